Background: an optimization exercise with open tools, aiming at small area, a short achievable clock period and few clock cycles per item. Do not read the settings as production practice. RTL that was checked went through simulation tests only; none was proved equivalent to the original. Order is by start time. A run may have started before the one above it ended, and the first run may already hold edits. Some runs may be left out. An edit can pass the tests and still lose a function that they never use. No functional check of the RTL was part of runs 2 and 3. Power is estimated from default activity; no workload was simulated.

<file path="design/flow/design.v">
package odo_pkg;
	localparam int unsigned CORDIC_STEPS_DEF = 24;
	localparam int unsigned CFG_W = 31;
	localparam logic [CFG_W-1:0] SPACING_RST = 31'd36438;
	localparam logic [CFG_W-1:0] CIRC_RST = 31'd39716;
	localparam logic signed [63:0] ANG_PI = 64'sd1686629713;
	localparam logic signed [63:0] ANG_TWO_PI = 64'sd3373259426;
	localparam logic signed [63:0] ANG_HALF_PI = 64'sd843314857;
	localparam logic signed [63:0] Q29_ONE = 64'sd536870912;
	localparam logic signed [63:0] THETA_CLAMP = 64'sd562949953421312;
	localparam logic signed [63:0] DEG_FULL = 64'sd360;
	localparam logic signed [63:0] MEGA = 64'sd1000000;
	localparam logic signed [63:0] TURN_SCALE = 64'sd15625;
	localparam logic signed [33:0] CORDIC_GAIN = 34'sd326016437;
	typedef enum logic [1:0] {
		MD_MUL,
		MD_DIVR,
		MD_UMOD
	} md_op_t;
	typedef struct packed {
		logic   start;
		md_op_t op;
	} md_req_t;
	typedef enum logic {
		REG_SPACING = 1'b0,
		REG_CIRC    = 1'b1
	} cfg_reg_t;
	typedef enum logic [1:0] {
		ST_IDLE,
		ST_ISSUE,
		ST_WAIT,
		ST_OUT
	} state_t;
	typedef enum logic [4:0] {
		S_DL_MUL, S_DL_DIV, S_DR_MUL, S_DR_DIV, S_TH_DIV,
		S_TW_MOD, S_TW_COR, S_DX_MUL, S_DX_DIV, S_DY_MUL,
		S_DY_DIV, S_DX_STR, S_H_COR, S_WX_M1, S_WX_M2,
		S_WX_DIV, S_WY_M1, S_WY_M2, S_WY_DIV, S_HD_MOD,
		S_VX_MUL, S_VX_DIV, S_VY_MUL, S_VY_DIV, S_VL_MUL,
		S_VL_DIV, S_VR_MUL, S_VR_DIV, S_VT_MUL, S_VT_DIV,
		S_DONE
	} step_t;
endpackage
import odo_pkg::*;
module odo_muldiv (
	input  logic               clk,
	input  logic               arst_n,
	input  odo_pkg::md_req_t   req,
	input  logic signed [63:0] a,
	input  logic signed [63:0] b,
	output logic               done,
	output logic [63:0]        result
);
	logic        run_q, fin_q;
	logic [5:0]  cnt_q;
	odo_pkg::md_op_t      op_q;
	logic [63:0] x_q, y_q;
	logic [64:0] acc_q;
	logic        neg_q, zero_q;
	logic [63:0] abs_a, abs_b, y_init;
	logic [64:0] rem_sh, add_a, add_b, add_sum;
	logic        add_sub;
	always_comb begin
		abs_a = a[63] ? 64'd0 - 64'(a) : 64'(a);
		abs_b = b[63] ? 64'd0 - 64'(b) : 64'(b);
		y_init = abs_a + {1'b0, abs_b[63:1]};
		rem_sh = {acc_q[63:0], y_q[63]};
		if (op_q == MD_MUL) begin
			add_a = acc_q;
			add_sub = 1'b0;
		end else begin
			add_a = rem_sh;
			add_sub = 1'b1;
		end
		add_b = {1'b0, x_q};
		add_sum = add_a + (add_sub ? ~add_b : add_b) + 65'(add_sub);
	end
	always_ff @(posedge clk or negedge arst_n) begin
		if (!arst_n) begin
			run_q <= 1'b0;
			fin_q <= 1'b0;
			cnt_q <= '0;
		end else begin
			fin_q <= 1'b0;
			if (req.start) begin
				run_q <= 1'b1;
				cnt_q <= '0;
			end else if (run_q) begin
				cnt_q <= cnt_q + 6'd1;
				if (cnt_q == 6'd63) begin
					run_q <= 1'b0;
					fin_q <= 1'b1;
				end
			end
		end
	end
	always_ff @(posedge clk) begin
		if (req.start) begin
			op_q <= req.op;
			acc_q <= '0;
			neg_q <= a[63] ^ b[63];
			zero_q <= (b == '0);
			case (req.op)
				MD_MUL: begin
					x_q <= 64'(a);
					y_q <= 64'(b);
				end
				MD_DIVR: begin
					x_q <= abs_b;
					y_q <= y_init;
				end
				default: begin
					x_q <= 64'(b);
					y_q <= 64'(a);
				end
			endcase
		end else if (run_q) begin
			if (op_q == MD_MUL) begin
				if (y_q[0]) begin
					acc_q <= {1'b0, add_sum[63:0]};
				end
				x_q <= {x_q[62:0], 1'b0};
				y_q <= {1'b0, y_q[63:1]};
			end else begin
				if (!add_sum[64]) begin
					acc_q <= add_sum;
					y_q <= {y_q[62:0], 1'b1};
				end else begin
					acc_q <= rem_sh;
					y_q <= {y_q[62:0], 1'b0};
				end
			end
		end
	end
	always_comb begin
		case (op_q)
			MD_MUL: result = acc_q[63:0];
			MD_DIVR: result = zero_q ? 64'd0 : (neg_q ? 64'd0 - y_q : y_q);
			default: result = acc_q[63:0];
		endcase
	end
	assign done = fin_q;
endmodule
import odo_pkg::*;
module odo_cordic #(
	parameter int unsigned STEPS = CORDIC_STEPS_DEF
) (
	input  logic               clk,
	input  logic               arst_n,
	input  logic               start,
	input  logic signed [33:0] angle,
	output logic               done,
	output logic signed [33:0] cos_o,
	output logic signed [33:0] sin_o
);
	localparam logic [5:0] LAST = 6'(STEPS - 1);
	localparam logic signed [33:0] HALF = 34'(ANG_HALF_PI);
	localparam logic signed [33:0] PI34 = 34'(ANG_PI);
	function automatic logic [31:0] atan_q29(input logic [4:0] i);
		logic [31:0] v;
		case (i)
			5'd0: v = 32'd421657428;
			5'd1: v = 32'd248918915;
			5'd2: v = 32'd131521918;
			5'd3: v = 32'd66762579;
			5'd4: v = 32'd33510843;
			5'd5: v = 32'd16771758;
			5'd6: v = 32'd8387925;
			5'd7: v = 32'd4194219;
			5'd8: v = 32'd2097141;
			5'd9: v = 32'd1048575;
			5'd10: v = 32'd524288;
			5'd11: v = 32'd262144;
			5'd12: v = 32'd131072;
			5'd13: v = 32'd65536;
			5'd14: v = 32'd32768;
			5'd15: v = 32'd16384;
			5'd16: v = 32'd8192;
			5'd17: v = 32'd4096;
			5'd18: v = 32'd2048;
			5'd19: v = 32'd1024;
			5'd20: v = 32'd512;
			5'd21: v = 32'd256;
			5'd22: v = 32'd128;
			5'd23: v = 32'd64;
			5'd24: v = 32'd32;
			5'd25: v = 32'd16;
			5'd26: v = 32'd8;
			5'd27: v = 32'd4;
			5'd28: v = 32'd2;
			5'd29: v = 32'd1;
			default: v = 32'd0;
		endcase
		atan_q29 = v;
	endfunction
	logic               run_q, fin_q, flip_q;
	logic [5:0]         i_q;
	logic signed [33:0] x_q, y_q, z_q;
	logic signed [33:0] x_sh, y_sh, at;
	always_comb begin
		x_sh = x_q >>> i_q[4:0];
		y_sh = y_q >>> i_q[4:0];
		at = $signed({2'b00, atan_q29(i_q[4:0])});
	end
	always_ff @(posedge clk or negedge arst_n) begin
		if (!arst_n) begin
			run_q <= 1'b0;
			fin_q <= 1'b0;
			i_q <= '0;
		end else begin
			fin_q <= 1'b0;
			if (start) begin
				run_q <= 1'b1;
				i_q <= '0;
			end else if (run_q) begin
				i_q <= i_q + 6'd1;
				if (i_q == LAST) begin
					run_q <= 1'b0;
					fin_q <= 1'b1;
				end
			end
		end
	end
	always_ff @(posedge clk) begin
		if (start) begin
			x_q <= CORDIC_GAIN;
			y_q <= '0;
			if (angle > HALF) begin
				z_q <= angle - PI34;
				flip_q <= 1'b1;
			end else if (angle < -HALF) begin
				z_q <= angle + PI34;
				flip_q <= 1'b1;
			end else begin
				z_q <= angle;
				flip_q <= 1'b0;
			end
		end else if (run_q) begin
			if (!z_q[33]) begin
				x_q <= x_q - y_sh;
				y_q <= y_q + x_sh;
				z_q <= z_q - at;
			end else begin
				x_q <= x_q + y_sh;
				y_q <= y_q - x_sh;
				z_q <= z_q + at;
			end
		end
	end
	assign cos_o = flip_q ? -x_q : x_q;
	assign sin_o = flip_q ? -y_q : y_q;
	assign done = fin_q;
endmodule
import odo_pkg::*;
module diff_drive_odometry #(
	parameter int unsigned CORDIC_STEPS = CORDIC_STEPS_DEF
) (
	input  logic               clk,
	input  logic               arst_n,
	input  logic               in_valid,
	output logic               in_stall,
	input  logic signed [31:0] left_angle,
	input  logic signed [31:0] right_angle,
	input  logic [23:0]        elapsed_us,
	output logic               out_valid,
	input  logic               out_stall,
	output logic signed [31:0] pos_x,
	output logic signed [31:0] pos_y,
	output logic signed [31:0] heading,
	output logic signed [31:0] speed_x,
	output logic signed [31:0] speed_y,
	output logic signed [31:0] turn_rate,
	output logic signed [31:0] left_speed,
	output logic signed [31:0] right_speed,
	output logic               rate_invalid,
	input  logic               cfg_we,
	input  logic               cfg_index,
	input  logic [CFG_W-1:0]   cfg_data
);
	function automatic signed [31:0] sat32(input logic signed [63:0] v);
		logic signed [31:0] r;
		if (v > 64'sd2147483647) begin
			r = 32'sh7fffffff;
		end else if (v < -64'sd2147483648) begin
			r = 32'sh80000000;
		end else begin
			r = v[31:0];
		end
		sat32 = r;
	endfunction
	odo_pkg::state_t state_q, state_d;
	odo_pkg::step_t  step_q, step_d;
	logic [CFG_W-1:0]   spacing_q, circ_q;
	logic signed [31:0] last_l_q, last_r_q, acc_x_q, acc_y_q, acc_h_q;
	logic signed [31:0] l_q, r_q, dl_q, dr_q, tw_q;
	logic [23:0]        us_q;
	logic signed [63:0] theta_q, s_q, dx_q, dy_q, t1_q, tmp_q;
	logic signed [33:0] c_q, sn_q, ch_q, sh_q;
	logic signed [31:0] vx_q, vy_q, vt_q, vl_q, vr_q;
	logic               out_valid_q, out_rinv_q;
	logic signed [31:0] out_x_q, out_y_q, out_h_q, out_vx_q, out_vy_q, out_vt_q;
	logic signed [31:0] out_vl_q, out_vr_q;
	odo_pkg::md_req_t            md_req;
	logic signed [63:0] md_a, md_b, md_res;
	logic [63:0]        md_result;
	logic               md_done;
	logic               cor_start, cor_done;
	logic signed [33:0] cor_angle, cor_cos, cor_sin;
	logic               accept, use_cor, unit_done, latch, out_load;
	logic signed [63:0] dl64, dr64, dleft, dright, spacing64, us64;
	logic signed [63:0] wrap_in, wrap_v, wrap_abs, wrap_m, tc;
	logic signed [31:0] wrap_out;
	odo_muldiv u_md (
		.clk    (clk),
		.arst_n (arst_n),
		.req    (md_req),
		.a      (md_a),
		.b      (md_b),
		.done   (md_done),
		.result (md_result)
	);
	odo_cordic #(.STEPS(CORDIC_STEPS)) u_cor (
		.clk    (clk),
		.arst_n (arst_n),
		.start  (cor_start),
		.angle  (cor_angle),
		.done   (cor_done),
		.cos_o  (cor_cos),
		.sin_o  (cor_sin)
	);
	always_comb begin
		md_res = $signed(md_result);
		dl64 = 64'(dl_q);
		dr64 = 64'(dr_q);
		dleft = 64'(l_q) - 64'(last_l_q);
		dright = 64'(r_q) - 64'(last_r_q);
		spacing64 = (spacing_q == '0) ? 64'sd1 : $signed(64'(spacing_q));
		us64 = $signed(64'(us_q));
		wrap_in = (step_q == S_HD_MOD) ? 64'(acc_h_q) + 64'(tw_q) : theta_q;
		wrap_v = wrap_in + ANG_PI;
		wrap_abs = wrap_v[63] ? -wrap_v : wrap_v;
		if (!wrap_v[63]) begin
			wrap_m = md_res;
		end else begin
			wrap_m = (md_res == '0) ? 64'sd0 : ANG_TWO_PI - md_res;
		end
		wrap_out = 32'(wrap_m - ANG_PI);
		if (theta_q > THETA_CLAMP) begin
			tc = THETA_CLAMP;
		end else if (theta_q < -THETA_CLAMP) begin
			tc = -THETA_CLAMP;
		end else begin
			tc = theta_q;
		end
	end
	always_comb begin
		md_req.op = MD_MUL;
		md_a = '0;
		md_b = '0;
		cor_angle = '0;
		use_cor = 1'b0;
		case (step_q)
			S_DL_MUL: begin
				md_a = dleft;
				md_b = $signed(64'(circ_q));
			end
			S_DR_MUL: begin
				md_a = dright;
				md_b = $signed(64'(circ_q));
			end
			S_DL_DIV, S_DR_DIV: begin
				md_req.op = MD_DIVR;
				md_a = tmp_q;
				md_b = DEG_FULL;
			end
			S_TH_DIV: begin
				md_req.op = MD_DIVR;
				md_a = (dr64 - dl64) <<< 29;
				md_b = spacing64;
			end
			S_TW_MOD, S_HD_MOD: begin
				md_req.op = MD_UMOD;
				md_a = wrap_abs;
				md_b = ANG_TWO_PI;
			end
			S_TW_COR: begin
				use_cor = 1'b1;
				cor_angle = 34'(tw_q);
			end
			S_H_COR: begin
				use_cor = 1'b1;
				cor_angle = 34'(acc_h_q);
			end
			S_DX_MUL: begin
				md_a = s_q;
				md_b = 64'(sn_q);
			end
			S_DY_MUL: begin
				md_a = s_q;
				md_b = Q29_ONE - 64'(c_q);
			end
			S_DX_DIV, S_DY_DIV: begin
				md_req.op = MD_DIVR;
				md_a = tmp_q;
				md_b = theta_q <<< 1;
			end
			S_DX_STR: begin
				md_req.op = MD_DIVR;
				md_a = s_q;
				md_b = 64'sd2;
			end
			S_WX_M1, S_WY_M2: begin
				md_a = 64'(ch_q);
				md_b = (step_q == S_WX_M1) ? dx_q : dy_q;
			end
			S_WX_M2, S_WY_M1: begin
				md_a = 64'(sh_q);
				md_b = (step_q == S_WY_M1) ? dx_q : dy_q;
			end
			S_WX_DIV: begin
				md_req.op = MD_DIVR;
				md_a = t1_q - tmp_q;
				md_b = Q29_ONE;
			end
			S_WY_DIV: begin
				md_req.op = MD_DIVR;
				md_a = t1_q + tmp_q;
				md_b = Q29_ONE;
			end
			S_VX_MUL: begin
				md_a = dx_q;
				md_b = MEGA;
			end
			S_VY_MUL: begin
				md_a = dy_q;
				md_b = MEGA;
			end
			S_VL_MUL: begin
				md_a = dl64;
				md_b = MEGA;
			end
			S_VR_MUL: begin
				md_a = dr64;
				md_b = MEGA;
			end
			S_VT_MUL: begin
				md_a = tc;
				md_b = TURN_SCALE;
			end
			S_VX_DIV, S_VY_DIV, S_VL_DIV, S_VR_DIV: begin
				md_req.op = MD_DIVR;
				md_a = tmp_q;
				md_b = us64;
			end
			S_VT_DIV: begin
				md_req.op = MD_DIVR;
				md_a = tmp_q;
				md_b = us64 <<< 7;
			end
			default: begin
				md_req.op = MD_MUL;
			end
		endcase
		md_req.start = (state_q == ST_ISSUE) && !use_cor;
		cor_start = (state_q == ST_ISSUE) && use_cor;
	end
	always_comb begin
		unit_done = use_cor ? cor_done : md_done;
		accept = in_valid && (state_q == ST_IDLE);
		latch = (state_q == ST_WAIT) && unit_done;
		out_load = (state_q == ST_OUT) && (!out_valid_q || !out_stall);
		in_stall = (state_q != ST_IDLE);
		state_d = state_q;
		step_d = step_q;
		case (step_q)
			S_DL_MUL: step_d = S_DL_DIV;
			S_DL_DIV: step_d = S_DR_MUL;
			S_DR_MUL: step_d = S_DR_DIV;
			S_DR_DIV: step_d = S_TH_DIV;
			S_TH_DIV: step_d = (md_res != '0) ? S_TW_MOD : S_DX_STR;
			S_TW_MOD: step_d = S_TW_COR;
			S_TW_COR: step_d = S_DX_MUL;
			S_DX_MUL: step_d = S_DX_DIV;
			S_DX_DIV: step_d = S_DY_MUL;
			S_DY_MUL: step_d = S_DY_DIV;
			S_DY_DIV: step_d = S_H_COR;
			S_DX_STR: step_d = S_H_COR;
			S_H_COR: step_d = S_WX_M1;
			S_WX_M1: step_d = S_WX_M2;
			S_WX_M2: step_d = S_WX_DIV;
			S_WX_DIV: step_d = S_WY_M1;
			S_WY_M1: step_d = S_WY_M2;
			S_WY_M2: step_d = S_WY_DIV;
			S_WY_DIV: step_d = S_HD_MOD;
			S_HD_MOD: step_d = (us_q != '0) ? S_VX_MUL : S_DONE;
			S_VX_MUL: step_d = S_VX_DIV;
			S_VX_DIV: step_d = S_VY_MUL;
			S_VY_MUL: step_d = S_VY_DIV;
			S_VY_DIV: step_d = S_VL_MUL;
			S_VL_MUL: step_d = S_VL_DIV;
			S_VL_DIV: step_d = S_VR_MUL;
			S_VR_MUL: step_d = S_VR_DIV;
			S_VR_DIV: step_d = S_VT_MUL;
			S_VT_MUL: step_d = S_VT_DIV;
			default: step_d = S_DONE;
		endcase
		case (state_q)
			ST_IDLE: begin
				if (in_valid) begin
					state_d = ST_ISSUE;
				end
			end
			ST_ISSUE: state_d = ST_WAIT;
			ST_WAIT: begin
				if (unit_done) begin
					state_d = (step_d == S_DONE) ? ST_OUT : ST_ISSUE;
				end
			end
			ST_OUT: begin
				if (out_load) begin
					state_d = ST_IDLE;
				end
			end
			default: state_d = ST_IDLE;
		endcase
	end
	always_ff @(posedge clk or negedge arst_n) begin
		if (!arst_n) begin
			state_q <= ST_IDLE;
			step_q <= S_DL_MUL;
			spacing_q <= SPACING_RST;
			circ_q <= CIRC_RST;
			last_l_q <= '0;
			last_r_q <= '0;
			acc_x_q <= '0;
			acc_y_q <= '0;
			acc_h_q <= '0;
			out_valid_q <= 1'b0;
		end else begin
			state_q <= state_d;
			if (accept) begin
				step_q <= S_DL_MUL;
			end else if (latch) begin
				step_q <= step_d;
			end
			if (cfg_we) begin
				case (cfg_index)
					REG_SPACING: spacing_q <= cfg_data;
					REG_CIRC: circ_q <= cfg_data;
					default: ;
				endcase
			end
			if (latch) begin
				case (step_q)
					S_WX_DIV: acc_x_q <= acc_x_q + md_result[31:0];
					S_WY_DIV: acc_y_q <= acc_y_q + md_result[31:0];
					S_HD_MOD: acc_h_q <= wrap_out;
					default: ;
				endcase
			end
			if (out_load) begin
				last_l_q <= l_q;
				last_r_q <= r_q;
				out_valid_q <= 1'b1;
			end else if (out_valid_q && !out_stall) begin
				out_valid_q <= 1'b0;
			end
		end
	end
	always_ff @(posedge clk) begin
		if (accept) begin
			l_q <= left_angle;
			r_q <= right_angle;
			us_q <= elapsed_us;
		end
		if (latch) begin
			case (step_q)
				S_DL_DIV: dl_q <= sat32(md_res);
				S_DR_DIV: dr_q <= sat32(md_res);
				S_TH_DIV: begin
					theta_q <= md_res;
					s_q <= dl64 + dr64;
					tw_q <= '0;
				end
				S_TW_MOD: tw_q <= wrap_out;
				S_TW_COR: begin
					c_q <= cor_cos;
					sn_q <= cor_sin;
				end
				S_H_COR: begin
					ch_q <= cor_cos;
					sh_q <= cor_sin;
				end
				S_DX_DIV: dx_q <= md_res;
				S_DY_DIV: dy_q <= md_res;
				S_DX_STR: begin
					dx_q <= md_res;
					dy_q <= '0;
				end
				S_WX_M1, S_WY_M1: t1_q <= md_res;
				S_HD_MOD: begin
					vx_q <= '0;
					vy_q <= '0;
					vt_q <= '0;
					vl_q <= '0;
					vr_q <= '0;
				end
				S_VX_DIV: vx_q <= sat32(md_res);
				S_VY_DIV: vy_q <= sat32(md_res);
				S_VL_DIV: vl_q <= sat32(md_res);
				S_VR_DIV: vr_q <= sat32(md_res);
				S_VT_DIV: vt_q <= sat32(md_res);
				default: tmp_q <= md_res;
			endcase
		end
		if (out_load) begin
			out_x_q <= acc_x_q;
			out_y_q <= acc_y_q;
			out_h_q <= acc_h_q;
			out_vx_q <= vx_q;
			out_vy_q <= vy_q;
			out_vt_q <= vt_q;
			out_vl_q <= vl_q;
			out_vr_q <= vr_q;
			out_rinv_q <= (us_q == '0);
		end
	end
	assign out_valid = out_valid_q;
	assign pos_x = out_x_q;
	assign pos_y = out_y_q;
	assign heading = out_h_q;
	assign speed_x = out_vx_q;
	assign speed_y = out_vy_q;
	assign turn_rate = out_vt_q;
	assign left_speed = out_vl_q;
	assign right_speed = out_vr_q;
	assign rate_invalid = out_rinv_q;
endmodule
</file>
<file path="design/flow/run.sh">
#!/bin/bash
# synth_recipe.tcl (not shown) runs the flow's synth.tcl, then flattens the netlist and writes it again
# the make line also repeats each setting of config.mk as NAME=value (left out here)
make -C /OpenROAD-flow-scripts/flow DESIGN_CONFIG=/design/flow/config.mk WORK_HOME=/design/flow/orfs CLKGATE_MAP_FILE= SYNTH_SCRIPT=/design/flow/synth_recipe.tcl finish
</file>
<file path="design/flow/config.mk">
export PLATFORM = sky130hd
export DESIGN_NAME = diff_drive_odometry
export DESIGN_NICKNAME = diff_drive_odometry
export VERILOG_FILES = /design/flow/design.v
export SDC_FILE = /design/flow/constraint.sdc
export NUM_CORES = 8
export LEC_CHECK = 0
export CAP_MARGIN = 20
export CORE_MARGIN = 2
export CORE_UTILIZATION = 40
export SLEW_MARGIN = 20
</file>
<file path="design/flow/constraint.sdc">
create_clock -name core_clock -period 12.0 [get_ports {clk}]
set_input_delay 2.4000 -clock core_clock [delete_from_list [all_inputs] [get_ports {clk}]]
set_output_delay 2.4000 -clock core_clock [all_outputs]
set_load 0.01 [all_outputs]
</file>
==> impl_metrics.env, run 1 <==
export IMPL_place_hpwl_um=441000
export IMPL_area_growth_syn_to_layout_pct=15.2
export IMPL_timing_hold_violations_final=0
export IMPL_end_kind="register"
export IMPL_slew_headroom_pct=8.42
export IMPL_grt_pass1_wl_um=785000
export IMPL_ant_nets=0
export IMPL_clockRootBuffer="clkbuf_16"
export IMPL_clkSinkCount=1635
export IMPL_crit_type="reg2reg"
export IMPL_vias=109000
export IMPL_crit_path_start_kind="register"
export IMPL_ys_warn_count=3
export IMPL_peakVddDrop_v=0.000226
export IMPL_final_layout_size_suffix_gt1_share_pct=9.88
export IMPL_grt_total_usage_pct=38.2
export IMPL_finish_utilization_pct=46.2
export IMPL_slew_viol_final=0
export IMPL_layout_common_cells="nand2_1 (1486), edfxtp_1 (1257), nor2_1 (1062)"
export IMPL_grt_ovfl_total=0
export IMPL_cts_max_level=4
export IMPL_syn_nets=13100
export IMPL_clkTransAtPathRegs_ns=0.06
export IMPL_finalCriticalPeriod_ns=11.65
export IMPL_route_met3_wl_um=66500
export IMPL_arrival_ns=12.23
export IMPL_powerDensity_mw_per_mm2=264
export IMPL_fillers=27000
export IMPL_start_util_pct=40.1
export IMPL_die_w_um=538
export IMPL_route_met2_wl_um=241000
export IMPL_max_freq_ghz=0.0858
export IMPL_hold_slack_ns=0.364
export IMPL_seq_area_frac_synth_pct=40.8
export IMPL_grt_max_degree=151
export IMPL_ys_seq_elements=1635
export IMPL_final_cell_count_no_fill=16800
export IMPL_drv_cap=0
export IMPL_wl_met1_um=219000
export IMPL_cts_tree="built"
export IMPL_outcome="timing/DRC/antenna clean"
export IMPL_fin_worst_skew_ns=0.102
export IMPL_wl_um=572000
export IMPL_viasPerCell=6.49
export IMPL_first_pass_iters=11
export IMPL_synth_edf_count=1257
export IMPL_async_reset_ff_share_pct=15.0
export IMPL_hp_class="reg2reg"
export IMPL_cts_hold_buf=0
export IMPL_final_setup_viol_count=0
export IMPL_port_buffers=383
export IMPL_core_area_sq_mm=0.284
export IMPL_grt_pass1_vias=101000
export IMPL_synth_distinct_cells=131
export IMPL_path_max_fanout=7
export IMPL_antenna_found_initial=84
export IMPL_dp_cells=16400
export IMPL_worst_slew_pin_transition_ns=1.36
export IMPL_cts_buffer_depth=4
export IMPL_drt_iter0_drc=15900
export IMPL_wl_per_cell_um=34.0
export IMPL_synthCells=12500
export IMPL_clock_latency_ns=0.94
export IMPL_post_route_period_util_pct=97.1
export IMPL_syn_area_per_cell_sq_um=9.16
export IMPL_io_pins=384
export IMPL_top_layer="met5"
export IMPL_setup_slack_ns=0.346
export IMPL_cpMaxStageDelayCell="nor2_2"
export IMPL_cts_made_buffers=197
export IMPL_drc=0
export IMPL_cp_required_ns=12.58
export IMPL_dp_slack_ns=0.186
export IMPL_final_cell_area_sq_mm=0.131
export IMPL_syn_cell_area_sq_mm=0.114
export IMPL_final_common_cell="nand2_1"
export IMPL_die_h_um=538
export IMPL_synth_ff_type="edfxtp_1"
export IMPL_nets=13500
export IMPL_gp_congestion=1.14
export IMPL_rows=196
export IMPL_dpl_instance_area_sq_mm=0.124
export IMPL_critPathMaxStageDelay_ns=0.82
export IMPL_fp_dieArea_sq_mm=0.290
export IMPL_p_leak_nw=50.0
==> repair_timing <==
action / in CTS / in global routing
gates resized for setup: 0 / 22
setup buffers: 0 / 2
setup endpoints to repair: 0 / 19
==> critical path, delay by kind of cell, from the launching register on <==
| kind | cells | cell delay [ns] |
|---|---|---|
| muxes | 1 | 0.36 |
| DFF | 1 | 0.42 |
| buffers and inverters | 6 | 1.13 |
| adders and majority gates | 2 | 0.67 |
| and+or+nand+nor | 12 | 3.09 |
| xor gates and xnor gates | 3 | 0.51 |
| AOI/OAI and AO/OA | 24 | 5.10 |
==> routing by layer <==
metal / vias to the layer above / GRT usage, %
met5: - / 0
met4: 48 / 24.8
met3: 1652 / 12.6
met2: 6897 / 56.7
li1: 47200 / -
met1: 53400 / 47.4
==> registers in the layout (all words and copies together) (netlist names), 33 cells and up <==
signal	count
c_q	34
sn_q	34
tmp_q	64
u_md.acc_q	64
dy_q	64
dx_q	64
t1_q	64
u_md.y_q	64
u_md.x_q	64
s_q	33
theta_q	64
u_cor.x_q	34
u_cor.z_q	34
u_cor.y_q	34
ch_q	34
sh_q	34
==> per-stage QoR <==
stage / total power [W] / setup TNS, ns
finish: 0.0348 / 0
global route: 0.0364 / -0.115
CTS: 0.0342 / 0
detailed placement: 0.0278 / 0
global placement: 0.0275 / 0
floorplan: 0.0205 / 0
==> Yosys cell counts, types with 211 or more instances <==
| cell | count | area [sq um] |
|---|---|---|
| nand2_1 | 1494 | 5610 |
| edfxtp_1 | 1257 | 37700 |
| nor2_1 | 1083 | 4070 |
| o21ai_0 | 876 | 4380 |
| a21oi_1 | 849 | 4250 |
| xnor2_1 | 652 | 5710 |
| clkbuf_1 | 561 | 2110 |
| ha_1 | 537 | 6720 |
| inv_1 | 407 | 1530 |
| xor2_1 | 370 | 3240 |
| nand3_1 | 271 | 1360 |
| nor3_1 | 246 | 1230 |
| dfrtp_1 | 231 | 5780 |
| a21o_1 | 211 | 1580 |
==> kinds of logic (layout without fill, tap and decap cells) <==
group                      Yosys count  after routing  synth area share [%]
muxes                              282            282                  3.15
xor gates and xnor gates          1026           1026                  7.91
and+or+nand+nor                   4255           4255                  17.6
DFF                               1635           1635                  40.8
adders and majority gates          551            551                  6.12
AOI/OAI and AO/OA                 3625           3625                  20.8
other                                0             37                     0
buffers and inverters             1088           1659                  3.61
==> power by group <==
part	total, W	internal (W)	switching, W
clock network	0.00637	0.00366	0.00271
logic	0.0199	0.00729	0.0126
registers	0.00854	0.00737	0.00117
total	0.0348	0.0183	0.0164
==> worst paths after layout <==
check | start | to | slack (ns) | cells after the start
min in group asynchronous | arst_n | acc_x_q[16] | 1.46 | 1
hold reg to reg | vx_q[8] | out_vx_q[8] | 0.36 | 0
setup reg to reg | step_q[3] | u_md.y_q[59] | 0.35 | 48
hold / removal | vx_q[8] | out_vx_q[8] | 0.36 | 0
max in group asynchronous | arst_n | last_r_q[17] | 8.31 | 3
setup / recovery | step_q[3] | u_md.y_q[59] | 0.35 | 48
==> cell type report <==
| cell class | count | area (sq um) | area share [%] |
|---|---|---|---|
| Tap cell | 3762 | 4710 | 3.58 |
| Multi-Input combinational cell | 9739 | 64200 | 48.9 |
| Clock buffer | 224 | 5140 | 3.91 |
| Sequential cell | 1635 | 46600 | 35.4 |
| Inverter | 417 | 1570 | 1.19 |
| Clock inverter | 140 | 1560 | 1.19 |
| Timing Repair Buffer | 878 | 7580 | 5.77 |
| Antenna cell | 37 | 92.6 | 0.0704 |
Testbench counts, summed over its fixed seeds: cycles 1,690,468, items 960.
==> run 2, diff against run 1 <==
==> design/flow/design.v (replaced) <==
package odo_pkg;
	localparam int unsigned CFG_W = 31;
	localparam logic [CFG_W-1:0] SPACING_RST = 31'd36438;
	localparam logic [CFG_W-1:0] CIRC_RST = 31'd39716;
	localparam logic [63:0] ANG_PI = 64'd1686629713;
	localparam logic [63:0] ANG_TWO_PI = 64'd3373259426;
	localparam logic [31:0] ANG_HALF_PI = 32'd843314857;
	localparam logic [31:0] CORDIC_GAIN = 32'd326016437;
endpackage
module odo_add #(
	parameter int W = 64
) (
	input  logic [W-1:0] a,
	input  logic [W-1:0] b,
	input  logic         ci,
	output logic [W:0]   s
);
	localparam int N = W + 1;
	function automatic int levels(input int n);
		int l;
		l = 0;
		while ((1 << l) < n) l++;
		levels = l;
	endfunction
	localparam int L = levels(N);
	logic [N-1:0] g [L+1];
	logic [N-1:0] p [L+1];
	assign g[0] = {a & b, ci};
	assign p[0] = {a ^ b, 1'b0};
	for (genvar l = 0; l < L; l++) begin : g_lvl
		for (genvar i = 0; i < N; i++) begin : g_bit
			if (((i >> l) & 1) == 1) begin : g_op
				localparam int J = ((i >> l) << l) - 1;
				assign g[l+1][i] = g[l][i] | (p[l][i] & g[l][J]);
				assign p[l+1][i] = p[l][i] & p[l][J];
			end else begin : g_pass
				assign g[l+1][i] = g[l][i];
				assign p[l+1][i] = p[l][i];
			end
		end
	end
	assign s = {g[L][N-1], p[0][N-1:1] ^ g[L][N-2:0]};
endmodule
import odo_pkg::*;
module odo_muldiv #(
	parameter int NQ = 3
) (
	input  logic        clk,
	input  logic        arst_n,
	input  logic        load,
	input  logic [1:0]  sel,
	input  logic        zero,
	input  logic [63:0] n,
	input  logic        neg,
	input  logic [23:0] us,
	input  logic [25:0] us3,
	output logic        busy,
	output logic [31:0] q0,
	output logic [31:0] q1,
	output logic [31:0] q2
);
	logic        busy_q, first_q, fin_q, hi_q, neg_q;
	logic [1:0]  sel_q;
	logic [3:0]  cnt_q;
	logic [23:0] r_q, rn;
	logic [30:0] d_q;
	logic [31:0] res;
	logic [29:0] qinc;
	logic [1:0]  qd;
	logic [25:0] v, a1, a2, b2;
	logic [26:0] t1, t2, t3;
	logic        c, wr, sat, ok1, ok2, ok3;
	logic [27:0] t1w, t2w, t3w;
	odo_add #(27) u_s1 (.a({1'b0, a1}), .b(~{3'b000, us}), .ci(1'b1), .s(t1w));
	odo_add #(27) u_s2 (.a({1'b0, a2}), .b(~{1'b0, b2}), .ci(1'b1), .s(t2w));
	odo_add #(27) u_s3 (.a({1'b0, v}), .b(~{1'b0, us3}), .ci(1'b1), .s(t3w));
	assign t1 = t1w[26:0];
	assign t2 = t2w[26:0];
	assign t3 = t3w[26:0];
	always_comb begin
		v = {r_q, d_q[30:29]};
		a1 = first_q ? {2'b00, r_q} : v;
		a2 = first_q ? {1'b0, r_q, d_q[30]} : v;
		b2 = first_q ? {2'b00, us} : {1'b0, us, 1'b0};
		ok1 = !t1[26];
		ok2 = !t2[26];
		ok3 = !t3[26];
		sat = hi_q || ok1;
		if (ok3) rn = t3[23:0];
		else if (ok2) rn = t2[23:0];
		else if (ok1) rn = t1[23:0];
		else rn = v[23:0];
		qd = {ok2 | ok3, ok3 | (ok1 & !ok2)};
		c = 1'b1;
		for (int i = 0; i < 29; i++) begin
			qinc[i] = !d_q[i] ^ c;
			c = c & !d_q[i];
		end
		qinc[29] = c;
		wr = 1'b0;
		if (!neg_q) res = {1'b0, d_q[28:0], qd};
		else if (qd == 2'b00) res = {!qinc[29], qinc[28:0], 2'b00};
		else res = {1'b1, ~d_q[28:0], 2'd0 - qd};
		if (load && zero) begin
			wr = 1'b1;
			res = 32'd0;
		end else if (busy_q && first_q && sat) begin
			wr = 1'b1;
			res = neg_q ? 32'h80000000 : 32'h7fffffff;
		end else if (busy_q && fin_q) begin
			wr = 1'b1;
		end
	end
	always_ff @(posedge clk or negedge arst_n) begin
		if (!arst_n) begin
			busy_q <= 1'b0;
		end else begin
			if (load) begin
				busy_q <= !zero;
			end else if (busy_q) begin
				if ((first_q && sat) || (!first_q && fin_q)) begin
					busy_q <= 1'b0;
				end
			end
		end
	end
	always_ff @(posedge clk) begin
		if (load) begin
			sel_q <= sel;
			r_q <= n[54:31];
			d_q <= n[30:0];
			hi_q <= |n[63:55];
			neg_q <= neg;
			first_q <= 1'b1;
			fin_q <= 1'b0;
			cnt_q <= '0;
		end else if (busy_q) begin
			first_q <= 1'b0;
			if (first_q) begin
				r_q <= ok2 ? t2[23:0] : a2[23:0];
				d_q <= {d_q[29:0], ok2};
			end else begin
				r_q <= rn;
				d_q <= {d_q[28:0], ok2 | ok3, ok3 | (ok1 & !ok2)};
				cnt_q <= cnt_q + 4'd1;
				if (cnt_q == 4'd13) begin
					fin_q <= 1'b1;
				end
			end
		end
		if (wr && ((load ? sel : sel_q) == 2'd0)) q0 <= res;
		if (wr && ((load ? sel : sel_q) == 2'd1)) q1 <= res;
		if (wr && ((load ? sel : sel_q) == 2'd2) && NQ > 2) q2 <= res;
	end
	assign busy = busy_q;
endmodule
import odo_pkg::*;
module odo_cordic (
	input  logic        clk,
	input  logic        arst_n,
	input  logic        start,
	input  logic [31:0] angle,
	output logic        busy,
	output logic [31:0] x_o,
	output logic [31:0] y_o,
	output logic        flip_o
);
	function automatic logic [31:0] atan_q29(input logic [4:0] i);
		logic [31:0] v;
		case (i)
			5'd0: v = 32'd421657428;
			5'd1: v = 32'd248918915;
			5'd2: v = 32'd131521918;
			5'd3: v = 32'd66762579;
			5'd4: v = 32'd33510843;
			5'd5: v = 32'd16771758;
			5'd6: v = 32'd8387925;
			5'd7: v = 32'd4194219;
			5'd8: v = 32'd2097141;
			5'd9: v = 32'd1048575;
			default: v = 32'd1 << (5'd29 - i);
		endcase
		atan_q29 = v;
	endfunction
	logic        run_q, flip_q;
	logic [4:0]  i_q;
	logic [31:0] x_q, y_q, z_q;
	logic [31:0] x_sh, y_sh, z_in, z_op, x_nx, y_nx, z_nx;
	logic        dsub, zsub, fold_hi, fold_lo;
	logic [32:0] x_w, y_w, z_w;
	odo_add #(32) u_ax (.a(x_q), .b(y_sh ^ {32{dsub}}), .ci(dsub), .s(x_w));
	odo_add #(32) u_ay (.a(y_q), .b(x_sh ^ {32{!dsub}}), .ci(!dsub), .s(y_w));
	odo_add #(32) u_az (.a(z_in), .b(z_op ^ {32{zsub}}), .ci(zsub), .s(z_w));
	always_comb begin
		x_sh = $signed(x_q) >>> i_q;
		y_sh = $signed(y_q) >>> i_q;
		fold_hi = $signed(angle) > $signed(ANG_HALF_PI);
		fold_lo = $signed(angle) < -$signed(ANG_HALF_PI);
		dsub = !z_q[31];
		x_nx = x_w[31:0];
		y_nx = y_w[31:0];
		if (start) begin
			z_in = angle;
			z_op = (fold_hi || fold_lo) ? ANG_PI[31:0] : 32'd0;
			zsub = fold_hi;
		end else begin
			z_in = z_q;
			z_op = atan_q29(i_q);
			zsub = dsub;
		end
		z_nx = z_w[31:0];
	end
	always_ff @(posedge clk or negedge arst_n) begin
		if (!arst_n) begin
			run_q <= 1'b0;
			i_q <= '0;
		end else begin
			if (start) begin
				run_q <= 1'b1;
				i_q <= '0;
			end else if (run_q) begin
				i_q <= i_q + 5'd1;
				if (i_q == 5'd23) begin
					run_q <= 1'b0;
				end
			end
		end
	end
	always_ff @(posedge clk) begin
		if (start || run_q) begin
			z_q <= z_nx;
		end
		if (start) begin
			x_q <= CORDIC_GAIN;
			y_q <= '0;
			flip_q <= fold_hi || fold_lo;
		end else if (run_q) begin
			x_q <= x_nx;
			y_q <= y_nx;
		end
	end
	assign busy = run_q;
	assign x_o = x_q;
	assign y_o = y_q;
	assign flip_o = flip_q;
endmodule
import odo_pkg::*;
module diff_drive_odometry (
	input  logic               clk,
	input  logic               arst_n,
	input  logic               in_valid,
	output logic               in_stall,
	input  logic signed [31:0] left_angle,
	input  logic signed [31:0] right_angle,
	input  logic [23:0]        elapsed_us,
	output logic               out_valid,
	input  logic               out_stall,
	output logic signed [31:0] pos_x,
	output logic signed [31:0] pos_y,
	output logic signed [31:0] heading,
	output logic signed [31:0] speed_x,
	output logic signed [31:0] speed_y,
	output logic signed [31:0] turn_rate,
	output logic signed [31:0] left_speed,
	output logic signed [31:0] right_speed,
	output logic               rate_invalid,
	input  logic               cfg_we,
	input  logic               cfg_index,
	input  logic [CFG_W-1:0]   cfg_data
);
	localparam int
		IDLE = 0, DELTA = 1, MUL1 = 2, N360 = 3, NRA1 = 4, NRB1 = 5, DIV1 = 6, RES1 = 7,
		CA1 = 8, CB1 = 9, CC1 = 10, CD1 = 11, SPN1 = 12, TH1 = 13, TH2 = 14, NRA2 = 15,
		NRB2 = 16, DIV2 = 17, TH3 = 18, NRA3 = 19, NRB3 = 20, DIV3 = 21, WAD1 = 22,
		WAD2 = 23, PH1 = 24, PH2 = 25, PH3 = 26, TC = 27, CA2 = 28, CB2 = 29, CC2 = 30,
		CD2 = 31, SPN2 = 32, DXY = 33, MUL2 = 34, NDX = 35, NRA4 = 36, NRB4 = 37,
		DIV4 = 38, SGN = 39, CA3 = 40, CB3 = 41, CC3 = 42, CD3 = 43, SPN3 = 44, W1 = 45,
		MUL3 = 46, W2 = 47, MUL4 = 48, RP = 49, FIN1 = 50, FIN2 = 51, RPF = 52, NS = 53;
	logic [NS-1:0] st, st_d;
	logic [CFG_W-1:0] spacing_q, circ_q;
	logic [31:0] pl_q, pr_q, px_q, py_q, ph_q;
	logic        ov_q, stall_q, rinv_q;
	logic [23:0] us_q;
	logic [25:0] us3_q;
	logic        thclamp_q;
	logic [64:0] acc_a, acc_b;
	logic [63:0] x_a, x_b, m_q, th_q;
	logic [6:0]  cnt_q;
	logic [5:0]  kd_q;
	logic        neg_a, neg_b, negth_q, mode_a, mode_b;
	logic        mz1_q, straight_q, btwo_q, bone_q, sneg_q;
	logic        lnld0_q, lnld1_q, lnsh_q, lnneg0_q, lnneg1_q, mfirst_q;
	logic        ia_a_q, ia_b_q, ib_a_q, ib_b_q, oa_acc_a_q, oa_acc_b_q, tcclamp_q;
	logic [1:0]  lnsel0_q, lnsel1_q;
	logic        f1_q, f2_q, f3_q, f4_q;
	logic        cor_start, cor_busy, cor_flip;
	logic [31:0] cor_angle, cor_x, cor_y;
	odo_cordic u_cor (
		.clk    (clk),
		.arst_n (arst_n),
		.start  (cor_start),
		.angle  (cor_angle),
		.busy   (cor_busy),
		.x_o    (cor_x),
		.y_o    (cor_y),
		.flip_o (cor_flip)
	);
	logic        ln_load0, ln_load1;
	logic [1:0]  ln_sel0, ln_sel1;
	logic        ln_busy0, ln_busy1;
	logic [63:0] ln_n0;
	logic        ln_neg0, ln_neg1;
	logic [31:0] q_vl, q_vx, q_vr, q_vy, q_vt, q_unused;
	logic        us_zero;
	logic [64:0] sum_a, sum_b;
	odo_muldiv #(.NQ(3)) u_ln0 (
		.clk(clk), .arst_n(arst_n), .load(lnld0_q), .sel(lnsel0_q), .zero(us_zero),
		.n(lnsh_q ? {7'd0, acc_a[63:7]} : acc_a[63:0]), .neg(lnneg0_q), .us(us_q), .us3(us3_q), .busy(ln_busy0),
		.q0(q_vl), .q1(q_vx), .q2(q_vt)
	);
	odo_muldiv #(.NQ(2)) u_ln1 (
		.clk(clk), .arst_n(arst_n), .load(lnld1_q), .sel(lnsel1_q), .zero(us_zero),
		.n(acc_b[63:0]), .neg(lnneg1_q), .us(us_q), .us3(us3_q), .busy(ln_busy1),
		.q0(q_vr), .q1(q_vy), .q2(q_unused)
	);
	function automatic logic [6:0] lzc64(input logic [63:0] v);
		logic [7:0] nz;
		logic [2:0] gl [8];
		logic [7:0] b;
		logic [2:0] g;
		logic [2:0] l;
		for (int k = 0; k < 8; k++) begin
			b = v[8*k +: 8];
			nz[k] = |b;
			if (b[7]) l = 3'd0;
			else if (b[6]) l = 3'd1;
			else if (b[5]) l = 3'd2;
			else if (b[4]) l = 3'd3;
			else if (b[3]) l = 3'd4;
			else if (b[2]) l = 3'd5;
			else if (b[1]) l = 3'd6;
			else l = 3'd7;
			gl[k] = l;
		end
		if (nz[7]) g = 3'd0;
		else if (nz[6]) g = 3'd1;
		else if (nz[5]) g = 3'd2;
		else if (nz[4]) g = 3'd3;
		else if (nz[3]) g = 3'd4;
		else if (nz[2]) g = 3'd5;
		else if (nz[1]) g = 3'd6;
		else g = 3'd7;
		lzc64 = (nz == 8'd0) ? 7'd64 : {1'b0, g, gl[3'd7 - g]};
	endfunction
	function automatic logic [64:0] sx(input logic [63:0] v);
		sx = {v[63], v};
	endfunction
	logic c_mul, c_div, c_nra, c_nrb, c_ca, c_cb, c_cc, c_cd, c_spn, c_enb;
	logic c_oa_acc, c_oa_x, c_ob_acc, c_ob_x, c_bk_a, c_bk_b, c_bx_a, c_th_a;
	logic c_iabs_a, c_iabs_b, c_acc_sx_a, c_acc_65_a, c_acc_sx_b, c_acc_65_b;
	logic c_acc_clr_a, c_acc_clr_b, c_xsum_a, c_xsum_b;
	function automatic logic [31:0] ctl(input logic [NS-1:0] s);
		logic mul, div, divb, ca, cb, cc, cd, spn;
		logic [31:0] r;
		mul = s[MUL1] | s[MUL2] | s[MUL3] | s[MUL4];
		div = s[DIV1] | s[DIV2] | s[DIV3] | s[DIV4];
		divb = s[DIV1] | s[DIV3] | s[DIV4];
		ca = s[CA1] | s[CA2] | s[CA3];
		cb = s[CB1] | s[CB2] | s[CB3];
		cc = s[CC1] | s[CC2] | s[CC3];
		cd = s[CD1] | s[CD2] | s[CD3];
		spn = s[SPN1] | s[SPN3];
		r[0] = mul;
		r[1] = div;
		r[2] = 1'b0;
		r[3] = s[NRA1] | s[NRA2] | s[NRA3] | s[NRA4];
		r[4] = ca;
		r[5] = cb;
		r[6] = cc;
		r[7] = cd;
		r[8] = spn;
		r[9] = !(s[TH2] | s[NRA2] | s[NRB2] | s[DIV2] | s[TH3] | s[NRA3] | s[NRB3] | s[DIV3]
			| s[WAD1] | s[WAD2] | s[PH1] | s[PH2] | s[PH3] | s[TC] | s[CA2] | s[CB2] | s[CC2]
			| s[CD2] | s[SPN2]);
		r[10] = mul | div | s[N360] | cb | cc | cd | s[PH1] | s[PH3] | s[SPN2]
			| s[NDX] | s[RP] | s[RPF];
		r[11] = s[DELTA] | s[RES1] | s[TH3] | s[SGN];
		r[12] = mul | divb | s[N360] | cb | cc | cd | s[NDX] | s[RP] | s[RPF];
		r[13] = s[DELTA] | s[RES1] | s[TH1] | s[SGN];
		r[14] = !(s[DELTA] | mul | div | ca | cb | cc | cd | s[TH1] | s[PH1] | s[TC] | s[NDX]);
		r[15] = !(s[DELTA] | mul | divb | ca | cb | cc | cd | s[TH1] | s[NDX]);
		r[16] = cd | s[TH1];
		r[17] = s[TC] | s[NDX];
		r[18] = s[N360] | s[NDX] | s[SPN2] | s[TH2];
		r[19] = s[N360] | s[NDX];
		r[20] = mul | ca | cb | cc | cd | s[TH1] | s[TH3] | s[WAD2] | s[PH1] | s[RP] | s[RPF];
		r[21] = div | s[N360] | s[TH2] | s[NDX] | s[SPN1] | s[SPN2] | s[SPN3];
		r[22] = mul | s[CA1] | s[CB1] | s[CC1] | s[CD1] | s[CA3] | s[CB3] | s[CC3] | s[CD3]
			| s[RP] | s[RPF];
		r[23] = s[DIV1] | s[DIV4] | s[N360] | s[NDX] | s[DIV2] | s[TH3] | s[SPN1] | s[SPN3];
		r[24] = s[IDLE] | s[W1] | s[DXY];
		r[25] = s[IDLE] | s[W1] | s[NRA2];
		r[26] = s[DELTA] | s[TC] | s[SGN];
		r[27] = s[DELTA] | s[SGN] | s[TH1];
		r[28] = s[DIV2] | s[TH3];
		r[29] = s[DIV1] | s[DIV3] | s[DIV4];
		r[31:30] = '0;
		ctl = r;
	endfunction
	logic [31:0] ctl_q;
	logic        c_horn, c_divb;
	assign c_horn = ctl_q[28];
	assign c_divb = ctl_q[29];
	assign {c_xsum_b, c_xsum_a, c_acc_clr_b, c_acc_clr_a, c_acc_65_b, c_acc_sx_b, c_acc_65_a,
		c_acc_sx_a, c_iabs_b, c_iabs_a, c_th_a, c_bx_a, c_bk_b, c_bk_a, c_ob_x, c_ob_acc,
		c_oa_x, c_oa_acc, c_enb, c_spn, c_cd, c_cc, c_cb, c_ca, c_nrb, c_nra, c_div,
		c_mul} = ctl_q[27:0];
	logic [64:0] opa_a, opb_a, opa_b, opb_b;
	logic [65:0] sum2_a, sum2_b;
	odo_add #(65) u_adda (.a(opa_a ^ {65{ia_a}}), .b(opb_a ^ {65{ib_a}}), .ci(ia_a | ib_a), .s(sum2_a));
	odo_add #(65) u_addb (.a(opa_b ^ {65{ia_b}}), .b(opb_b ^ {65{ib_b}}), .ci(ia_b | ib_b), .s(sum2_b));
	logic        ia_a, ib_a, ia_b, ib_b;
	logic [64:0] k_a, k_b;
	logic [63:0] dval, xm_a, xm_b, thc;
	logic [6:0]  lz_n;
	logic [7:0]  kdiff;
	logic [5:0]  kclamp;
	logic [31:0] spacing1;
	logic [31:0] sat_a, sat_b;
	always_comb begin
		spacing1 = (spacing_q == '0) ? 32'd1 : {1'b0, spacing_q};
		dval = '0;
		if (st[NRA1]) dval = 64'd360;
		if (st[NRA2]) dval = {32'd0, spacing1};
		if (st[NRA3]) dval = ANG_TWO_PI;
		if (st[NRA4]) dval = {th_q[62:0], 1'b0};
		lz_n = lzc64(acc_a[63:0] | (c_enb ? acc_b[63:0] : 64'd0));
		kdiff = {1'b0, lzc64(dval)} - {1'b0, lz_n};
		kclamp = kdiff[7] ? 6'd0 : kdiff[5:0];
		xm_a = ({64{bone_q}} & x_a) | ({64{btwo_q}} & {x_a[62:0], 1'b0});
		xm_b = ({64{bone_q}} & x_b) | ({64{btwo_q}} & {x_b[62:0], 1'b0});
		thc = tcclamp_q ? 64'h0002000000000000 : th_q;
		k_a = '0;
		k_b = '0;
		if (st[N360]) begin k_a = 65'd180; k_b = 65'd180; end
		if (c_horn) k_b = sx(ANG_TWO_PI);
		if (st[TH2]) k_a = {34'd0, spacing1[31:1]};
		if (c_spn) begin k_a = {42'd0, us_q[23:1]}; k_b = {42'd0, us_q[23:1]}; end
		if (st[SPN2]) k_a = {35'd0, us_q, 6'd0};
		if (st[WAD2]) begin
			if (!negth_q) k_a = f1_q ? sx(ANG_TWO_PI) : (f3_q ? -sx(ANG_TWO_PI) : 65'd0);
			else k_a = f2_q ? -sx(ANG_TWO_PI) : (f4_q ? sx(ANG_TWO_PI) : 65'd0);
		end
		if (st[PH3]) k_a = f1_q ? -sx(ANG_TWO_PI) : (f2_q ? sx(ANG_TWO_PI) : 65'd0);
		if (st[RP] | st[RPF]) begin
			k_a = {4'd0, px_q, 29'h0fffffff + {28'd0, !acc_a[63]}};
			k_b = {4'd0, py_q, 29'h0fffffff + {28'd0, !acc_b[63]}};
		end
		opa_a = ({65{oa_acc_a_q}} & acc_a)
			| ({65{c_oa_x}} & sx(x_a))
			| ({65{st[TH1]}} & sx(x_b))
			| ({65{c_ca}} & sx(x_a << 14))
			| ({65{c_spn}} & sx(acc_a[63:0] << 6))
			| ({65{st[TH2]}} & sx(acc_a[63:0] << 29))
			| ({65{st[WAD2]}} & acc_b);
		opa_b = ({65{oa_acc_b_q}} & acc_b)
			| ({65{c_ob_x}} & sx(x_b))
			| ({65{c_ca}} & sx(x_b << 14))
			| ({65{c_spn}} & sx(acc_b[63:0] << 6))
			| ({65{c_horn}} & {acc_b[63:0], x_a[0]});
		opb_a = ({65{c_bk_a}} & k_a)
			| ({65{st[DELTA]}} & {{33{pl_q[31]}}, pl_q})
			| sx(xm_a)
			| ({65{c_div}} & {1'b0, m_q})
			| ({65{c_ca}} & sx(x_a << 10))
			| ({65{c_cb}} & sx(x_a << 8))
			| ({65{c_cc}} & sx(x_a << 3))
			| ({65{c_bx_a}} & sx(x_a))
			| ({65{st[PH1]}} & {{33{ph_q[31]}}, ph_q})
			| ({65{c_th_a}} & {1'b0, thc});
		opb_b = ({65{c_bk_b}} & k_b)
			| ({65{st[DELTA]}} & {{33{pr_q[31]}}, pr_q})
			| sx(xm_b)
			| ({65{c_divb}} & {1'b0, m_q})
			| ({65{c_ca}} & sx(x_b << 10))
			| ({65{c_cb}} & sx(x_b << 8))
			| ({65{c_cc}} & sx(x_b << 3))
			| ({65{c_cd}} & sx(x_b))
			| ({65{st[TH1]}} & sx(x_a))
			| ({65{st[NDX]}} & {1'b0, th_q});
		ia_a = ia_a_q;
		ia_b = ia_b_q;
		ib_a = ib_a_q;
		ib_b = ib_b_q;
		sum_a = sum2_a[64:0];
		sum_b = sum2_b[64:0];
		if (|x_a[63:31]) sat_a = neg_a ? 32'h80000000 : 32'h7fffffff;
		else sat_a = sum_a[31:0];
		if (|x_b[63:31]) sat_b = neg_b ? 32'h80000000 : 32'h7fffffff;
		else sat_b = sum_b[31:0];
		ln_n0 = st[SPN2] ? {7'd0, sum_a[63:7]} : sum_a[63:0];
		ln_neg0 = st[SPN2] ? acc_a[63] : (st[SPN3] ? ((acc_a[57] ^ neg_a) | (acc_a[57] & ~|acc_a[56:0]))
			: neg_a);
		ln_neg1 = st[SPN3] ? ((acc_b[57] ^ neg_b) | (acc_b[57] & ~|acc_b[56:0])) : neg_b;
	end
	logic mul_last, div_last, ln0_free, ln01_free, spn_hold;
	always_comb begin
		mul_last = mz1_q;
		div_last = (cnt_q == '0);
		ln0_free = !ln_busy0 && !lnld0_q;
		ln01_free = !ov_q && !ln_busy0 && !ln_busy1 && !lnld0_q && !lnld1_q;
		spn_hold = (c_spn & !ln01_free) | (st[SPN2] & !ln0_free);
		st_d = '0;
		if (st[IDLE]) begin
			if (in_valid) st_d[DELTA] = 1'b1;
			else st_d[IDLE] = 1'b1;
		end
		if (st[DELTA]) st_d[MUL1] = 1'b1;
		if (st[MUL1]) begin st_d[NRA1] = mul_last; st_d[MUL1] = !mul_last; end
		if (st[N360]) st_d[NRA1] = 1'b1;
		if (st[NRA1]) st_d[DIV1] = 1'b1;
		if (st[NRB1]) st_d[DIV1] = 1'b1;
		if (st[DIV1]) begin st_d[CA1] = div_last; st_d[DIV1] = !div_last; end
		if (st[RES1]) st_d[CA1] = 1'b1;
		if (st[CA1]) st_d[CB1] = 1'b1;
		if (st[CB1]) st_d[CC1] = 1'b1;
		if (st[CC1]) st_d[CD1] = 1'b1;
		if (st[CD1]) st_d[SPN1] = 1'b1;
		if (st[SPN1]) begin st_d[TH1] = ln01_free; st_d[SPN1] = !ln01_free; end
		if (st[TH1]) st_d[TH2] = 1'b1;
		if (st[TH2]) st_d[NRA2] = 1'b1;
		if (st[NRA2]) st_d[DIV2] = 1'b1;
		if (st[NRB2]) st_d[DIV2] = 1'b1;
		if (st[DIV2]) begin st_d[TH3] = div_last; st_d[DIV2] = !div_last; end
		if (st[TH3]) begin
			if (x_a == '0) st_d[TC] = 1'b1;
			else st_d[WAD2] = 1'b1;
		end
		if (st[NRA3]) st_d[NRB3] = 1'b1;
		if (st[NRB3]) st_d[DIV3] = 1'b1;
		if (st[DIV3]) begin st_d[WAD1] = div_last; st_d[DIV3] = !div_last; end
		if (st[WAD1]) st_d[WAD2] = 1'b1;
		if (st[WAD2]) st_d[PH1] = 1'b1;
		if (st[PH1]) st_d[PH2] = 1'b1;
		if (st[PH2]) st_d[PH3] = 1'b1;
		if (st[PH3]) st_d[TC] = 1'b1;
		if (st[TC]) st_d[CA2] = 1'b1;
		if (st[CA2]) st_d[CB2] = 1'b1;
		if (st[CB2]) st_d[CC2] = 1'b1;
		if (st[CC2]) st_d[CD2] = 1'b1;
		if (st[CD2]) st_d[SPN2] = 1'b1;
		if (st[SPN2]) begin st_d[DXY] = ln0_free; st_d[SPN2] = !ln0_free; end
		if (st[DXY]) begin st_d[MUL2] = !cor_busy; st_d[DXY] = cor_busy; end
		if (st[MUL2]) begin st_d[NDX] = mul_last; st_d[MUL2] = !mul_last; end
		if (st[NDX]) st_d[NRA4] = 1'b1;
		if (st[NRA4]) st_d[DIV4] = 1'b1;
		if (st[NRB4]) st_d[DIV4] = 1'b1;
		if (st[DIV4]) begin st_d[CA3] = div_last; st_d[DIV4] = !div_last; end
		if (st[SGN]) st_d[CA3] = 1'b1;
		if (st[CA3]) st_d[CB3] = 1'b1;
		if (st[CB3]) st_d[CC3] = 1'b1;
		if (st[CC3]) st_d[CD3] = 1'b1;
		if (st[CD3]) st_d[SPN3] = 1'b1;
		if (st[SPN3]) begin
			st_d[MUL3] = ln01_free & !cor_busy;
			st_d[W1] = ln01_free & cor_busy;
			st_d[SPN3] = !ln01_free;
		end
		if (st[W1]) begin st_d[MUL3] = !cor_busy; st_d[W1] = cor_busy; end
		if (st[MUL3]) begin st_d[MUL4] = mul_last; st_d[MUL3] = !mul_last; end
		if (st[W2]) st_d[MUL4] = 1'b1;
		if (st[MUL4]) begin
			st_d[RP] = mul_last & (ln_busy0 | ln_busy1);
			st_d[RPF] = mul_last & !ln_busy0 & !ln_busy1;
			st_d[MUL4] = !mul_last;
		end
		if (st[RPF]) st_d[IDLE] = 1'b1;
		if (st[RP]) begin
			if (!ln_busy0 && !ln_busy1) st_d[FIN2] = 1'b1;
			else st_d[FIN1] = 1'b1;
		end
		if (st[FIN1]) begin
			if (!ln_busy0 && !ln_busy1) st_d[FIN2] = 1'b1;
			else st_d[FIN1] = 1'b1;
		end
		if (st[FIN2]) st_d[IDLE] = 1'b1;
		cor_start = st[PH1] | (st[DXY] & !cor_busy);
		cor_angle = st[PH1] ? acc_a[31:0] : (straight_q ? ph_q : acc_b[31:0]);
		ln_load0 = (c_spn & ln01_free) | (st[SPN2] & ln0_free);
		ln_load1 = c_spn & ln01_free;
		ln_sel0 = st[SPN2] ? 2'd2 : (st[SPN3] ? 2'd1 : 2'd0);
		ln_sel1 = st[SPN3] ? 2'd1 : 2'd0;
	end
	always_ff @(posedge clk or negedge arst_n) begin
		if (!arst_n) begin
			st <= NS'(1);
			ctl_q <= ctl(NS'(1));
			spacing_q <= SPACING_RST;
			circ_q <= CIRC_RST;
			pl_q <= '0;
			pr_q <= '0;
			px_q <= '0;
			py_q <= '0;
			ph_q <= '0;
			ov_q <= 1'b0;
			stall_q <= 1'b1;
		end else begin
			st <= st_d;
			ctl_q <= ctl(st_d);
			stall_q <= !(st_d[FIN2] | st_d[RPF]);
			if (cfg_we) begin
				if (cfg_index) circ_q <= cfg_data;
				else spacing_q <= cfg_data;
			end
			if (st[FIN2] | st[RPF]) begin
				pl_q <= left_angle;
				pr_q <= right_angle;
				ov_q <= 1'b1;
			end else if (ov_q && !out_stall) begin
				ov_q <= 1'b0;
			end
			if (st[PH3]) ph_q <= sum_a[31:0];
			if (st[RP] | st[RPF]) begin
				px_q <= sum_a[60:29];
				py_q <= sum_b[60:29];
			end
		end
	end
	logic        we_xa, we_xb, we_m, w1go, w2go, dxygo, sat1_a, sat1_b;
	logic [63:0] xa_nx, xb_nx, m_nx, msrc;
	logic [64:0] acca_nx, accb_nx;
	always_comb begin
		sat1_a = st[DIV1] & div_last & (|x_a[62:30]);
		sat1_b = st[DIV1] & div_last & (|x_b[62:30]);
		w1go = (st[W1] & !cor_busy) | (st[SPN3] & ln01_free & !cor_busy);
		w2go = st[W2] | (st[MUL3] & mul_last);
		dxygo = st[DXY] & !cor_busy;
		acca_nx = ({65{c_acc_sx_a}} & sx(sum_a[63:0])) | ({65{c_acc_65_a}} & sum_a)
			| ({65{st[IDLE]}} & 65'd180);
		accb_nx = ({65{c_acc_sx_b}} & sx(sum_b[63:0])) | ({65{c_acc_65_b}} & sum_b)
			| ({65{st[IDLE]}} & 65'd180)
			| ({65{st[DXY] & !straight_q}} & sx(x_b << 29))
			| ({65{st[PH3]}} & {33'd0, ph_q});
		xa_nx = ({64{st[IDLE]}} & {{32{left_angle[31]}}, left_angle})
			| ({64{c_xsum_a}} & sum_a[63:0])
			| ({64{c_mul & !w2go}} & {x_a[61:0], 2'b00})
			| ({64{c_div & !sat1_a}} & {x_a[62:0], !sum_a[64]})
			| ({64{sat1_a}} & {32'd0, neg_a, {31{!neg_a}}})
			| ({64{st[RES1]}} & {{32{sat_a[31]}}, sat_a})
			| ({64{(st[DXY] & !straight_q) | w2go}} & {{32{cor_y[31]}}, cor_y})
			| ({64{w1go}} & {{32{cor_x[31]}}, cor_x})
			| {63'd0, st[DXY] & straight_q};
		we_xa = st[IDLE] | c_xsum_a | c_mul | c_nrb | c_div | st[RES1] | dxygo | w1go | w2go;
		xb_nx = ({64{st[IDLE]}} & {{32{right_angle[31]}}, right_angle})
			| ({64{c_xsum_b}} & sum_b[63:0])
			| ({64{c_mul & !w2go}} & {x_b[61:0], 2'b00})
			| ({64{c_div & !sat1_b}} & {x_b[62:0], !sum_b[64]})
			| ({64{sat1_b}} & {32'd0, neg_b, {31{!neg_b}}})
			| ({64{st[RES1]}} & {{32{sat_b[31]}}, sat_b})
			| ({64{(st[DXY] & !straight_q) | w2go}} & {{32{cor_x[31]}}, cor_x})
			| ({64{w1go}} & {{32{cor_y[31]}}, cor_y});
		we_xb = st[IDLE] | c_xsum_b | c_mul | ((c_nrb | c_div) & c_enb) | st[RES1] | dxygo
			| w1go | w2go;
		msrc = ({64{st[IDLE]}} & {33'd0, circ_q})
			| ({64{st[DXY]}} & x_b)
			| ({64{w1go}} & x_a)
			| ({64{w2go}} & th_q);
		m_nx = msrc
			| ({64{c_nra}} & dval)
			| ({64{c_nrb}} & (dval << kclamp))
			| ({64{c_mul & !w2go}} & {{2{m_q[63]}}, m_q[63:2]})
			| ({64{c_div}} & {1'b0, m_q[63:1]});
		we_m = st[IDLE] | dxygo | w1go | w2go | c_nra | c_nrb | c_mul | (c_div & !div_last);
	end
	logic        mul_nx, mode_a_nx, mode_b_nx;
	logic [2:0]  bd;
	always_comb begin
		mul_nx = st_d[MUL1] | st_d[MUL2] | st_d[MUL3] | st_d[MUL4];
		if (c_mul & !w2go) bd = m_q[3:1];
		else if (st[DELTA]) bd = {m_q[1:0], 1'b0};
		else bd = {msrc[1:0], 1'b0};
		mode_a_nx = mode_a;
		mode_b_nx = mode_b;
		if (st[IDLE]) begin
			mode_a_nx = 1'b0;
			mode_b_nx = 1'b0;
		end
		if (st[DELTA]) begin
			mode_a_nx = sum_a[63];
			mode_b_nx = sum_b[63];
		end
		if (dxygo) begin
			mode_a_nx = !straight_q & cor_flip;
			mode_b_nx = !straight_q & !cor_flip;
		end
		if (w1go) begin
			mode_a_nx = cor_flip ^ neg_a;
			mode_b_nx = cor_flip ^ neg_a;
		end
		if (w2go) begin
			mode_a_nx = !cor_flip ^ neg_b;
			mode_b_nx = cor_flip ^ neg_b;
		end
	end
	logic [31:0] ctl_d;
	logic [64:0] acca_next, accb_next;
	logic        nega_next, negb_next, negth_next, mfirst_next, minva_next, minvb_next;
	always_comb begin
		ctl_d = ctl(st_d);
		acca_next = ((c_acc_clr_a | c_acc_sx_a | c_acc_65_a) & !spn_hold) ? acca_nx : acc_a;
		accb_next = ((c_acc_clr_b | c_acc_sx_b | c_acc_65_b | dxygo | st[PH3]) & !spn_hold)
			? accb_nx : acc_b;
		nega_next = st[DELTA] ? sum_a[63] : (st[NDX] ? acc_a[63] ^ negth_q ^ sneg_q : neg_a);
		negb_next = st[DELTA] ? sum_b[63] : (st[NDX] ? acc_b[63] ^ negth_q ^ sneg_q : neg_b);
		negth_next = negth_q;
		if (st[TH2]) negth_next = acc_a[63] ^ sneg_q;
		if (st[TH3] && x_a == '0) negth_next = 1'b0;
		mfirst_next = st[SPN3] & ln01_free & !cor_busy;
		minva_next = mul_nx & (mode_a_nx ^ (bd[2] & !(bd[1] & bd[0])));
		minvb_next = mul_nx & (mode_b_nx ^ (bd[2] & !(bd[1] & bd[0])));
	end
	always_ff @(posedge clk) begin
		ia_a_q <= ((ctl_d[18]) & acca_next[63]) | (ctl_d[8] & acca_next[57])
			| ((st_d[RES1] | st_d[SGN]) & nega_next) | (st_d[WAD2] & negth_next);
		ia_b_q <= ((ctl_d[19]) & accb_next[63]) | (ctl_d[8] & accb_next[57])
			| ((st_d[RES1] | st_d[SGN]) & negb_next);
		ib_a_q <= st_d[DELTA] | (st_d[TH1] & !(nega_next ^ negb_next)) | ctl_d[4] | (st_d[TC] & negth_next) | minva_next
			| (ctl_d[1] & !acca_next[64]);
		ib_b_q <= st_d[DELTA] | (st_d[TH1] & (nega_next ^ negb_next)) | ctl_d[4] | minvb_next | ((ctl_d[1] | ctl_d[28]) & !accb_next[64]);
		oa_acc_a_q <= ctl_d[10] & !mfirst_next;
		oa_acc_b_q <= ctl_d[12] & !mfirst_next;
		tcclamp_q <= st_d[TC] & (st[TH3] ? |x_a[63:49] : thclamp_q);
	end
	always_ff @(posedge clk) begin
		if ((c_acc_clr_a | c_acc_sx_a | c_acc_65_a) & !spn_hold) acc_a <= acca_nx;
		if ((c_acc_clr_b | c_acc_sx_b | c_acc_65_b | dxygo | st[PH3]) & !spn_hold) acc_b <= accb_nx;
		if (we_xa) x_a <= xa_nx;
		if (we_xb) x_b <= xb_nx;
		if (we_m) m_q <= m_nx;
		if (c_nrb) cnt_q <= {1'b0, kclamp};
		if (c_div) cnt_q <= cnt_q - 7'd1;
		if (c_mul) mz1_q <= (m_q[63:3] == '0) | (m_q[63:3] == '1);
		if (st[IDLE] | dxygo | w1go | w2go) mz1_q <= (msrc[63:1] == '0) | (msrc[63:1] == '1);
		bone_q <= mul_nx & (bd[1] ^ bd[0]);
		btwo_q <= mul_nx & ((bd[2] & !bd[1] & !bd[0]) | (!bd[2] & bd[1] & bd[0]));
		mfirst_q <= st[SPN3] & ln01_free & !cor_busy;
		lnld0_q <= (c_spn & ln01_free) | (st[SPN2] & ln0_free);
		lnld1_q <= c_spn & ln01_free;
		lnsh_q <= st[SPN2];
		lnsel0_q <= st[SPN2] ? 2'd2 : (st[SPN3] ? 2'd1 : 2'd0);
		lnsel1_q <= st[SPN3] ? 2'd1 : 2'd0;
		lnneg0_q <= ln_neg0;
		lnneg1_q <= ln_neg1;
		if (st[DELTA] | st[NDX]) begin
			neg_a <= nega_next;
			neg_b <= negb_next;
		end
		if (st[TH2]) negth_q <= acc_a[63] ^ sneg_q;
		if (st[TH1]) sneg_q <= neg_b;
		if (st[TH3]) begin
			th_q <= x_a;
			thclamp_q <= |x_a[63:49];
			straight_q <= (x_a == '0);
			if (x_a == '0) negth_q <= 1'b0;
		end
		if (st[DXY] & !cor_busy & straight_q) th_q <= 64'd1;
		if (w1go) th_q <= x_b;
		if (st[DELTA]) begin
			mode_a <= sum_a[63];
			mode_b <= sum_b[63];
		end
		if (st[IDLE]) begin
			mode_a <= 1'b0;
			mode_b <= 1'b0;
			us_q <= elapsed_us;
		end
		if (st[DXY] & !cor_busy) begin
			mode_a <= !straight_q & cor_flip;
			mode_b <= !straight_q & !cor_flip;
		end
		if (w1go) begin
			mode_a <= cor_flip ^ neg_a;
			mode_b <= cor_flip ^ neg_a;
		end
		if (w2go) begin
			mode_a <= !cor_flip ^ neg_b;
			mode_b <= cor_flip ^ neg_b;
		end
		if (st[TH3]) begin
			f1_q <= $signed(sum_b[34:0]) < -$signed(ANG_PI[34:0]);
			f2_q <= $signed(sum_b[34:0]) <= -$signed(ANG_PI[34:0]);
			f3_q <= $signed(sum_b[34:0]) >= $signed(ANG_PI[34:0]);
			f4_q <= $signed(sum_b[34:0]) > $signed(ANG_PI[34:0]);
		end
		if (st[PH2]) begin
			f1_q <= $signed(acc_a[34:0]) >= $signed(ANG_PI[34:0]);
			f2_q <= $signed(acc_a[34:0]) < -$signed(ANG_PI[34:0]);
		end
		if (st[FIN2] | st[RPF]) rinv_q <= us_zero;
		if (st[DELTA]) us3_q <= {2'b00, us_q} + {1'b0, us_q, 1'b0};
	end
	assign us_zero = (us_q == 24'd0);
	assign in_stall = stall_q;
	assign out_valid = ov_q;
	assign pos_x = px_q;
	assign pos_y = py_q;
	assign heading = ph_q;
	assign speed_x = q_vx;
	assign speed_y = q_vy;
	assign turn_rate = q_vt;
	assign left_speed = q_vl;
	assign right_speed = q_vr;
	assign rate_invalid = rinv_q;
endmodule
==> design/flow/flow/run.sh (new file) <==
#!/bin/bash
# The standard layout, with timing repair aimed 6 ns below the 12 ns clock period
# (the constraints are unchanged; repair just works toward a tighter internal target)
set -euo pipefail
bash standard.sh SETUP_SLACK_MARGIN=6 TNS_END_PERCENT=100 finish > flow_standard.log 2>&1
==> design/flow/standard.sh (new file) <==
#!/bin/bash
# synth_recipe.tcl (not shown) runs the flow's synth.tcl, then flattens the netlist and writes it again
# the make line also repeats each setting of config.mk as NAME=value (left out here)
make -C /OpenROAD-flow-scripts/flow DESIGN_CONFIG=/design/flow/config.mk WORK_HOME=/design/flow/orfs CLKGATE_MAP_FILE= SYNTH_SCRIPT=/design/flow/synth_recipe.tcl "${@:-finish}"
--- a/design/flow/config.mk
+++ b/design/flow/config.mk
@@ -9,3 +9,3 @@
 export CORE_MARGIN = 2
-export CORE_UTILIZATION = 40
+export CORE_UTILIZATION = 75
 export SLEW_MARGIN = 20
removed: design/flow/run.sh
==> run 2 against run 1 <==
  * The run now fails in global routing
  * Synthesized cell count shrank 11%
  * Area after synthesis down 15%
==> impl_metrics.env, run 2 <==
export IMPL_lastStage="global routing"
export IMPL_syn_area_per_cell_sq_um=8.76
export IMPL_synthTopCellsByCount="nand2_1 (1393), clkbuf_1 (847), o21ai_0 (758), edfxtp_1 (756), nor2_1 (703)"
export IMPL_outcome="aborted with a tool error"
export IMPL_grt_max_degree=141
export IMPL_cts_max_level=4
export IMPL_synth_edf_count=756
export IMPL_async_reset_ff_share_pct=25.8
export IMPL_rows=131
export IMPL_synth_ff_type="edfxtp_1"
export IMPL_synthCells=11100
export IMPL_die_w_um=364
export IMPL_ys_seq_elements=1161
export IMPL_synth_fa_ha_area_share_pct=7.24
export IMPL_synth_compound_area_share_pct=25.2
export IMPL_grt_pass1_vias=121000
export IMPL_yosys_area_share_simple_pct=14.9
export IMPL_grt_pass1_wl_um=871000
export IMPL_start_util_pct=75.8
export IMPL_synthMuxAreaShare_pct=7.76
export IMPL_seq_area_frac_synth_pct=33.3
export IMPL_gp_congestion=1.34
export IMPL_place_hpwl_um=328000
export IMPL_synth_comb_area_leader="compound AO/OA/AOI/OAI gates"
export IMPL_clockRootBuffer="clkbuf_16"
export IMPL_yosysTopAreaCellShare_pct=23.4
export IMPL_grt_total_usage_pct=88.1
export IMPL_synth_distinct_cells=115
export IMPL_cts_buffer_depth=3
export IMPL_die_h_um=364
export IMPL_cts_made_buffers=132
export IMPL_synth_most_common_cell="nand2_1"
export IMPL_clkSinkCount=1161
export IMPL_ys_warn_count=15
export IMPL_port_buffers=383
export IMPL_syn_nets=11700
export IMPL_io_pins=384
export IMPL_syn_cell_area_sq_mm=0.0970
export IMPL_synth_xor_area_share_pct=6.16
export IMPL_post_synth_top_area_cell="edfxtp_1"
export IMPL_tool_error="[ERROR GRT-0116] Global routing finished with congestion. Check the congestion regions in the DRC Viewer."
export IMPL_grt_ovfl_total=1579
export IMPL_synth_area_leaders="edfxtp_1 (23%), dfrtp_1 (7.2%), ha_1 (6.2%)"
[run 2: cell count changes after synthesis, moves of 203 or more]
cell / before / now
a222oi_1: 93 / 296
a22oi_1: 197 / 400
clkbuf_1: 561 / 847
edfxtp_1: 1257 / 756
mux2i_1: 129 / 353
nor2_1: 1083 / 703
xnor2_1: 652 / 340
[run 2: worst max-delay path by stage]
| stage | start | endpoint | slack (ns) | cells past startpoint |
|---|---|---|---|---|
| after floorplan | u_ln0.first_q | u_ln0.q2[0] | 5.08 | 20 |
| after global placement | acc_b[14] | m_q[46] | 3.78 | 26 |
| after detailed placement | st[36] | m_q[61] | 3.88 | 27 |
| after CTS | c_cd | ib_b_q | 5.62 | 28 |
[run 2: stage by stage]
stage	setup WS, ns	utilization [%]	instance area (sq um)	hold slack (ns)	instances
floorplan	5.08	-	97200	0.352	11100
global placement	3.78	79.3	102000	0.374	12400
detailed placement	3.88	79.4	102000	0.383	12400
CTS	5.62	87.5	112000	0.397	13000
[run 2: cells by family after synthesis]
kind of cell,count (synthesis)
AND/OR/NAND/NOR,3185
adder cells (fa/ha/maj),530
multiplexers,644
flip-flops,1161
buffers and inverters,1388
AO/OA/AOI/OAI,3484
XOR/XNOR,680
[run 2: what timing repair did]
item	4_1_cts
hold buffers	0
setup buffers	268
gates cloned	24
pin swaps	164
setup endpoints to repair	529
resized for setup	651
[run 2: per-layer routing]
layer / track usage [%] / GRT overflow
met5: 66.7 / 44
met1: 88.2 / 202
met3: 80.5 / 218
met2: 97.2 / 667
met4: 85.7 / 448
==> run 3, diff against run 2 <==
--- a/design/flow/design.v
+++ b/design/flow/design.v
@@ -291,5 +291,4 @@
 	logic        mz1_q, straight_q, btwo_q, bone_q, sneg_q;
-	logic        lnld0_q, lnld1_q, lnsh_q, lnneg0_q, lnneg1_q, mfirst_q;
+	logic        lnld2_q, lnneg2_q, mfirst_q;
 	logic        ia_a_q, ia_b_q, ib_a_q, ib_b_q, oa_acc_a_q, oa_acc_b_q, tcclamp_q;
-	logic [1:0]  lnsel0_q, lnsel1_q;
 	logic        f1_q, f2_q, f3_q, f4_q;
@@ -316,4 +315,4 @@
 	odo_muldiv #(.NQ(3)) u_ln0 (
-		.clk(clk), .arst_n(arst_n), .load(lnld0_q), .sel(lnsel0_q), .zero(us_zero),
-		.n(lnsh_q ? {7'd0, acc_a[63:7]} : acc_a[63:0]), .neg(lnneg0_q), .us(us_q), .us3(us3_q), .busy(ln_busy0),
+		.clk(clk), .arst_n(arst_n), .load(ln_load0), .sel(ln_sel0), .zero(us_zero),
+		.n(lnld2_q ? {7'd0, acc_a[63:7]} : sum_a[63:0]), .neg(lnld2_q ? lnneg2_q : ln_neg0), .us(us_q), .us3(us3_q), .busy(ln_busy0),
 		.q0(q_vl), .q1(q_vx), .q2(q_vt)
@@ -321,4 +320,4 @@
 	odo_muldiv #(.NQ(2)) u_ln1 (
-		.clk(clk), .arst_n(arst_n), .load(lnld1_q), .sel(lnsel1_q), .zero(us_zero),
-		.n(acc_b[63:0]), .neg(lnneg1_q), .us(us_q), .us3(us3_q), .busy(ln_busy1),
+		.clk(clk), .arst_n(arst_n), .load(ln_load1), .sel(ln_sel1), .zero(us_zero),
+		.n(sum_b[63:0]), .neg(ln_neg1), .us(us_q), .us3(us3_q), .busy(ln_busy1),
 		.q0(q_vr), .q1(q_vy), .q2(q_unused)
@@ -509,4 +508,8 @@
 		div_last = (cnt_q == '0);
-		ln0_free = !ln_busy0 && !lnld0_q;
-		ln01_free = !ov_q && !ln_busy0 && !ln_busy1 && !lnld0_q && !lnld1_q;
+		ln0_free = !ln_busy0 && !lnld2_q;
+		ln01_free = !ov_q && !ln_busy0 && !ln_busy1 && !lnld2_q;
+		ln_load0 = (c_spn & ln01_free) | lnld2_q;
+		ln_load1 = c_spn & ln01_free;
+		ln_sel0 = lnld2_q ? 2'd2 : (st[SPN3] ? 2'd1 : 2'd0);
+		ln_sel1 = st[SPN3] ? 2'd1 : 2'd0;
 		spn_hold = (c_spn & !ln01_free) | (st[SPN2] & !ln0_free);
@@ -588,6 +591,2 @@
 		cor_angle = st[PH1] ? acc_a[31:0] : (straight_q ? ph_q : acc_b[31:0]);
-		ln_load0 = (c_spn & ln01_free) | (st[SPN2] & ln0_free);
-		ln_load1 = c_spn & ln01_free;
-		ln_sel0 = st[SPN2] ? 2'd2 : (st[SPN3] ? 2'd1 : 2'd0);
-		ln_sel1 = st[SPN3] ? 2'd1 : 2'd0;
 	end
@@ -746,9 +745,4 @@
 		mfirst_q <= st[SPN3] & ln01_free & !cor_busy;
-		lnld0_q <= (c_spn & ln01_free) | (st[SPN2] & ln0_free);
-		lnld1_q <= c_spn & ln01_free;
-		lnsh_q <= st[SPN2];
-		lnsel0_q <= st[SPN2] ? 2'd2 : (st[SPN3] ? 2'd1 : 2'd0);
-		lnsel1_q <= st[SPN3] ? 2'd1 : 2'd0;
-		lnneg0_q <= ln_neg0;
-		lnneg1_q <= ln_neg1;
+		lnld2_q <= st[SPN2] & ln0_free;
+		lnneg2_q <= ln_neg0;
 		if (st[DELTA] | st[NDX]) begin
--- a/design/flow/config.mk
+++ b/design/flow/config.mk
@@ -9,3 +9,3 @@
 export CORE_MARGIN = 2
-export CORE_UTILIZATION = 75
+export CORE_UTILIZATION = 62
 export SLEW_MARGIN = 20
==> run 3 against run 2 <==
  * The run again fails in global routing
  * Area after synthesis decreased by 1.9%
  * Synthesized cell count decreased by 1.2%
==> impl_metrics.env, run 3 <==
export IMPL_yosysTopAreaCellShare_pct=23.9
export IMPL_synthCells=10900
export IMPL_start_util_pct=62.5
export IMPL_synth_area_leaders="edfxtp_1 (24%), dfrtp_1 (7.3%), ha_1 (6.3%)"
export IMPL_ys_seq_elements=1155
export IMPL_port_buffers=383
export IMPL_gp_congestion=1.21
export IMPL_clockRootBuffer="clkbuf_16"
export IMPL_syn_nets=11600
export IMPL_grt_ovfl_total=9
export IMPL_seq_area_frac_synth_pct=33.9
export IMPL_grt_max_degree=179
export IMPL_die_h_um=396
export IMPL_outcome="aborted with a tool error"
export IMPL_cts_buffer_depth=3
export IMPL_tool_error="[ERROR GRT-0116] Global routing finished with congestion. Check the congestion regions in the DRC Viewer."
export IMPL_cts_max_level=4
export IMPL_clkSinkCount=1155
export IMPL_async_reset_ff_share_pct=26.0
export IMPL_cts_hold_buf=0
export IMPL_grt_pass1_wl_um=869000
export IMPL_lastStage="global routing"
export IMPL_syn_area_per_cell_sq_um=8.70
export IMPL_place_hpwl_um=370000
export IMPL_post_synth_top_area_cell="edfxtp_1"
export IMPL_die_w_um=396
export IMPL_io_pins=384
export IMPL_synthTopCellsByCount="nand2_1 (1443), clkbuf_1 (818), o21ai_0 (805), edfxtp_1 (756), nor2_1 (726)"
export IMPL_rows=143
export IMPL_synth_edf_count=756
export IMPL_ys_warn_count=15
export IMPL_syn_cell_area_sq_mm=0.0952
export IMPL_grt_pass1_vias=116000
export IMPL_synth_ff_type="edfxtp_1"
export IMPL_synth_distinct_cells=104
export IMPL_synth_most_common_cell="nand2_1"
export IMPL_grt_total_usage_pct=77.3
export IMPL_cts_made_buffers=133
==> run 3: cell families after synthesis <==
group           share of synthesized area, %
compound gates                          24.7
simple gates                            15.0
buf+inv                                 5.29
flops                                   33.9
xor+xnor                                6.38
mux                                     7.35
fa+ha+maj                               7.38
==> run 3: worst max path at each step <==
stage | to | cells after the start
global placement | ib_a_q | 30
detailed placement | ib_a_q | 30
CTS | ib_b_q | 29
floorplan | ib_a_q | 32
==> run 3: timing repair <==
| action | 4_1_cts |
|---|---|
| pin swaps | 212 |
| gates cloned | 39 |
| gates resized for setup | 741 |
| setup buffers | 351 |
| setup endpoints to repair | 674 |
==> run 3: stage by stage <==
stage / cell area, sq um / hold WS (ns) / util [%] / setup WS [ns] / instances
2_1_floorplan: 95300 / 0.352 / - / 6.00 / 10900
3_3_place_gp: 101000 / 0.383 / 66.1 / 3.57 / 12700
3_5_place_dp: 101000 / 0.390 / 66.2 / 3.39 / 12700
4_1_cts: 113000 / 0.403 / 74.1 / 5.47 / 13300
==> run 3: routing by layer <==
layer,GRT usage [%],overflow
met4,69.9,3
met1,79.3,1
met2,90.4,4
met5,42.1,0
met3,66.1,1
==> run 4, diff against run 3 <==
--- a/design/flow/design.v
+++ b/design/flow/design.v
@@ -52,2 +52,3 @@
 	input  logic        zero,
+	input  logic        nneg,
 	input  logic [63:0] n,
@@ -61,3 +62,3 @@
 );
-	logic        busy_q, first_q, fin_q, hi_q, neg_q;
+	logic        busy_q, first_q, hi_q, neg_q, nneg_q;
 	logic [1:0]  sel_q;
@@ -65,12 +66,12 @@
 	logic [23:0] r_q, rn;
-	logic [30:0] d_q;
-	logic [31:0] res;
-	logic [29:0] qinc;
+	logic [31:0] d_q;
+	logic [31:0] res, wdat;
 	logic [1:0]  qd;
-	logic [25:0] v, a1, a2, b2;
+	logic [25:0] v;
 	logic [26:0] t1, t2, t3;
-	logic        c, wr, sat, ok1, ok2, ok3;
+	logic        wr, sat, last, ok1, ok2, ok3;
 	logic [27:0] t1w, t2w, t3w;
-	odo_add #(27) u_s1 (.a({1'b0, a1}), .b(~{3'b000, us}), .ci(1'b1), .s(t1w));
-	odo_add #(27) u_s2 (.a({1'b0, a2}), .b(~{1'b0, b2}), .ci(1'b1), .s(t2w));
+	assign v = {r_q, d_q[31:30]};
+	odo_add #(27) u_s1 (.a({1'b0, v}), .b(~{3'b000, us}), .ci(1'b1), .s(t1w));
+	odo_add #(27) u_s2 (.a({1'b0, v}), .b(~{2'b00, us, 1'b0}), .ci(1'b1), .s(t2w));
 	odo_add #(27) u_s3 (.a({1'b0, v}), .b(~{1'b0, us3}), .ci(1'b1), .s(t3w));
@@ -80,6 +81,2 @@
 	always_comb begin
-		v = {r_q, d_q[30:29]};
-		a1 = first_q ? {2'b00, r_q} : v;
-		a2 = first_q ? {1'b0, r_q, d_q[30]} : v;
-		b2 = first_q ? {2'b00, us} : {1'b0, us, 1'b0};
 		ok1 = !t1[26];
@@ -87,3 +84,4 @@
 		ok3 = !t3[26];
-		sat = hi_q || ok1;
+		sat = hi_q || ok2;
+		last = (cnt_q == 4'd15);
 		if (ok3) rn = t3[23:0];
@@ -92,20 +90,13 @@
 		else rn = v[23:0];
-		qd = {ok2 | ok3, ok3 | (ok1 & !ok2)};
-		c = 1'b1;
-		for (int i = 0; i < 29; i++) begin
-			qinc[i] = !d_q[i] ^ c;
-			c = c & !d_q[i];
-		end
-		qinc[29] = c;
+		qd = {ok2, ok3 | (ok1 & !ok2)};
+		res = {d_q[29:0], qd} ^ {32{neg_q}};
 		wr = 1'b0;
-		if (!neg_q) res = {1'b0, d_q[28:0], qd};
-		else if (qd == 2'b00) res = {!qinc[29], qinc[28:0], 2'b00};
-		else res = {1'b1, ~d_q[28:0], 2'd0 - qd};
+		wdat = res;
 		if (load && zero) begin
 			wr = 1'b1;
-			res = 32'd0;
-		end else if (busy_q && first_q && sat) begin
+			wdat = 32'd0;
+		end else if (busy_q && first_q && (sat || nneg_q)) begin
 			wr = 1'b1;
-			res = neg_q ? 32'h80000000 : 32'h7fffffff;
-		end else if (busy_q && fin_q) begin
+			wdat = nneg_q ? 32'd0 : (neg_q ? 32'h80000000 : 32'h7fffffff);
+		end else if (busy_q && last) begin
 			wr = 1'b1;
@@ -120,3 +111,3 @@
 			end else if (busy_q) begin
-				if ((first_q && sat) || (!first_q && fin_q)) begin
+				if ((first_q && (sat || nneg_q)) || last) begin
 					busy_q <= 1'b0;
@@ -128,9 +119,17 @@
 		if (load) begin
+			r_q <= {1'b0, n[54:32]};
+			d_q <= (zero && sel == 2'd1) ? 32'd0 : n[31:0];
+		end else begin
+			r_q <= rn;
+			if (busy_q) begin
+				if (wr && sel_q == 2'd1) d_q <= wdat;
+				else d_q <= {d_q[29:0], qd};
+			end
+		end
+		if (load) begin
 			sel_q <= sel;
-			r_q <= n[54:31];
-			d_q <= n[30:0];
 			hi_q <= |n[63:55];
 			neg_q <= neg;
+			nneg_q <= nneg;
 			first_q <= 1'b1;
-			fin_q <= 1'b0;
 			cnt_q <= '0;
@@ -138,19 +137,9 @@
 			first_q <= 1'b0;
-			if (first_q) begin
-				r_q <= ok2 ? t2[23:0] : a2[23:0];
-				d_q <= {d_q[29:0], ok2};
-			end else begin
-				r_q <= rn;
-				d_q <= {d_q[28:0], ok2 | ok3, ok3 | (ok1 & !ok2)};
-				cnt_q <= cnt_q + 4'd1;
-				if (cnt_q == 4'd13) begin
-					fin_q <= 1'b1;
-				end
-			end
+			cnt_q <= cnt_q + 4'd1;
 		end
-		if (wr && ((load ? sel : sel_q) == 2'd0)) q0 <= res;
-		if (wr && ((load ? sel : sel_q) == 2'd1)) q1 <= res;
-		if (wr && ((load ? sel : sel_q) == 2'd2) && NQ > 2) q2 <= res;
+		if (wr && ((load ? sel : sel_q) == 2'd0)) q0 <= wdat;
+		if (wr && ((load ? sel : sel_q) == 2'd2) && NQ > 2) q2 <= wdat;
 	end
 	assign busy = busy_q;
+	assign q1 = d_q;
 endmodule
@@ -293,2 +282,3 @@
 	logic        ia_a_q, ia_b_q, ib_a_q, ib_b_q, oa_acc_a_q, oa_acc_b_q, tcclamp_q;
+	logic        ci_a_q, ci_b_q, negcyc_q, ng_a_q, ng_b_q, flp_a_q, flp_b_q, spc_a_q, spc_b_q, spnld_q;
 	logic        f1_q, f2_q, f3_q, f4_q;
@@ -310,3 +300,3 @@
 	logic [63:0] ln_n0;
-	logic        ln_neg0, ln_neg1;
+	logic        spneg_a, spneg_b;
 	logic [31:0] q_vl, q_vx, q_vr, q_vy, q_vt, q_unused;
@@ -315,4 +305,4 @@
 	odo_muldiv #(.NQ(3)) u_ln0 (
-		.clk(clk), .arst_n(arst_n), .load(ln_load0), .sel(ln_sel0), .zero(us_zero),
-		.n(lnld2_q ? {7'd0, acc_a[63:7]} : sum_a[63:0]), .neg(lnld2_q ? lnneg2_q : ln_neg0), .us(us_q), .us3(us3_q), .busy(ln_busy0),
+		.clk(clk), .arst_n(arst_n), .load(ln_load0), .sel(ln_sel0), .zero(us_zero), .nneg(lnld2_q ? acc_a[64] : sum_a[64]),
+		.n(lnld2_q ? {7'd0, acc_a[63:7]} : sum_a[63:0]), .neg(lnld2_q ? lnneg2_q : spneg_a), .us(us_q), .us3(us3_q), .busy(ln_busy0),
 		.q0(q_vl), .q1(q_vx), .q2(q_vt)
@@ -320,4 +310,4 @@
 	odo_muldiv #(.NQ(2)) u_ln1 (
-		.clk(clk), .arst_n(arst_n), .load(ln_load1), .sel(ln_sel1), .zero(us_zero),
-		.n(sum_b[63:0]), .neg(ln_neg1), .us(us_q), .us3(us3_q), .busy(ln_busy1),
+		.clk(clk), .arst_n(arst_n), .load(ln_load1), .sel(ln_sel1), .zero(us_zero), .nneg(sum_b[64]),
+		.n(sum_b[63:0]), .neg(spneg_b), .us(us_q), .us3(us3_q), .busy(ln_busy1),
 		.q0(q_vr), .q1(q_vy), .q2(q_unused)
@@ -373,4 +363,4 @@
 		r[1] = div;
-		r[2] = 1'b0;
-		r[3] = s[NRA1] | s[NRA2] | s[NRA3] | s[NRA4];
+		r[2] = s[NRA1] | s[NRA2] | s[NRA3] | s[NRA4];
+		r[3] = s[NRB1] | s[NRB2] | s[NRB3] | s[NRB4];
 		r[4] = ca;
@@ -392,3 +382,3 @@
 		r[17] = s[TC] | s[NDX];
-		r[18] = s[N360] | s[NDX] | s[SPN2] | s[TH2];
+		r[18] = s[N360] | s[NDX] | s[TH2];
 		r[19] = s[N360] | s[NDX];
@@ -400,3 +390,3 @@
 		r[24] = s[IDLE] | s[W1] | s[DXY];
-		r[25] = s[IDLE] | s[W1] | s[NRA2];
+		r[25] = s[IDLE] | s[W1] | s[NRB2];
 		r[26] = s[DELTA] | s[TC] | s[SGN];
@@ -418,4 +408,4 @@
 	logic [65:0] sum2_a, sum2_b;
-	odo_add #(65) u_adda (.a(opa_a ^ {65{ia_a}}), .b(opb_a ^ {65{ib_a}}), .ci(ia_a | ib_a), .s(sum2_a));
-	odo_add #(65) u_addb (.a(opa_b ^ {65{ia_b}}), .b(opb_b ^ {65{ib_b}}), .ci(ia_b | ib_b), .s(sum2_b));
+	odo_add #(65) u_adda (.a(opa_a ^ {65{ia_a}}), .b(opb_a ^ {65{ib_a}}), .ci(ci_a_q), .s(sum2_a));
+	odo_add #(65) u_addb (.a(opa_b ^ {65{ia_b}}), .b(opb_b ^ {65{ib_b}}), .ci(ci_b_q), .s(sum2_b));
 	logic        ia_a, ib_a, ia_b, ib_b;
@@ -446,3 +436,3 @@
 		if (st[TH2]) k_a = {34'd0, spacing1[31:1]};
-		if (c_spn) begin k_a = {42'd0, us_q[23:1]}; k_b = {42'd0, us_q[23:1]}; end
+		if (spnld_q) begin k_a = {42'd0, us_q[23:1]}; k_b = {42'd0, us_q[23:1]}; end
 		if (st[SPN2]) k_a = {35'd0, us_q, 6'd0};
@@ -461,3 +451,3 @@
 			| ({65{c_ca}} & sx(x_a << 14))
-			| ({65{c_spn}} & sx(acc_a[63:0] << 6))
+			| ({65{spnld_q}} & {1'b0, acc_a[57:0], 6'd0})
 			| ({65{st[TH2]}} & sx(acc_a[63:0] << 29))
@@ -467,3 +457,3 @@
 			| ({65{c_ca}} & sx(x_b << 14))
-			| ({65{c_spn}} & sx(acc_b[63:0] << 6))
+			| ({65{spnld_q}} & {1'b0, acc_b[57:0], 6'd0})
 			| ({65{c_horn}} & {acc_b[63:0], x_a[0]});
@@ -499,6 +489,4 @@
 		else sat_b = sum_b[31:0];
-		ln_n0 = st[SPN2] ? {7'd0, sum_a[63:7]} : sum_a[63:0];
-		ln_neg0 = st[SPN2] ? acc_a[63] : (st[SPN3] ? ((acc_a[57] ^ neg_a) | (acc_a[57] & ~|acc_a[56:0]))
-			: neg_a);
-		ln_neg1 = st[SPN3] ? ((acc_b[57] ^ neg_b) | (acc_b[57] & ~|acc_b[56:0])) : neg_b;
+		spneg_a = st[SPN1] ? neg_a : (spc_a_q | (neg_a ^ flp_a_q));
+		spneg_b = st[SPN1] ? neg_b : (spc_b_q | (neg_b ^ flp_b_q));
 	end
@@ -510,7 +498,7 @@
 		ln01_free = !ov_q && !ln_busy0 && !ln_busy1 && !lnld2_q;
-		ln_load0 = (c_spn & ln01_free) | lnld2_q;
-		ln_load1 = c_spn & ln01_free;
+		ln_load0 = (c_spn & ln01_free & !negcyc_q) | lnld2_q;
+		ln_load1 = c_spn & ln01_free & !negcyc_q;
 		ln_sel0 = lnld2_q ? 2'd2 : (st[SPN3] ? 2'd1 : 2'd0);
 		ln_sel1 = st[SPN3] ? 2'd1 : 2'd0;
-		spn_hold = (c_spn & !ln01_free) | (st[SPN2] & !ln0_free);
+		spn_hold = (c_spn & !ln01_free & !negcyc_q) | (st[SPN2] & !ln0_free);
 		st_d = '0;
@@ -523,3 +511,4 @@
 		if (st[N360]) st_d[NRA1] = 1'b1;
-		if (st[NRA1]) st_d[DIV1] = 1'b1;
+		if (st[NRA1]) st_d[NRB1] = 1'b1;
+		if (st[NRB1]) st_d[DIV1] = 1'b1;
 		if (st[NRB1]) st_d[DIV1] = 1'b1;
@@ -534,3 +523,4 @@
 		if (st[TH2]) st_d[NRA2] = 1'b1;
-		if (st[NRA2]) st_d[DIV2] = 1'b1;
+		if (st[NRA2]) st_d[NRB2] = 1'b1;
+		if (st[NRB2]) st_d[DIV2] = 1'b1;
 		if (st[NRB2]) st_d[DIV2] = 1'b1;
@@ -558,3 +548,4 @@
 		if (st[NDX]) st_d[NRA4] = 1'b1;
-		if (st[NRA4]) st_d[DIV4] = 1'b1;
+		if (st[NRA4]) st_d[NRB4] = 1'b1;
+		if (st[NRB4]) st_d[DIV4] = 1'b1;
 		if (st[NRB4]) st_d[DIV4] = 1'b1;
@@ -567,5 +558,5 @@
 		if (st[SPN3]) begin
-			st_d[MUL3] = ln01_free & !cor_busy;
-			st_d[W1] = ln01_free & cor_busy;
-			st_d[SPN3] = !ln01_free;
+			st_d[MUL3] = ln01_free & !cor_busy & !negcyc_q;
+			st_d[W1] = ln01_free & cor_busy & !negcyc_q;
+			st_d[SPN3] = !ln01_free | negcyc_q;
 		end
@@ -668,3 +659,4 @@
 			| ({64{c_nra}} & dval)
-			| ({64{c_nrb}} & (dval << kclamp))
+			| ({64{c_nra}} & dval)
+			| ({64{c_nrb}} & (m_q << kd_q))
 			| ({64{c_mul & !w2go}} & {{2{m_q[63]}}, m_q[63:2]})
@@ -706,2 +698,5 @@
 	logic        nega_next, negb_next, negth_next, mfirst_next, minva_next, minvb_next;
+	logic        negcyc_next, nga_next, ngb_next, flpa_next, flpb_next, spca_next, spcb_next;
+	logic        spnla_next, spnlb_next, spnld_next, ia_a_nx, ia_b_nx, ib_a_nx, ib_b_nx;
+	logic        asign_next, bsign_next, ibs_a_nx, ibs_b_nx;
 	always_comb begin
@@ -716,16 +711,45 @@
 		if (st[TH3] && x_a == '0) negth_next = 1'b0;
-		mfirst_next = st[SPN3] & ln01_free & !cor_busy;
+		mfirst_next = st[SPN3] & ln01_free & !cor_busy & !negcyc_q;
+		negcyc_next = st_d[SPN3] & st[CD3] & (acca_next[57] | accb_next[57]);
+		nga_next = negcyc_next & acca_next[57];
+		ngb_next = negcyc_next & accb_next[57];
+		flpa_next = st[CD3] ? 1'b0 : (negcyc_q ? ng_a_q & (|acc_a[56:0]) : flp_a_q);
+		flpb_next = st[CD3] ? 1'b0 : (negcyc_q ? ng_b_q & (|acc_b[56:0]) : flp_b_q);
+		spca_next = st[CD3] ? 1'b0 : (negcyc_q ? ng_a_q & ~|acc_a[56:0] : spc_a_q);
+		spcb_next = st[CD3] ? 1'b0 : (negcyc_q ? ng_b_q & ~|acc_b[56:0] : spc_b_q);
+		spnla_next = st_d[SPN1] ? nega_next : (spca_next | (nega_next ^ flpa_next));
+		spnlb_next = st_d[SPN1] ? negb_next : (spcb_next | (negb_next ^ flpb_next));
+		spnld_next = (st_d[SPN1] | st_d[SPN3]) & !negcyc_next;
 		minva_next = mul_nx & (mode_a_nx ^ (bd[2] & !(bd[1] & bd[0])));
 		minvb_next = mul_nx & (mode_b_nx ^ (bd[2] & !(bd[1] & bd[0])));
-	end
-	always_ff @(posedge clk) begin
-		ia_a_q <= ((ctl_d[18]) & acca_next[63]) | (ctl_d[8] & acca_next[57])
+		ia_a_nx = ((ctl_d[18]) & acca_next[63]) | nga_next
 			| ((st_d[RES1] | st_d[SGN]) & nega_next) | (st_d[WAD2] & negth_next);
-		ia_b_q <= ((ctl_d[19]) & accb_next[63]) | (ctl_d[8] & accb_next[57])
+		ia_b_nx = ((ctl_d[19]) & accb_next[63]) | ngb_next
 			| ((st_d[RES1] | st_d[SGN]) & negb_next);
-		ib_a_q <= st_d[DELTA] | (st_d[TH1] & !(nega_next ^ negb_next)) | ctl_d[4] | (st_d[TC] & negth_next) | minva_next
-			| (ctl_d[1] & !acca_next[64]);
-		ib_b_q <= st_d[DELTA] | (st_d[TH1] & (nega_next ^ negb_next)) | ctl_d[4] | minvb_next | ((ctl_d[1] | ctl_d[28]) & !accb_next[64]);
-		oa_acc_a_q <= ctl_d[10] & !mfirst_next;
-		oa_acc_b_q <= ctl_d[12] & !mfirst_next;
+		asign_next = c_acc_clr_a ? 1'b0 : (c_div ? sum_a[64] : acc_a[64]);
+		bsign_next = c_acc_clr_b ? 1'b0 : ((c_div | c_horn) ? sum_b[64] : acc_b[64]);
+		ibs_a_nx = st_d[DELTA] | (st_d[TH1] & !(nega_next ^ negb_next)) | ctl_d[4] | minva_next
+			| (st_d[SPN2] & negth_next);
+		ibs_b_nx = st_d[DELTA] | (st_d[TH1] & (nega_next ^ negb_next)) | ctl_d[4] | minvb_next;
+		ib_a_nx = ibs_a_nx | (ctl_d[1] & !asign_next) | (spnld_next & spnla_next);
+		ib_b_nx = ibs_b_nx | ((ctl_d[1] | ctl_d[28]) & !bsign_next) | (spnld_next & spnlb_next);
+	end
+	always_ff @(posedge clk) begin
+		ia_a_q <= ia_a_nx;
+		ia_b_q <= ia_b_nx;
+		ib_a_q <= ib_a_nx;
+		ib_b_q <= ib_b_nx;
+		ci_a_q <= ia_a_nx | ibs_a_nx | (ctl_d[1] & !asign_next) | (spnld_next & spnla_next & !us_q[0]);
+		ci_b_q <= ia_b_nx | ibs_b_nx | ((ctl_d[1] | ctl_d[28]) & !bsign_next)
+			| (spnld_next & spnlb_next & !us_q[0]);
+		negcyc_q <= negcyc_next;
+		ng_a_q <= nga_next;
+		ng_b_q <= ngb_next;
+		flp_a_q <= flpa_next;
+		flp_b_q <= flpb_next;
+		spc_a_q <= spca_next;
+		spc_b_q <= spcb_next;
+		spnld_q <= spnld_next;
+		oa_acc_a_q <= (ctl_d[10] & !mfirst_next) | negcyc_next;
+		oa_acc_b_q <= (ctl_d[12] & !mfirst_next) | negcyc_next;
 		tcclamp_q <= st_d[TC] & (st[TH3] ? |x_a[63:49] : thclamp_q);
@@ -738,3 +762,4 @@
 		if (we_m) m_q <= m_nx;
-		if (c_nrb) cnt_q <= {1'b0, kclamp};
+		if (c_nra) kd_q <= kclamp;
+		if (c_nrb) cnt_q <= {1'b0, kd_q};
 		if (c_div) cnt_q <= cnt_q - 7'd1;
@@ -744,5 +769,5 @@
 		btwo_q <= mul_nx & ((bd[2] & !bd[1] & !bd[0]) | (!bd[2] & bd[1] & bd[0]));
-		mfirst_q <= st[SPN3] & ln01_free & !cor_busy;
+		mfirst_q <= st[SPN3] & ln01_free & !cor_busy & !negcyc_q;
 		lnld2_q <= st[SPN2] & ln0_free;
-		lnneg2_q <= ln_neg0;
+		lnneg2_q <= negth_q;
 		if (st[DELTA] | st[NDX]) begin
==> design/flow/run.sh (new file) <==
#!/bin/bash
# synth_recipe.tcl (not shown) runs the flow's synth.tcl, then flattens the netlist and writes it again
# the make line also repeats each setting of config.mk as NAME=value (left out here)
make -C /OpenROAD-flow-scripts/flow DESIGN_CONFIG=/design/flow/config.mk WORK_HOME=/design/flow/orfs CLKGATE_MAP_FILE= SYNTH_SCRIPT=/design/flow/synth_recipe.tcl finish
--- a/design/flow/config.mk
+++ b/design/flow/config.mk
@@ -7,5 +7,7 @@
 export LEC_CHECK = 0
-export CAP_MARGIN = 20
+export CAP_MARGIN = 35
 export CORE_MARGIN = 2
-export CORE_UTILIZATION = 62
-export SLEW_MARGIN = 20
+export CORE_UTILIZATION = 40
+export SETUP_SLACK_MARGIN = 5
+export SLEW_MARGIN = 35
+export TNS_END_PERCENT = 100
removed: design/flow/flow/run.sh
removed: design/flow/standard.sh
==> run 4 against run 3 <==
  * Now clean on timing, DRC and antenna
  * Area after synthesis is 4.6% lower
  * Synthesized cell count is 6.9% lower
==> impl_metrics.env, run 4 <==
export IMPL_synth_edf_count=656
export IMPL_rsz0062_at_grt="yes"
export IMPL_worst_slew_pin_transition_ns=1.15
export IMPL_grt_ovfl_total=0
export IMPL_seq_area_frac_synth_pct=33.5
export IMPL_dp_slack_ns=3.08
export IMPL_crit_path_start_kind="register"
export IMPL_drv_cap=0
export IMPL_synth_ff_type="edfxtp_1"
export IMPL_final_cell_area_sq_mm=0.107
export IMPL_cts_hold_buf=0
export IMPL_final_layout_size_suffix_gt1_share_pct=14.4
export IMPL_viasPerCell=7.45
export IMPL_final_common_cell="nand2_1"
export IMPL_finalCriticalPeriod_ns=7.04
export IMPL_place_hpwl_um=435000
export IMPL_clkTransAtPathRegs_ns=0.06
export IMPL_cts_max_level=4
export IMPL_slew_viol_final=0
export IMPL_clock_latency_ns=0.88
export IMPL_core_area_sq_mm=0.225
export IMPL_syn_nets=10800
export IMPL_synth_area_leaders="edfxtp_1 (22%), dfrtp_1 (7.8%), ha_1 (5.8%)"
export IMPL_fillers=21600
export IMPL_synth_distinct_cells=110
export IMPL_vias=101000
export IMPL_tns_ns=0
export IMPL_die_h_um=480
export IMPL_regArea_sq_mm=0.0305
export IMPL_synthCells=10200
export IMPL_antenna_found_initial=79
export IMPL_rows=174
export IMPL_setup_slack_ns=4.96
export IMPL_grt_total_usage_pct=50.0
export IMPL_start_util_pct=40.3
export IMPL_reg_top3="acc_a x65, acc_b x65"
export IMPL_max_freq_ghz=0.142
export IMPL_async_reset_ff_share_pct=27.3
export IMPL_end_kind="register"
export IMPL_area_growth_syn_to_layout_pct=17.5
export IMPL_gp_congestion=1.15
export IMPL_cts_tree="built"
export IMPL_grt_pass1_vias=92100
export IMPL_syn_area_per_cell_sq_um=8.91
export IMPL_yosysTopAreaCellShare_pct=21.7
export IMPL_cts_made_buffers=143
export IMPL_port_buffers=383
export IMPL_drt_iter0_drc=21100
export IMPL_wl_um=604000
export IMPL_clkSinkCount=1113
export IMPL_die_w_um=480
export IMPL_crit_type="reg2reg"
export IMPL_hp_class="reg2reg"
export IMPL_syn_cell_area_sq_mm=0.0907
export IMPL_fin_worst_skew_ns=0.0626
export IMPL_nets=10900
export IMPL_dpl_instance_area_sq_mm=0.0990
export IMPL_arrival_ns=7.61
export IMPL_outcome="timing/DRC/antenna clean"
export IMPL_post_route_period_util_pct=58.7
export IMPL_hold_slack_ns=0.401
export IMPL_synth_most_common_cell="nand2_1"
export IMPL_fp_dieArea_sq_mm=0.231
export IMPL_path_max_fanout=10
export IMPL_multiInputGateArea_sq_mm=0.0573
export IMPL_ys_warn_count=15
export IMPL_cts_buffer_depth=3
export IMPL_slew_headroom_pct=23.1
export IMPL_post_synth_top_area_cell="edfxtp_1"
export IMPL_grt_max_degree=87
export IMPL_wl_per_cell_um=44.8
export IMPL_final_setup_viol_count=0
export IMPL_layout_common_cells="nand2_1 (1222), edfxtp_1 (656), o21ai_0 (630)"
export IMPL_cp_required_ns=12.57
export IMPL_timing_hold_violations_final=0
export IMPL_ant_nets=0
export IMPL_synthTopCellsByCount="nand2_1 (1224), clkbuf_1 (796), edfxtp_1 (656), o21ai_0 (649), a21oi_1 (636)"
export IMPL_first_pass_iters=17
export IMPL_ys_seq_elements=1113
export IMPL_clockRootBuffer="clkbuf_16"
export IMPL_drc=0
export IMPL_io_pins=384
export IMPL_grt_pass1_wl_um=801000
==> run 4: per-layer routing <==
layer  share of wire (%)  global-route usage (%)  vias to the layer above
met5                0.16                    2.55                        -
met1                  35                    58.3                    49300
met2                  40                    70.0                     9110
met3                  14                    21.7                     2794
met4                  11                    42.2                       48
li1                    -                       -                    39200
==> run 4: critical path, cell delays in order, from the launching register on <==
cell and delay [ns]:
edfxtp_1 0.85, nor3_1 0.46, nand3_1 0.49, nor3_4 0.58
nor4_1 0.10, o21ai_0 0.28, a21boi_2 0.27, nor2b_2 0.60
a41oi_1 0.27, o221ai_1 0.74, nand2_1 0.24, ha_1 0.33
a21o_1 0.17, a21o_1 0.19, a21o_1 0.17, a21o_1 0.20
a21o_1 0.18, a21oi_1 0.40, nor2_1 0.18
==> run 4: cell families after synthesis <==
logic type                 Yosys count  synth area share [%]
AOI/OAI and AO/OA                 3306                  25.9
and+or+nand+nor                   2851                  14.4
muxes                              467                  6.84
DFF                               1113                  33.5
xor gates and xnor gates           751                  7.25
adders and majority gates          468                  6.87
buffers and inverters             1228                  5.22
==> run 4: final cells by class <==
class / count / share of cell area [%]
Tap cell: 2992 / 3.51
Clock inverter: 84 / 0.957
Clock buffer: 184 / 3.76
Inverter: 245 / 0.879
Multi-Input combinational cell: 7844 / 53.7
Antenna cell: 63 / 0.148
Sequential cell: 1113 / 28.6
Timing Repair Buffer: 966 / 8.47
==> run 4: per-stage QoR <==
| stage | util [%] | cells |
|---|---|---|
| final | 47.4 | 13500 |
| after global routing | 47.3 | 13400 |
| after CTS | 46.7 | 13400 |
| after detailed placement | 44.0 | 13000 |
| after global placement | 43.7 | 13000 |
| after floorplan | - | 10200 |
==> run 4: what timing repair did <==
| item | 4_1_cts | 5_1_grt |
|---|---|---|
| resized for setup | 109 | 123 |
| endpoints found under the setup margin | 60 | 29 |
| pin swaps | 21 | 46 |
| gates cloned | 2 | 6 |
| setup buffers | 50 | 55 |
==> run 4: worst paths after layout <==
check                      cells after the start  slack [ns]        to       from
setup / recovery                              18        4.96   kd_q[3]  acc_a[12]
hold / removal                                 0        0.40    st[41]     st[40]
setup reg to reg                              18        4.96   kd_q[3]  acc_a[12]
hold reg to reg                                0        0.40    st[41]     st[40]
max in group asynchronous                      3        8.15    st[36]     arst_n
min in group asynchronous                      1        1.57  py_q[23]     arst_n
Testbench counts for the RTL of run 4, summed over its fixed seeds: cycles 142,110, items 960.
Power of run 4 is left out: the tool's default activity adds up to more than one toggle a clock period on the data nets, which glitch-free logic cannot reach.
==> run 5, diff against run 4 <==
==> design/flow/flow/run.sh (new file) <==
#!/bin/bash
# The standard layout, with timing repair aimed 6 ns below the 12 ns clock period
# (the constraints are unchanged; repair just works toward a tighter internal target)
set -euo pipefail
bash standard.sh SETUP_SLACK_MARGIN=6 TNS_END_PERCENT=100 finish > flow_standard.log 2>&1
==> design/flow/standard.sh (new file) <==
#!/bin/bash
# synth_recipe.tcl (not shown) runs the flow's synth.tcl, then flattens the netlist and writes it again
# the make line also repeats each setting of config.mk as NAME=value (left out here)
make -C /OpenROAD-flow-scripts/flow DESIGN_CONFIG=/design/flow/config.mk WORK_HOME=/design/flow/orfs CLKGATE_MAP_FILE= SYNTH_SCRIPT=/design/flow/synth_recipe.tcl "${@:-finish}"
--- a/design/flow/config.mk
+++ b/design/flow/config.mk
@@ -10,4 +10,2 @@
 export CORE_UTILIZATION = 40
-export SETUP_SLACK_MARGIN = 5
 export SLEW_MARGIN = 35
-export TNS_END_PERCENT = 100
removed: design/flow/run.sh
==> run 5 against run 4 <==
  * Die area did not move
  * Wire length rose by 2.1%
  * Critical path type unchanged
  * Critical path depth grew 12
  * Synthesized cell count unchanged
  * Cell area grew 2.6%
  * Cell count grew 1.3%
  * Worst setup slack better by 0.086 ns
  * Fmax increased by 1.2%
  * Clock skew down 0.020 ns
  * Still clean on timing, DRC and antenna
==> impl_metrics.env, run 5 <==
export IMPL_place_hpwl_um=435000
export IMPL_first_pass_iters=17
export IMPL_rows=174
export IMPL_final_cell_area_sq_mm=0.109
export IMPL_worst_slew_pin_transition_ns=1.17
export IMPL_timing_hold_violations_final=0
export IMPL_viasPerCell=7.52
export IMPL_ys_warn_count=15
export IMPL_cts_buffer_depth=3
export IMPL_grt_pass1_wl_um=815000
export IMPL_ys_seq_elements=1113
export IMPL_synth_distinct_cells=110
export IMPL_synth_area_leaders="edfxtp_1 (22%), dfrtp_1 (7.8%), ha_1 (5.8%)"
export IMPL_drc=0
export IMPL_arrival_ns=7.69
export IMPL_seq_area_frac_synth_pct=33.5
export IMPL_cts_max_level=4
export IMPL_antenna_found_initial=92
export IMPL_fp_dieArea_sq_mm=0.231
export IMPL_clkTransAtPathRegs_ns=0.06
export IMPL_synth_edf_count=656
export IMPL_dpl_instance_area_sq_mm=0.0991
export IMPL_reg_top3="acc_a x65, acc_b x65"
export IMPL_outcome="timing/DRC/antenna clean"
export IMPL_final_layout_size_suffix_gt1_share_pct=16.9
export IMPL_clockRootBuffer="clkbuf_16"
export IMPL_final_common_cell="nand2_1"
export IMPL_cpMaxStageDelayCell="edfxtp_1"
export IMPL_nets=11100
export IMPL_grt_pass1_vias=93400
export IMPL_rsz0062_at_grt="yes"
export IMPL_grt_ovfl_total=0
export IMPL_path_max_fanout=6
export IMPL_slew_headroom_pct=21.7
export IMPL_die_h_um=480
export IMPL_port_buffers=383
export IMPL_synth_most_common_cell="nand2_1"
export IMPL_io_pins=384
export IMPL_cp_required_ns=12.74
export IMPL_gp_congestion=1.10
export IMPL_drt_iter0_drc=21900
export IMPL_drv_cap=0
export IMPL_core_area_sq_mm=0.225
export IMPL_syn_nets=10800
export IMPL_start_util_pct=40.3
export IMPL_critPathMaxStageDelay_ns=0.97
export IMPL_synthCells=10200
export IMPL_grt_total_usage_pct=51.0
export IMPL_slew_viol_final=0
export IMPL_cts_tree="built"
export IMPL_fin_worst_skew_ns=0.0426
export IMPL_crit_path_start_kind="register"
export IMPL_cts_hold_buf=0
export IMPL_fillers=21600
export IMPL_die_w_um=480
export IMPL_yosysTopAreaCellShare_pct=21.7
export IMPL_post_route_period_util_pct=58.0
export IMPL_layout_common_cells="nand2_1 (1215), edfxtp_1 (656), o21ai_0 (619)"
export IMPL_hold_slack_ns=0.405
export IMPL_syn_area_per_cell_sq_um=8.91
export IMPL_async_reset_ff_share_pct=27.3
export IMPL_clock_latency_ns=0.87
export IMPL_synth_ff_type="edfxtp_1"
export IMPL_wl_um=617000
export IMPL_end_kind="register"
export IMPL_final_setup_viol_count=0
export IMPL_syn_cell_area_sq_mm=0.0907
export IMPL_finalCriticalPeriod_ns=6.96
export IMPL_wl_per_cell_um=45.1
export IMPL_grt_max_degree=122
export IMPL_post_synth_top_area_cell="edfxtp_1"
export IMPL_max_freq_ghz=0.144
export IMPL_hp_class="reg2reg"
export IMPL_clkSinkCount=1113
export IMPL_ant_nets=0
export IMPL_area_growth_syn_to_layout_pct=20.6
export IMPL_crit_type="reg2reg"
export IMPL_vias=103000
export IMPL_synthTopCellsByCount="nand2_1 (1224), clkbuf_1 (796), edfxtp_1 (656), o21ai_0 (649), a21oi_1 (636)"
export IMPL_cts_made_buffers=141
export IMPL_tns_ns=0
run 5: cell counts after synthesis:
Identical to the previous run, type by type.
run 5: metrics by stage:
step           util [%]  setup slack, ns  std cells
2_1_floorplan         -             5.94      10200
6_report           48.6             5.04      13700
4_1_cts            47.6             5.31      13500
3_5_place_dp       44.0             3.66      13000
5_1_grt            48.5             5.02      13600
3_3_place_gp       43.8             3.64      13000
run 5: what timing repair did:
item,4_1_cts,5_1_grt
pin swaps,105,99
endpoints found under the setup margin,310,94
gates resized for setup,358,154
setup buffers,148,94
cloned,16,9
run 5: cell type report:
cell class / count / area, sq um / area share [%]
multi-input combinational: 7844 / 58300 / 53.3
antenna: 81 / 203 / 0.185
timing repair inverter: 1 / 11.3 / 0.0103
clock buffer: 190 / 3870 / 3.54
timing repair buffer: 1133 / 11000 / 10.0
inverter: 245 / 976 / 0.892
tap: 2992 / 3740 / 3.42
sequential: 1113 / 30500 / 27.9
clock inverter: 70 / 860 / 0.786
run 5: cells by family (layout without fill, tap and decap cells):
| kind of cell | Yosys count | after routing | synth area share [%] |
|---|---|---|---|
| AOI/OAI and AO/OA | 3306 | 3306 | 25.9 |
| xor gates and xnor gates | 751 | 751 | 7.25 |
| adders and majority gates | 468 | 468 | 6.87 |
| buffers and inverters | 1228 | 1639 | 5.22 |
| DFF | 1113 | 1113 | 33.5 |
| muxes | 467 | 467 | 6.84 |
| other | 0 | 81 | 0 |
| and+or+nand+nor | 2851 | 2852 | 14.4 |
run 5: metal layers:
layer  share of wire, %  global-route usage [%]  routed length (um)
met3                 15                    23.7               91500
met5               0.14                    1.04                 846
met4                 11                    43.0               68000
met1                 34                    59.1              212000
met2                 40                    70.9              244000
run 5: critical path, delay by kind of cell (launching register included):
kind | cells | cell delay (ns)
XOR/XNOR | 5 | 1.01
adder cells (fa/ha/maj) | 2 | 0.55
AND/OR/NAND/NOR | 2 | 0.36
buffers and inverters | 3 | 0.55
AO/OA/AOI/OAI | 17 | 3.20
multiplexers | 1 | 0.15
flip-flops | 1 | 0.97
run 5: worst paths after layout:
path | start | to | slack, ns | cells after the start
worst max-delay path | us_q[9] | ci_a_q | 5.04 | 30
worst min-delay path | st[41] | st[42] | 0.40 | 0
worst max register to register | us_q[9] | ci_a_q | 5.04 | 30
worst min register to register | st[41] | st[42] | 0.40 | 0
max in group asynchronous | arst_n | ctl_q[5] | 8.33 | 3
min in group asynchronous | arst_n | py_q[12] | 1.46 | 1
Power of run 5 is left out for the same reason.

==> separate check: timing with driven ports <==
Ports are ideal in the flow. The routed layouts listed here were re-timed in OpenROAD. Step 1: set_driving_cell puts a clkbuf_16 on clk and a buf_2 on each other input, an assumption about the parent block. Step 2, shift: input delay + t, output delay - t, t = (earliest + latest rising clock arrival at the registers) / 2. This alone moves slack from input paths to output paths. Slacks: no drivers / after step 1 / after step 2; pairs: no drivers / after step 1.
| run | t, ns | setup WS [ns] | worst setup path after step 2 | worst slew at a driven data input, ns | cell pins on the clock port's net |
|---|---|---|---|---|---|
| run 1 | 1.006 | 0.346 / 0.346 / 0.346 | register to register | 0.21 | 1 |
| run 4 | 0.955 | 4.957 / 4.957 / 4.957 | register to register | 0.07 | 1 |
| run 5 | 0.959 | 5.043 / 5.043 / 5.043 | register to register | 0.08 | 1 |
After both steps setup and hold are still met in every run listed.
